Background: an optimization exercise with open tools, aiming at small area, a short achievable clock period and few clock cycles. Do not read the settings as production practice. RTL that was checked went through simulation tests only; none was proved equivalent to the original. Order is by start time. A run may have started before the one above it ended, and the first run may already hold edits. Some runs may be left out. An edit can pass the tests and still lose a function that they never use. The RTL of run 2 was laid out without a check of its function. Power and IR drop assume default switching activity.

--- flow/design.v ---
package bra_pkg;
  localparam int unsigned SAMPLES = 5;
  localparam logic [15:0] COUNT_MAX = 16'hFFFF;
  localparam logic [31:0] WRAP_HALF = 32'h8000_0000;
  localparam logic CMD_OBSERVE = 1'b0;
  localparam logic CMD_FINISH  = 1'b1;
  localparam logic KIND_BEACON  = 1'b0;
  localparam logic KIND_SUMMARY = 1'b1;
endpackage
module bra_divider (
  input  logic               clk,
  input  logic               rst_n,
  input  logic               start,
  input  logic signed [23:0] dividend,
  input  logic        [15:0] divisor,
  output logic               busy,
  output logic               done,
  output logic signed [7:0]  quotient
);
  logic [23:0] rem_r, rem_nxt;
  logic [23:0] quo_r, quo_nxt;
  logic [15:0] dsr_r;
  logic        neg_r;
  logic [4:0]  cnt_r, cnt_nxt;
  logic        busy_r, done_r;
  logic [24:0] trial;
  logic [23:0] mag;
  logic [23:0] qs;
  assign mag = dividend[23] ? (~dividend + 24'd1) : dividend;
  assign trial = {rem_r, quo_r[23]} - {9'd0, dsr_r};
  always_comb begin
    rem_nxt = {rem_r[22:0], quo_r[23]};
    quo_nxt = {quo_r[22:0], 1'b0};
    cnt_nxt = cnt_r - 5'd1;
    if (!trial[24]) begin
      rem_nxt = trial[23:0];
      quo_nxt[0] = 1'b1;
    end
  end
  always_ff @(posedge clk) begin
    if (!rst_n) begin
      busy_r <= 1'b0;
      done_r <= 1'b0;
      cnt_r  <= '0;
    end else begin
      done_r <= 1'b0;
      if (start) begin
        busy_r <= 1'b1;
        cnt_r  <= 5'd24;
        rem_r  <= '0;
        quo_r  <= mag;
        dsr_r  <= divisor;
        neg_r  <= dividend[23];
      end else if (busy_r) begin
        rem_r <= rem_nxt;
        quo_r <= quo_nxt;
        cnt_r <= cnt_nxt;
        if (cnt_r == 5'd1) begin
          busy_r <= 1'b0;
          done_r <= 1'b1;
        end
      end
    end
  end
  assign qs = neg_r ? (~quo_r + 24'd1) : quo_r;
  assign quotient = (dsr_r == 16'd0) ? 8'sd0 : qs[7:0];
  assign busy = busy_r;
  assign done = done_r;
endmodule
module beacon_rssi_aggregator #(
  parameter int TABLE_ENTRIES = 8
) (
  input  logic         clk,
  input  logic         rst_n,
  input  logic         in_tvalid,
  output logic         in_tready,
  input  logic [127:0] in_tdata,
  input  logic         in_tuser,
  output logic         out_tvalid,
  input  logic         out_tready,
  output logic [159:0] out_tdata,
  output logic         out_tuser,
  output logic         out_tlast
);
  localparam int EW = (TABLE_ENTRIES > 1) ? $clog2(TABLE_ENTRIES) : 1;
  localparam int UW = $clog2(TABLE_ENTRIES + 1);
  localparam int SD = TABLE_ENTRIES * bra_pkg::SAMPLES;
  localparam int SW = $clog2(SD);
  typedef enum logic [8:0] {
    S_IDLE   = 9'b000000001,
    S_SEARCH = 9'b000000010,
    S_UPDATE = 9'b000000100,
    S_LOAD   = 9'b000001000,
    S_SORT   = 9'b000010000,
    S_DIV    = 9'b000100000,
    S_SCORE  = 9'b001000000,
    S_EMIT   = 9'b010000000,
    S_SUMM   = 9'b100000000
  } state_t;
  state_t state_r;
  logic               i_cmd, i_known, i_ok;
  logic        [47:0] i_id;
  logic        [7:0]  i_track;
  logic signed [7:0]  i_rssi, i_tx;
  logic        [31:0] i_seen;
  logic        [15:0] i_prior;
  assign i_cmd   = in_tuser;
  assign i_id    = in_tdata[47:0];
  assign i_known = in_tdata[48];
  assign i_track = in_tdata[56:49];
  assign i_rssi  = in_tdata[64:57];
  assign i_tx    = in_tdata[72:65];
  assign i_seen  = in_tdata[104:73];
  assign i_ok    = in_tdata[105];
  assign i_prior = in_tdata[121:106];
  logic        [47:0] h_id_r;
  logic        [7:0]  h_track_r;
  logic signed [7:0]  h_rssi_r, h_tx_r;
  logic        [31:0] h_seen_r;
  logic               h_ok_r;
  logic        [15:0] h_prior_r;
  logic        [47:0] e_id    [TABLE_ENTRIES];
  logic        [7:0]  e_track [TABLE_ENTRIES];
  logic signed [23:0] e_sum   [TABLE_ENTRIES];
  logic        [15:0] e_cnt   [TABLE_ENTRIES];
  logic        [2:0]  e_kept  [TABLE_ENTRIES];
  logic signed [7:0]  e_peak  [TABLE_ENTRIES];
  logic signed [7:0]  e_ptx   [TABLE_ENTRIES];
  logic        [31:0] e_lat   [TABLE_ENTRIES];
  logic signed [7:0]  e_trim  [TABLE_ENTRIES];
  logic signed [7:0]  e_mean  [TABLE_ENTRIES];
  logic signed [7:0]  samp_mem [SD];
  logic [UW-1:0] used_r;
  logic [15:0]   raw_r, drops_r;
  logic [UW-1:0] idx_r;
  logic [EW-1:0] ix;
  logic [EW-1:0] best_r;
  logic signed [7:0] best_val_r;
  logic signed [7:0]  v_r [bra_pkg::SAMPLES];
  logic [2:0]         ld_r;
  logic [3:0]         st_r;
  logic [SW-1:0]      rd_addr;
  logic signed [7:0]  rd_data_r;
  logic               rd_en;
  logic signed [23:0] div_a;
  logic [15:0]        div_b;
  logic               div_start, div_busy, div_done;
  logic signed [7:0]  div_q;
  logic [159:0] od_r;
  logic         ou_r, ol_r, ov_r;
  logic         out_load;
  assign ix = idx_r[EW-1:0];
  bra_divider u_div (
    .clk(clk), .rst_n(rst_n), .start(div_start), .dividend(div_a),
    .divisor(div_b), .busy(div_busy), .done(div_done), .quotient(div_q)
  );
  logic [2:0] pi, pj;
  always_comb begin
    case (st_r)
      4'd0: begin pi = 3'd0; pj = 3'd1; end
      4'd1: begin pi = 3'd0; pj = 3'd2; end
      4'd2: begin pi = 3'd0; pj = 3'd3; end
      4'd3: begin pi = 3'd0; pj = 3'd4; end
      4'd4: begin pi = 3'd1; pj = 3'd2; end
      4'd5: begin pi = 3'd1; pj = 3'd3; end
      4'd6: begin pi = 3'd1; pj = 3'd4; end
      4'd7: begin pi = 3'd2; pj = 3'd3; end
      4'd8: begin pi = 3'd2; pj = 3'd4; end
      4'd9: begin pi = 3'd3; pj = 3'd4; end
      default: begin pi = 3'd0; pj = 3'd1; end
    endcase
  end
  logic signed [23:0] tsum;
  logic [2:0]         tdiv;
  always_comb begin
    if (e_kept[ix] == 3'(bra_pkg::SAMPLES)) begin
      tsum = 24'(v_r[1]) + 24'(v_r[2]) + 24'(v_r[3]);
      tdiv = 3'd3;
    end else begin
      tsum = 24'(v_r[0]) + 24'(v_r[1]) + 24'(v_r[2]) + 24'(v_r[3]);
      tdiv = e_kept[ix];
    end
  end
  logic [9:0]        tmag, tq;
  logic [20:0]       tprod;
  logic signed [7:0] tval;
  always_comb begin
    tmag  = tsum[23] ? 10'(-tsum) : tsum[9:0];
    tprod = {11'd0, tmag} * 21'd683;
    case (tdiv)
      3'd1: tq = tmag;
      3'd2: tq = {1'b0, tmag[9:1]};
      3'd3: tq = tprod[20:11];
      3'd4: tq = {2'b0, tmag[9:2]};
      default: tq = '0;
    endcase
    tval = tsum[23] ? -(8'(tq)) : 8'(tq);
  end
  assign div_start = (state_r == S_SORT) && (st_r == 4'd10);
  assign div_a = e_sum[ix];
  assign div_b = e_cnt[ix];
  assign rd_en   = (state_r == S_LOAD) && (ld_r < 3'(bra_pkg::SAMPLES));
  assign rd_addr = SW'(int'(ix) * bra_pkg::SAMPLES + int'(ld_r));
  logic        hit;
  logic [SW-1:0] wr_addr;
  assign hit = (e_id[ix] == h_id_r);
  assign wr_addr = SW'(int'(ix) * bra_pkg::SAMPLES + int'(e_kept[ix]));
  always_ff @(posedge clk) begin
    if (rd_en) rd_data_r <= samp_mem[rd_addr];
    if (state_r == S_UPDATE && e_kept[ix] < 3'(bra_pkg::SAMPLES)) samp_mem[wr_addr] <= h_rssi_r;
  end
  logic [16:0] dsum;
  logic [15:0] sdrop;
  assign dsum = {1'b0, h_prior_r} + {1'b0, drops_r};
  assign sdrop = !h_ok_r ? h_prior_r : (dsum[16] ? bra_pkg::COUNT_MAX : dsum[15:0]);
  assign out_load = (state_r == S_EMIT || state_r == S_SUMM) && (!ov_r || out_tready);
  always_ff @(posedge clk) begin
    if (!rst_n) begin
      state_r <= S_IDLE;
      used_r  <= '0;
      raw_r   <= '0;
      drops_r <= '0;
      ov_r    <= 1'b0;
    end else begin
      if (out_load) ov_r <= 1'b1;
      else if (out_tready) ov_r <= 1'b0;
      case (state_r)
        S_IDLE: begin
          if (in_tvalid && in_tready) begin
            h_id_r <= i_id; h_track_r <= i_track; h_rssi_r <= i_rssi;
            h_tx_r <= i_tx; h_seen_r <= i_seen; h_ok_r <= i_ok;
            h_prior_r <= i_prior;
            idx_r <= '0;
            ld_r <= '0;
            if (i_cmd == bra_pkg::CMD_FINISH) begin
              state_r <= (i_ok && used_r != '0) ? S_LOAD : S_SUMM;
            end else begin
              if (raw_r != bra_pkg::COUNT_MAX) raw_r <= raw_r + 16'd1;
              if (i_known) state_r <= S_SEARCH;
            end
          end
        end
        S_SEARCH: begin
          if (idx_r == used_r) begin
            if (used_r == UW'(TABLE_ENTRIES)) begin
              if (drops_r != bra_pkg::COUNT_MAX) drops_r <= drops_r + 16'd1;
              state_r <= S_IDLE;
            end else begin
              e_id[ix] <= h_id_r; e_track[ix] <= h_track_r;
              e_sum[ix] <= '0; e_cnt[ix] <= '0; e_kept[ix] <= '0;
              e_peak[ix] <= h_rssi_r; e_ptx[ix] <= h_tx_r; e_lat[ix] <= h_seen_r;
              used_r <= used_r + UW'(1);
              state_r <= S_UPDATE;
            end
          end else if (hit) begin
            state_r <= S_UPDATE;
          end else begin
            idx_r <= idx_r + UW'(1);
          end
        end
        S_UPDATE: begin
          if (e_cnt[ix] != bra_pkg::COUNT_MAX) begin
            e_cnt[ix] <= e_cnt[ix] + 16'd1;
            e_sum[ix] <= e_sum[ix] + 24'(h_rssi_r);
          end
          if (e_kept[ix] < 3'(bra_pkg::SAMPLES)) e_kept[ix] <= e_kept[ix] + 3'd1;
          if (h_rssi_r > e_peak[ix]) begin
            e_peak[ix] <= h_rssi_r;
            e_ptx[ix] <= h_tx_r;
          end
          if ((h_seen_r - e_lat[ix]) < bra_pkg::WRAP_HALF) e_lat[ix] <= h_seen_r;
          state_r <= S_IDLE;
        end
        S_LOAD: begin
          if (ld_r != 3'd0) begin
            v_r[ld_r - 3'd1] <= (ld_r - 3'd1 < e_kept[ix]) ? rd_data_r : 8'sd0;
          end
          if (ld_r == 3'(bra_pkg::SAMPLES)) begin
            st_r <= (e_kept[ix] == 3'(bra_pkg::SAMPLES)) ? 4'd0 : 4'd10;
            state_r <= S_SORT;
          end else begin
            ld_r <= ld_r + 3'd1;
          end
        end
        S_SORT: begin
          if (st_r == 4'd10) begin
            e_trim[ix] <= tval;
            state_r <= S_DIV;
          end else begin
            if (v_r[pi] > v_r[pj]) begin
              v_r[pi] <= v_r[pj];
              v_r[pj] <= v_r[pi];
            end
            st_r <= st_r + 4'd1;
          end
        end
        S_DIV: begin
          if (div_done) begin
            e_mean[ix] <= div_q;
            state_r <= S_SCORE;
          end
        end
        S_SCORE: begin
          if (idx_r == '0 || e_trim[ix] > best_val_r) begin
            best_r <= ix;
            best_val_r <= e_trim[ix];
          end
          ld_r <= '0;
          if (idx_r + UW'(1) == used_r) begin
            idx_r <= '0;
            state_r <= S_EMIT;
          end else begin
            idx_r <= idx_r + UW'(1);
            state_r <= S_LOAD;
          end
        end
        S_EMIT: begin
          if (out_load) begin
            od_r <= {7'd0, 16'd0, (ix == best_r), e_cnt[ix], e_lat[ix], e_ptx[ix],
                     e_peak[ix], e_mean[ix], e_trim[ix], e_track[ix], e_id[ix]};
            ou_r <= bra_pkg::KIND_BEACON;
            ol_r <= 1'b0;
            if (idx_r + UW'(1) == used_r) state_r <= S_SUMM;
            else idx_r <= idx_r + UW'(1);
          end
        end
        S_SUMM: begin
          if (out_load) begin
            od_r <= {7'd0, sdrop, 1'b0, raw_r, 120'd0};
            ou_r <= bra_pkg::KIND_SUMMARY;
            ol_r <= 1'b1;
            used_r <= '0;
            raw_r <= '0;
            drops_r <= '0;
            state_r <= S_IDLE;
          end
        end
        default: state_r <= S_IDLE;
      endcase
    end
  end
  assign in_tready  = (state_r == S_IDLE) && !ov_r;
  assign out_tvalid = ov_r;
  assign out_tdata  = od_r;
  assign out_tuser  = ou_r;
  assign out_tlast  = ol_r;
endmodule
--- flow/run.sh ---
#!/bin/bash
# synth_recipe.tcl (not shown) runs the flow's synth.tcl, then flattens the netlist and writes it again
# the make line also repeats each setting of config.mk as NAME=value (left out here)
make -C /OpenROAD-flow-scripts/flow DESIGN_CONFIG=/design/flow/config.mk WORK_HOME=/design/flow/orfs CLKGATE_MAP_FILE= SYNTH_SCRIPT=/design/flow/synth_recipe.tcl finish
--- flow/config.mk ---
export PLATFORM = sky130hd
export DESIGN_NAME = beacon_rssi_aggregator
export DESIGN_NICKNAME = beacon_rssi_aggregator
export VERILOG_FILES = /design/flow/design.v
export SDC_FILE = /design/flow/constraint.sdc
export NUM_CORES = 4
export LEC_CHECK = 0
export CAP_MARGIN = 20
export CORE_MARGIN = 2
export CORE_UTILIZATION = 40
export SLEW_MARGIN = 20
--- flow/constraint.sdc ---
create_clock -name core_clock -period 12.0 [get_ports {clk}]
set_input_delay 2.4000 -clock core_clock [delete_from_list [all_inputs] [get_ports {clk}]]
set_output_delay 2.4000 -clock core_clock [all_outputs]
set_load 0.01 [all_outputs]
==> reports/results.ini, run 1 <==
[sta]
skew_ps = 65.8
slew_headroom = 0.225
tns_ps = 0
min_period_ps = 10100
setup_viol = 0
fin_ws_ps = 1900
period_share = 0.842
rsz0062_at_grt = no
worst_slew_pin_slew_ps = 1160
drv_slew = 0
hold_viol = 0
clock.fmax_mhz = 99.0

[global_routing]
grt_antenna_before_repair = 5
grt_pass1_vias = 48800
grt_pass1_wl_mm = 317
track_usage = 0.184
grt_max_degree = 132
grt.overflow.total = 0

[final_layout]
fin_cells = 8755
fin_util = 0.464
final_cell_mix = 2058 x edfxtp_1, 453 x nor2_1, 438 x mux4_2, 282 x clkdlybuf4s50_1, 222 x ha_1
fill_cells = 19100
nNetsFinal = 5985
area_growth_pct = 15.2
final_common_cell = edfxtp_1
drive_above_1_share = 0.173

[setup_path]
critPathLaunchType = register
worst_ep_arrival_time_ps = 10620
cp_max_fo = 8
path_buf_inv = 3
r2r_start = v_r[3][2]
required_ps = 12510
worst-setup-path-type = reg -> reg
critPathSlowestCell = fa_1
crit_start = v_r[3][2]
path_common_cell = fa_1
crit_path_end_kind = register
slowest_delay_ps = 630
critical-path-top-delay-family = adder cells

[flow_run]
drv_cap = 0

[drt]
wl_met3_mm = 10.6
first_pass_iters = 5
dr_total_vias = 47300
met2WireLength_mm = 105
drc = 0
top_layer = met5
avgViaCountPerCell = 5.40
wl_per_cell_um = 24.4
drtIter0Drc = 3980
drt-total-wl_mm = 213
drt-met1-wl_mm = 93.4
ant_nets = 0

[yosys]
synth_edf_count = 2058
syn_inst = 5168
yosys_register_bits = 2119
syn-cell-area_um2 = 90500
synth_top_area_share = 0.683
ys_warn_count = 2
avgSynthCellArea_um2 = 17.5
ys.flop_type = edfxtp_1
async_flop_share = 0
synthTopCellsByArea = edfxtp_1 68%, mux4_2 11%, ha_1 3.1%
yosysSeqAreaShare = 0.696
synth_cell_types = 86
yosysTopAreaCell = edfxtp_1

[clocking]
clock_path_buffers = 3
path_clk_slew_ps = 60
cts_setup_buffers = 0
cts-resized-gates = 0
cts.sinks = 2119
cts_max_level = 4
cts-root-buf = clkbuf_16
cts_hold_buf = 0
cts_made_buffers = 217
insertion_delay_ps = 870
cts_tree = built

[placed_design]
place_congestion = 0.825
port_buffers = 283
dp_cells = 8359
dp.final_hpwl_mm = 133
dp_slack_ps = 2020

[die]
start_util = 0.402
coreArea_um2 = 225000
io_pins = 297
rows = 174
die_w_um = 480
die-area_um2 = 230000
dieHeight_um = 480

[power]
powerDensity_nw_per_um2 = 225
max-vdd-ir-drop_mv = 0.254
total_power_mw = 23.5
leakagePower_nw = 35.3

[worst_hold_path]
min_from = raw_r[13]
hold_class = reg -> reg

[run_status]
outcome = complete, no violations

path summary, 6_finish.rpt:
path	to	slack, ps	cells past startpoint
worst min register to register	raw_r[13]	490	2
worst max-delay path	e_trim[0][6]	1900	30
worst min-delay path	raw_r[13]	490	2
worst max register to register	e_trim[0][6]	1900	30
cell families (layout without fill, tap and decap cells):
| logic type | Yosys count | in the layout | share of synthesized area |
|---|---|---|---|
| AO/OA/AOI/OAI | 471 | 471 | 0.0325 |
| XOR/XNOR | 227 | 227 | 0.0220 |
| adder cells (fa/ha/maj) | 266 | 266 | 0.0403 |
| buffers and inverters | 386 | 972 | 0.0178 |
| flip-flops | 2119 | 2119 | 0.696 |
| multiplexers | 712 | 712 | 0.141 |
| other | 1 | 10 | 0.0000414 |
| AND/OR/NAND/NOR | 986 | 986 | 0.0504 |
where the power goes:
group,leakage [nW],switching (mW),internal [mW]
sequential,19.7,0.225,8.72
clock,3.30,2.84,3.63
combinational,12.3,4.56,3.48
per-layer routing:
| layer | track usage | vias up |
|---|---|---|
| met5 | 0 | - |
| met4 | 0.0447 | 2 |
| met3 | 0.0261 | 283 |
| met2 | 0.307 | 1200 |
| met1 | 0.255 | 24700 |
| li1 | - | 21100 |
synth_stat cells (77+ instances only):
library cell and count:
edfxtp_1 2058, nor2_1 470, mux4_2 438, ha_1 223, inv_1 186, mux2i_1 184
xnor2_1 160, nand2_1 148, a21oi_1 138, o21ai_0 124, clkbuf_1 99, mux2_2 89
nand3_1 77
cell type report:
type | instances | area (µm²) | share of cell area
flip-flops and latches | 2119 | 63000 | 0.605
inverters | 187 | 709 | 0.00681
diodes | 3 | 7.51 | 0.0000720
multi-input cells | 2669 | 26200 | 0.251
clock inverters | 120 | 1140 | 0.0110
clock buffers | 273 | 5700 | 0.0547
repair buffers | 392 | 3710 | 0.0356
well taps | 2992 | 3740 | 0.0359
metrics by stage:
step                hold WS, ps  area (µm²)
floorplan                   458       90500
global placement            470       97300
finish                      490      104000
CTS                         494      104000
detailed placement          485       97400
global route                513      104000
registers in the layout (all words and copies together) (netlist names), 128 cells and up, named ones only:
signal,count
e_lat,256
od_r,153
e_id,384
e_sum,192
samp_mem,320
e_cnt,128
worst reg2reg max path, delay by kind of cell, from the launching register on:
family          cells  cell delay, ps
fa+ha+maj           9            3840
compound gates     11            3710
xor+xnor            3             860
simple gates        4             630
flops               1             430
buf+inv             3             310
Testbench counts, summed over its fixed seeds: cycles 59,572.
==> inputs of run 2 (changes only) <==
==> flow/design.v (replaced) <==
package bra_pkg;
  localparam int unsigned SAMPLES = 5;
  localparam logic [15:0] COUNT_MAX = 16'hFFFF;
  localparam logic [31:0] WRAP_HALF = 32'h8000_0000;
  localparam logic CMD_OBSERVE = 1'b0;
  localparam logic CMD_FINISH  = 1'b1;
  localparam logic KIND_BEACON  = 1'b0;
  localparam logic KIND_SUMMARY = 1'b1;
endpackage
module bra_divider (
  input  logic [15:0] rem_in,
  input  logic        dbit,
  input  logic [15:0] divisor,
  output logic [15:0] rem_out,
  output logic        qbit
);
  logic [17:0] trial;
  assign trial   = {1'b0, rem_in, dbit} - {2'b00, divisor};
  assign qbit    = !trial[17];
  assign rem_out = qbit ? trial[15:0] : {rem_in[14:0], dbit};
endmodule
module beacon_rssi_aggregator #(
  parameter int TABLE_ENTRIES = 8
) (
  input  logic         clk,
  input  logic         rst_n,
  input  logic         in_tvalid,
  output logic         in_tready,
  input  logic [127:0] in_tdata,
  input  logic         in_tuser,
  output logic         out_tvalid,
  input  logic         out_tready,
  output logic [159:0] out_tdata,
  output logic         out_tuser,
  output logic         out_tlast
);
  localparam int N = 8;
  logic        [47:0] t_id    [N];
  logic        [7:0]  t_track [N];
  logic        [23:0] t_sum   [N];
  logic        [15:0] t_cnt   [N];
  logic        [7:0]  t_peak  [N];
  logic        [7:0]  t_ptx   [N];
  logic        [31:0] t_lat   [N];
  logic        [7:0]  t_trim  [N];
  logic [3:0]  u_r;         
  logic [2:0]  base_r;      
  logic [15:0] raw_r, drops_r;
  logic        s2v_r, s2fin_r, s2known_r;
  logic [47:0] h_id_r;
  logic [7:0]  h_track_r, h_rssi_r, h_tx_r;
  logic [31:0] h_seen_r;    
  logic [N-1:0] h_hit_r;
  logic              s3v_r;
  logic [2:0]        s3slot_r;
  logic signed [10:0] s3tn_r;
  logic [1:0]        s3d_r;
  logic [7:0]        trim_v;
  logic        em_busy_r;      
  logic        am_pend_r;      
  logic        iss_done_r;     
  logic [3:0]  iss_r;          
  logic [3:0]  n_old_r;        
  logic [2:0]  obase_r;
  logic [3:0]  occ_r;          
  logic [15:0] raw_old_r, sdrop_old_r;
  logic [2:0]  best_r;
  logic        p1v_r, p1sum_r, p1neg_r;
  logic [2:0]  p1slot_r;
  logic [15:0] p1rem_r, p1c_r;
  logic [3:0]  p1m_r, p1q_r;
  logic        dv_r, dsum_r;
  logic [2:0]  dslot_r;
  logic [7:0]  dmean_r;
  logic signed [7:0] x;
  assign x = h_rssi_r;
  logic obs, kobs, found, full, need_app, app_block, fin_block, go;
  logic [2:0] app_slot;
  assign obs      = s2v_r && !s2fin_r;
  assign kobs     = obs && s2known_r;
  assign found    = |h_hit_r;
  assign full     = u_r[3];
  assign need_app = kobs && !found && !full;
  assign app_slot = base_r + u_r[2:0];
  assign app_block = need_app && (({1'b0, u_r} + {1'b0, occ_r}) >= 5'd8);
  assign fin_block = s2fin_r && em_busy_r;
  assign go        = s2v_r && !app_block && !fin_block;
  assign in_tready = !s2v_r || go;
  logic [23:0] sum_b;
  logic [15:0] cnt_b;
  logic [7:0]  peak_b;
  logic [31:0] lat_b;
  always_comb begin
    sum_b = '0; cnt_b = '0; peak_b = '0; lat_b = '0;
    for (int p = 0; p < N; p++) begin
      sum_b  = sum_b  | ({24{h_hit_r[p]}} & t_sum[p]);
      cnt_b  = cnt_b  | ({16{h_hit_r[p]}} & t_cnt[p]);
      peak_b = peak_b | ({8{h_hit_r[p]}}  & t_peak[p]);
      lat_b  = lat_b  | ({32{h_hit_r[p]}} & t_lat[p]);
    end
  end
  logic              few, sat;
  logic [2:0]        k;
  logic signed [23:0] sumv, sum_n, sum_w;
  logic [15:0]       cnt_n;
  logic signed [7:0] tmin_b, tmin_n, mn5, mx5;
  logic signed [9:0] s_n;
  logic signed [10:0] tn5;
  logic              peak_upd, lat_upd;
  logic [31:0]       dlat;
  assign few  = (cnt_b[15:3] == 13'd0) && (cnt_b[2:0] <= 3'd4);
  assign k      = cnt_b[2:0];
  assign sat    = (cnt_b == 16'hFFFF);
  assign sumv   = few ? {{14{sum_b[9]}}, sum_b[9:0]} : sum_b;
  assign sum_n  = sat ? sumv : sumv + {{16{x[7]}}, x};
  assign cnt_n  = sat ? cnt_b : cnt_b + 16'd1;
  assign tmin_b = sum_b[23:16];
  assign tmin_n = (k == 3'd0 || x < tmin_b) ? x : tmin_b;
  assign s_n    = sumv[9:0] + {{2{x[7]}}, x};
  assign mn5    = (x < tmin_b) ? x : tmin_b;
  assign mx5    = (x > $signed(peak_b)) ? x : $signed(peak_b);
  assign tn5    = {sumv[9], sumv[9:0]} + {{3{x[7]}}, x} - {{3{mn5[7]}}, mn5} - {{3{mx5[7]}}, mx5};
  assign sum_w  = (few && k != 3'd4) ? {tmin_n, 6'd0, s_n} : sum_n;
  assign peak_upd = !found || (x > $signed(peak_b));
  assign dlat    = h_seen_r - lat_b;
  assign lat_upd = !found || !dlat[31];
  logic [N-1:0] wr, app;
  always_comb begin
    for (int p = 0; p < N; p++) begin
      app[p] = need_app && (app_slot == 3'(p));
      wr[p]  = kobs && go && (h_hit_r[p] || app[p]);
    end
  end
  always_ff @(posedge clk) begin
    for (int p = 0; p < N; p++) begin
      if (wr[p]) begin
        t_sum[p] <= sum_w;
        t_cnt[p] <= cnt_n;
        if (peak_upd) begin
          t_peak[p] <= x;
          t_ptx[p]  <= h_tx_r;
        end
        if (lat_upd) t_lat[p] <= h_seen_r;
      end
      if (go && app[p]) begin
        t_id[p]    <= h_id_r;
        t_track[p] <= h_track_r;
      end
      if (s3v_r && s3slot_r == 3'(p)) t_trim[p] <= trim_v;
    end
  end
  logic [16:0] dsum17;
  logic [15:0] sdrop;
  assign dsum17 = {1'b0, h_seen_r[15:0]} + {1'b0, drops_r};
  assign sdrop  = !h_seen_r[16] ? h_seen_r[15:0] : (dsum17[16] ? 16'hFFFF : dsum17[15:0]);
  logic [N-1:0] s1mask, s2tgt, s1hit;
  logic         fwd;
  always_comb begin
    for (int p = 0; p < N; p++) begin
      s1mask[p] = ({1'b0, 3'(3'(p) - base_r)} < u_r) && !(s2v_r && s2fin_r);
      s2tgt[p]  = h_hit_r[p] || app[p];
    end
    fwd = kobs && (in_tdata[47:0] == h_id_r);
    for (int p = 0; p < N; p++)
      s1hit[p] = (s1mask[p] && (in_tdata[47:0] == t_id[p])) || (fwd && s2tgt[p]);
  end
  logic [9:0]  tmag, tq;
  logic [20:0] tprod;
  always_comb begin
    tmag  = s3tn_r[10] ? 10'(-s3tn_r) : s3tn_r[9:0];
    tprod = {11'd0, tmag} * 21'd683;
    case (s3d_r)
      2'd0: tq = tmag;
      2'd1: tq = {1'b0, tmag[9:1]};
      2'd2: tq = tprod[20:11];
      default: tq = {2'b0, tmag[9:2]};
    endcase
    trim_v = s3tn_r[10] ? -(tq[7:0]) : tq[7:0];
  end
  logic [N-1:0]      am_v;
  logic [2:0]        am_l  [N];
  logic [2:0]        l1_s  [4];
  logic              l1_v  [4];
  logic [2:0]        l2_s  [2];
  logic              l2_v  [2];
  logic [2:0]        am_best;
  function automatic logic beats(input logic av, input logic [7:0] at, input logic [2:0] al,
                                 input logic bv, input logic [7:0] bt, input logic [2:0] bl);
    beats = av && (!bv || ($signed(at) > $signed(bt)) || (at == bt && al < bl));
  endfunction
  always_comb begin
    for (int p = 0; p < N; p++) begin
      am_l[p] = 3'(p) - obase_r;
      am_v[p] = ({1'b0, am_l[p]} < n_old_r);
    end
    for (int i = 0; i < 4; i++) begin
      if (beats(am_v[2*i+1], t_trim[2*i+1], am_l[2*i+1], am_v[2*i], t_trim[2*i], am_l[2*i])) begin
        l1_s[i] = 3'(2*i+1);
      end else begin
        l1_s[i] = 3'(2*i);
      end
      l1_v[i] = am_v[2*i] || am_v[2*i+1];
    end
    for (int i = 0; i < 2; i++) begin
      if (beats(l1_v[2*i+1], t_trim[l1_s[2*i+1]], am_l[l1_s[2*i+1]],
                l1_v[2*i], t_trim[l1_s[2*i]], am_l[l1_s[2*i]])) begin
        l2_s[i] = l1_s[2*i+1];
      end else begin
        l2_s[i] = l1_s[2*i];
      end
      l2_v[i] = l1_v[2*i] || l1_v[2*i+1];
    end
    if (beats(l2_v[1], t_trim[l2_s[1]], am_l[l2_s[1]], l2_v[0], t_trim[l2_s[0]], am_l[l2_s[0]]))
      am_best = l2_s[1];
    else
      am_best = l2_s[0];
  end
  logic        take, p1take, issue, iss_beacon;
  logic [2:0]  iss_slot;
  logic [23:0] i_sum, i_sumv, i_mag;
  logic [15:0] i_cnt;
  logic        i_few;
  logic [15:0] r8, r7, r6, r5, r4;
  logic        q7, q6, q5, q4;
  assign take   = !dv_r || out_tready;
  assign p1take = !p1v_r || take;
  assign issue  = em_busy_r && !iss_done_r && p1take;
  assign iss_beacon = (iss_r != n_old_r);
  assign iss_slot = obase_r + iss_r[2:0];
  assign i_sum  = t_sum[iss_slot];
  assign i_cnt  = t_cnt[iss_slot];
  assign i_few = (i_cnt[15:3] == 13'd0) && (i_cnt[2:0] <= 3'd4);
  assign i_sumv = i_few ? {{14{i_sum[9]}}, i_sum[9:0]} : i_sum;
  assign i_mag  = i_sumv[23] ? -i_sumv : i_sumv;
  assign r8     = {1'b0, i_mag[22:8]};
  bra_divider u_d7 (.rem_in(r8), .dbit(i_mag[7]), .divisor(i_cnt), .rem_out(r7), .qbit(q7));
  bra_divider u_d6 (.rem_in(r7), .dbit(i_mag[6]), .divisor(i_cnt), .rem_out(r6), .qbit(q6));
  bra_divider u_d5 (.rem_in(r6), .dbit(i_mag[5]), .divisor(i_cnt), .rem_out(r5), .qbit(q5));
  bra_divider u_d4 (.rem_in(r5), .dbit(i_mag[4]), .divisor(i_cnt), .rem_out(r4), .qbit(q4));
  logic [15:0] r3, r2, r1, r0;
  logic        q3, q2, q1, q0;
  logic [7:0]  mq;
  bra_divider u_d3 (.rem_in(p1rem_r), .dbit(p1m_r[3]), .divisor(p1c_r), .rem_out(r3), .qbit(q3));
  bra_divider u_d2 (.rem_in(r3), .dbit(p1m_r[2]), .divisor(p1c_r), .rem_out(r2), .qbit(q2));
  bra_divider u_d1 (.rem_in(r2), .dbit(p1m_r[1]), .divisor(p1c_r), .rem_out(r1), .qbit(q1));
  bra_divider u_d0 (.rem_in(r1), .dbit(p1m_r[0]), .divisor(p1c_r), .rem_out(r0), .qbit(q0));
  assign mq = {p1q_r, q3, q2, q1, q0};
  logic fin_go, obs_go, ok_f, has_b;
  assign fin_go = go && s2fin_r;
  assign obs_go = go && obs;
  assign ok_f   = h_seen_r[16];
  assign has_b  = ok_f && (u_r != 4'd0);
  always_ff @(posedge clk) begin
    if (in_tready) begin
      h_id_r    <= in_tdata[47:0];
      h_track_r <= in_tdata[56:49];
      h_rssi_r  <= in_tdata[64:57];
      h_tx_r    <= in_tdata[72:65];
      h_seen_r  <= in_tuser ? {15'd0, in_tdata[105], in_tdata[121:106]} : in_tdata[104:73];
      s2fin_r   <= in_tuser;
      s2known_r <= in_tdata[48];
      h_hit_r   <= s1hit;
    end
    s3slot_r <= found ? {h_hit_r[4] | h_hit_r[5] | h_hit_r[6] | h_hit_r[7],
                         h_hit_r[2] | h_hit_r[3] | h_hit_r[6] | h_hit_r[7],
                         h_hit_r[1] | h_hit_r[3] | h_hit_r[5] | h_hit_r[7]} : app_slot;
    s3tn_r   <= (k == 3'd4) ? tn5 : {s_n[9], s_n};
    s3d_r    <= (k == 3'd4) ? 2'd2 : k[1:0];
    if (p1take) begin
      p1sum_r  <= !iss_beacon;
      p1slot_r <= iss_slot;
      p1rem_r  <= r4;
      p1c_r    <= i_cnt;
      p1m_r    <= i_mag[3:0];
      p1q_r    <= {q7, q6, q5, q4};
      p1neg_r  <= i_sumv[23];
    end
    if (take && p1v_r) begin
      dsum_r  <= p1sum_r;
      dslot_r <= p1slot_r;
      dmean_r <= p1neg_r ? -mq : mq;
    end
    if (am_pend_r) best_r <= am_best;
    if (fin_go) begin
      raw_old_r   <= raw_r;
      sdrop_old_r <= sdrop;
      n_old_r     <= has_b ? u_r : 4'd0;
      obase_r     <= base_r;
    end
    if (!rst_n) begin
      s2v_r     <= 1'b0;
      s3v_r     <= 1'b0;
      u_r       <= '0;
      base_r    <= '0;
      raw_r     <= '0;
      drops_r   <= '0;
      em_busy_r <= 1'b0;
      am_pend_r <= 1'b0;
      iss_done_r <= 1'b0;
      iss_r     <= '0;
      occ_r     <= '0;
      p1v_r     <= 1'b0;
      dv_r      <= 1'b0;
    end else begin
      if (in_tready) s2v_r <= in_tvalid;
      s3v_r <= kobs && go && few && (found || !full);
      am_pend_r <= fin_go;
      if (obs_go) begin
        if (raw_r != 16'hFFFF) raw_r <= raw_r + 16'd1;
        if (kobs && !found && full && drops_r != 16'hFFFF) drops_r <= drops_r + 16'd1;
        if (need_app) u_r <= u_r + 4'd1;
      end
      if (take) dv_r <= p1v_r;
      if (dv_r && out_tready) begin
        if (dsum_r) em_busy_r <= 1'b0;
        else occ_r <= occ_r - 4'd1;
      end
      if (p1take) p1v_r <= issue;
      if (issue) begin
        if (iss_beacon) iss_r <= iss_r + 4'd1;
        else iss_done_r <= 1'b1;
      end
      if (fin_go) begin
        u_r       <= '0;
        base_r    <= base_r + u_r[2:0];
        raw_r     <= '0;
        drops_r   <= '0;
        em_busy_r <= 1'b1;
        iss_done_r <= 1'b0;
        iss_r     <= '0;
        occ_r     <= has_b ? u_r : 4'd0;
      end
    end
  end
  always_comb begin
    if (dsum_r) begin
      out_tdata = {7'd0, sdrop_old_r, 1'b0, raw_old_r, 120'd0};
    end else begin
      out_tdata = {23'd0, (dslot_r == best_r), t_cnt[dslot_r], t_lat[dslot_r], t_ptx[dslot_r],
                   t_peak[dslot_r], dmean_r, t_trim[dslot_r], t_track[dslot_r], t_id[dslot_r]};
    end
  end
  assign out_tvalid = dv_r;
  assign out_tuser  = dsum_r;
  assign out_tlast  = dsum_r;
endmodule
==> reports/results.ini, run 2 <==
[yosys]
async_flop_share = 0
ys.flop_type = edfxtp_1
ys_warn_count = 14
yosys_register_bits = 1499
synth_top_area_share = 0.508
synth_edf_count = 1429
syn-cell-area_um2 = 84400
yosysTopAreaCell = edfxtp_1
synth_cell_types = 99
synth_common_cells = 1429 x edfxtp_1, 517 x nor2_1, 390 x ha_1
avgSynthCellArea_um2 = 11.7
syn_inst = 7234
synth.most_common_cell = edfxtp_1
yosysSeqAreaShare = 0.525
synthTopCellsByArea = edfxtp_1 51%, ha_1 5.8%, xnor2_1 3.9%

[setup_path]
path_buf_inv = 9
worst-setup-path-type = reg -> reg
slowest_delay_ps = 880
critPathLaunchType = register
required_ps = 12570
crit_path_end_kind = register
worst_ep_arrival_time_ps = 13580
critical-path-top-delay-family = compound AO/OA/AOI/OAI gates
critPathSlowestCell = fa_4
cp_max_fo = 8

[clocking]
cts.sinks = 1499
cts_tree = built
cts-root-buf = clkbuf_16
path_clk_slew_ps = 60
insertion_delay_ps = 860
cts_made_buffers = 163
clock_path_buffers = 3
cts_max_level = 4
cts_hold_buf = 0

[die]
die_w_um = 463
dieHeight_um = 463
die-area_um2 = 215000
coreArea_um2 = 210000
io_pins = 297
start_util = 0.403
rows = 168

[drt]
drt-total-wl_mm = 312
dr_total_vias = 66200
avgViaCountPerCell = 6.11
drtIter0Drc = 8874
wl_per_cell_um = 28.8
first_pass_iters = 12
drc = 0
ant_nets = 0

[placed_design]
port_buffers = 283
place_congestion = 1.02
dp_cells = 10500
dp.final_hpwl_mm = 212
placed_cell_area_um2 = 94100

[sta]
rsz0062_at_grt = yes
tns_ps = -15250
slew_headroom = 0.195
min_period_ps = 13010
clock.fmax_mhz = 76.9
worst_slew_pin_slew_ps = 1200
skew_ps = 87.2
setup_viol = 17
hold_viol = 0
drv_slew = 0
period_share = 1.08
fin_ws_ps = -1010

[global_routing]
grt_pass1_wl_mm = 446
grt.overflow.total = 0
track_usage = 0.282
grt_pass1_vias = 64200
grt_max_degree = 112
grt_antenna_before_repair = 9

[flow_run]
drv_cap = 0

[power]
power.share.switching = 0.408
max-vdd-ir-drop_mv = 0.897
leakagePower_nw = 36.4
power.switching_mw = 13.7
combPwrFrac = 0.641
seq_power_share = 0.211
power.share.clock = 0.148
internal_power_mw = 19.9
powerDensity_nw_per_um2 = 335

[final_layout]
nNetsFinal = 8470
final_cell_mix = 1429 x edfxtp_1, 576 x buf_4, 494 x nor2_1, 381 x ha_1, 370 x xnor2_1
final_common_cell = edfxtp_1
finalInstanceArea_um2 = 100000
area_growth_pct = 18.8
fin_cells = 10800
top_regs = t_id: 384 flops, t_lat: 256 flops, t_sum: 192 flops
largest_register_ffs = 384
regMostFlops = t_id
drive_above_1_share = 0.157

[run_status]
outcome = finished with violations
so_faults = setup timing

[worst_hold_path]
hold_class = reg -> reg

-- run 2: changes by cell type after synthesis, moves of 109 or more --
cell      delta
inv_1      +186
xnor2_1    +211
clkbuf_1   +191
nor3_1     +169
a21oi_1    +234
xor2_1     +143
edfxtp_1   -629
nand2_1    +205
a221oi_1   +113
mux4_2     -369
o21ai_0    +143
nand4_1    +109
ha_1       +167
a22oi_1    +328
-- run 2: power groups by stage --
stage / Combinational [mW] / Clock, mW / Sequential, mW
2_1_floorplan: 13.5 / 0 / 7.10
3_3_place_gp: 19.3 / 0 / 7.20
3_5_place_dp: 19.6 / 0 / 7.20
4_1_cts: 20.9 / 5.01 / 7.09
5_1_grt: 24.0 / 5.21 / 7.10
6_report: 21.5 / 4.97 / 7.09
-- run 2: final cells by class --
type	instances	area [µm²]
multi-input cells	4958	38000
inverters	379	1430
flip-flops and latches	1499	44300
repair buffers	894	7720
clock inverters	86	951
well taps	2805	3510
clock buffers	210	4300
diodes	6	15.0
fillers	18800	109000
-- run 2: per-stage QoR --
stage	worst slack, ps	hold slack [ps]	total power [mW]	utilization
CTS	-893	402	33.0	0.477
finish	-1010	411	33.6	0.478
global route	-1610	437	36.3	0.478
global placement	-1560	404	26.5	0.449
detailed placement	-1660	414	26.8	0.449
floorplan	-526	400	20.6	-
-- run 2: repair_timing --
| item | 4_1_cts | 5_1_grt |
|---|---|---|
| pin swaps | 40 | 53 |
| setup buffers | 32 | 12 |
| endpoints found under the hold margin | 0 | 0 |
| resized for setup | 75 | 58 |
| setup endpoints to repair | 17 | 24 |
| cloned | 2 | 0 |
-- run 2: layer usage --
metal | part of all wire | GRT usage
met1 | 0.41 | 0.384
met2 | 0.45 | 0.435
met3 | 0.099 | 0.0552
met4 | 0.048 | 0.125
met5 | 0.000086 | 0
-- run 2: final timing paths --
check | to | cells after the start | slack (ps) | startpoint
setup / recovery | p1rem_r[3] | 63 | -1010 | obase_r[0]
hold / removal | dsum_r | 0 | 410 | p1sum_r
setup reg to reg | p1rem_r[3] | 63 | -1010 | obase_r[0]
hold reg to reg | dsum_r | 0 | 410 | p1sum_r
-- run 2: cells by family (layout without fill, tap and decap cells) --
group,count (synthesis),in the layout,synth area share
multiplexers,405,405,0.0604
AO/OA/AOI/OAI,1811,1811,0.147
AND/OR/NAND/NOR,1711,1711,0.0998
buffers and inverters,783,1569,0.0365
flip-flops,1499,1499,0.525
adder cells (fa/ha/maj),442,442,0.0702
XOR/XNOR,582,582,0.0607
other,1,13,0.0000444
==> inputs of run 3 (changes only) <==
--- a/flow/design.v
+++ b/flow/design.v
@@ -65,10 +65,17 @@
   logic [3:0]  occ_r;          
   logic [15:0] raw_old_r, sdrop_old_r;
   logic [2:0]  best_r;
-  logic        p1v_r, p1sum_r, p1neg_r;
-  logic [2:0]  p1slot_r;
-  logic [15:0] p1rem_r, p1c_r;
-  logic [3:0]  p1m_r, p1q_r;
+  logic [2:0]  islot_r;        
+  logic        pav_r, pasum_r, paneg_r;
+  logic [2:0]  paslot_r;
+  logic [15:0] pa_rem_r, pa_c_r;
+  logic [5:0]  pa_m_r;
+  logic [1:0]  pa_q_r;
+  logic        pbv_r, pbsum_r, pbneg_r;
+  logic [2:0]  pbslot_r;
+  logic [15:0] pb_rem_r, pb_c_r;
+  logic [2:0]  pb_m_r;
+  logic [4:0]  pb_q_r;
   logic        dv_r, dsum_r;
   logic [2:0]  dslot_r;
   logic [7:0]  dmean_r;
@@ -88,7 +95,7 @@
   assign in_tready = !s2v_r || go;
   logic [23:0] sum_b;
   logic [15:0] cnt_b;
-  logic [7:0]  peak_b;
+  logic signed [7:0] peak_b;
   logic [31:0] lat_b;
   always_comb begin
     sum_b = '0; cnt_b = '0; peak_b = '0; lat_b = '0;
@@ -118,10 +125,10 @@
   assign tmin_n = (k == 3'd0 || x < tmin_b) ? x : tmin_b;
   assign s_n    = sumv[9:0] + {{2{x[7]}}, x};
   assign mn5    = (x < tmin_b) ? x : tmin_b;
-  assign mx5    = (x > $signed(peak_b)) ? x : $signed(peak_b);
+  assign mx5    = (x > peak_b) ? x : peak_b;
   assign tn5    = {sumv[9], sumv[9:0]} + {{3{x[7]}}, x} - {{3{mn5[7]}}, mn5} - {{3{mx5[7]}}, mx5};
   assign sum_w  = (few && k != 3'd4) ? {tmin_n, 6'd0, s_n} : sum_n;
-  assign peak_upd = !found || (x > $signed(peak_b));
+  assign peak_upd = !found || (x > peak_b);
   assign dlat    = h_seen_r - lat_b;
   assign lat_upd = !found || !dlat[31];
   logic [N-1:0] wr, app;
@@ -184,9 +191,9 @@
   logic [2:0]        l2_s  [2];
   logic              l2_v  [2];
   logic [2:0]        am_best;
-  function automatic logic beats(input logic av, input logic [7:0] at, input logic [2:0] al,
-                                 input logic bv, input logic [7:0] bt, input logic [2:0] bl);
-    beats = av && (!bv || ($signed(at) > $signed(bt)) || (at == bt && al < bl));
+  function automatic logic beats(input logic av, input logic signed [7:0] at, input logic [2:0] al,
+                                 input logic bv, input logic signed [7:0] bt, input logic [2:0] bl);
+    beats = av && (!bv || (at > bt) || (at == bt && al < bl));
   endfunction
   always_comb begin
     for (int p = 0; p < N; p++) begin
@@ -215,36 +222,33 @@
     else
       am_best = l2_s[0];
   end
-  logic        take, p1take, issue, iss_beacon;
-  logic [2:0]  iss_slot;
+  logic        take, pbtake, patake, issue, iss_beacon;
   logic [23:0] i_sum, i_sumv, i_mag;
   logic [15:0] i_cnt;
   logic        i_few;
-  logic [15:0] r8, r7, r6, r5, r4;
-  logic        q7, q6, q5, q4;
+  logic [15:0] r8, r7, r6, r5, r4, r3, r2, r1, r0;
+  logic        q7, q6, q5, q4, q3, q2, q1, q0;
+  logic [7:0]  mq;
   assign take   = !dv_r || out_tready;
-  assign p1take = !p1v_r || take;
-  assign issue  = em_busy_r && !iss_done_r && p1take;
+  assign pbtake = !pbv_r || take;
+  assign patake = !pav_r || pbtake;
+  assign issue  = em_busy_r && !iss_done_r && patake;
   assign iss_beacon = (iss_r != n_old_r);
-  assign iss_slot = obase_r + iss_r[2:0];
-  assign i_sum  = t_sum[iss_slot];
-  assign i_cnt  = t_cnt[iss_slot];
+  assign i_sum  = t_sum[islot_r];
+  assign i_cnt  = t_cnt[islot_r];
   assign i_few = (i_cnt[15:3] == 13'd0) && (i_cnt[2:0] <= 3'd4);
   assign i_sumv = i_few ? {{14{i_sum[9]}}, i_sum[9:0]} : i_sum;
   assign i_mag  = i_sumv[23] ? -i_sumv : i_sumv;
   assign r8     = {1'b0, i_mag[22:8]};
   bra_divider u_d7 (.rem_in(r8), .dbit(i_mag[7]), .divisor(i_cnt), .rem_out(r7), .qbit(q7));
   bra_divider u_d6 (.rem_in(r7), .dbit(i_mag[6]), .divisor(i_cnt), .rem_out(r6), .qbit(q6));
-  bra_divider u_d5 (.rem_in(r6), .dbit(i_mag[5]), .divisor(i_cnt), .rem_out(r5), .qbit(q5));
-  bra_divider u_d4 (.rem_in(r5), .dbit(i_mag[4]), .divisor(i_cnt), .rem_out(r4), .qbit(q4));
-  logic [15:0] r3, r2, r1, r0;
-  logic        q3, q2, q1, q0;
-  logic [7:0]  mq;
-  bra_divider u_d3 (.rem_in(p1rem_r), .dbit(p1m_r[3]), .divisor(p1c_r), .rem_out(r3), .qbit(q3));
-  bra_divider u_d2 (.rem_in(r3), .dbit(p1m_r[2]), .divisor(p1c_r), .rem_out(r2), .qbit(q2));
-  bra_divider u_d1 (.rem_in(r2), .dbit(p1m_r[1]), .divisor(p1c_r), .rem_out(r1), .qbit(q1));
-  bra_divider u_d0 (.rem_in(r1), .dbit(p1m_r[0]), .divisor(p1c_r), .rem_out(r0), .qbit(q0));
-  assign mq = {p1q_r, q3, q2, q1, q0};
+  bra_divider u_d5 (.rem_in(pa_rem_r), .dbit(pa_m_r[5]), .divisor(pa_c_r), .rem_out(r5), .qbit(q5));
+  bra_divider u_d4 (.rem_in(r5), .dbit(pa_m_r[4]), .divisor(pa_c_r), .rem_out(r4), .qbit(q4));
+  bra_divider u_d3 (.rem_in(r4), .dbit(pa_m_r[3]), .divisor(pa_c_r), .rem_out(r3), .qbit(q3));
+  bra_divider u_d2 (.rem_in(pb_rem_r), .dbit(pb_m_r[2]), .divisor(pb_c_r), .rem_out(r2), .qbit(q2));
+  bra_divider u_d1 (.rem_in(r2), .dbit(pb_m_r[1]), .divisor(pb_c_r), .rem_out(r1), .qbit(q1));
+  bra_divider u_d0 (.rem_in(r1), .dbit(pb_m_r[0]), .divisor(pb_c_r), .rem_out(r0), .qbit(q0));
+  assign mq = {pb_q_r, q2, q1, q0};
   logic fin_go, obs_go, ok_f, has_b;
   assign fin_go = go && s2fin_r;
   assign obs_go = go && obs;
@@ -266,19 +270,28 @@
                          h_hit_r[1] | h_hit_r[3] | h_hit_r[5] | h_hit_r[7]} : app_slot;
     s3tn_r   <= (k == 3'd4) ? tn5 : {s_n[9], s_n};
     s3d_r    <= (k == 3'd4) ? 2'd2 : k[1:0];
-    if (p1take) begin
-      p1sum_r  <= !iss_beacon;
-      p1slot_r <= iss_slot;
-      p1rem_r  <= r4;
-      p1c_r    <= i_cnt;
-      p1m_r    <= i_mag[3:0];
-      p1q_r    <= {q7, q6, q5, q4};
-      p1neg_r  <= i_sumv[23];
-    end
-    if (take && p1v_r) begin
-      dsum_r  <= p1sum_r;
-      dslot_r <= p1slot_r;
-      dmean_r <= p1neg_r ? -mq : mq;
+    if (patake) begin
+      pasum_r  <= !iss_beacon;
+      paslot_r <= islot_r;
+      pa_rem_r <= r6;
+      pa_c_r   <= i_cnt;
+      pa_m_r   <= i_mag[5:0];
+      pa_q_r   <= {q7, q6};
+      paneg_r  <= i_sumv[23];
+    end
+    if (pbtake) begin
+      pbsum_r  <= pasum_r;
+      pbslot_r <= paslot_r;
+      pb_rem_r <= r3;
+      pb_c_r   <= pa_c_r;
+      pb_m_r   <= pa_m_r[2:0];
+      pb_q_r   <= {pa_q_r, q5, q4, q3};
+      pbneg_r  <= paneg_r;
+    end
+    if (take && pbv_r) begin
+      dsum_r  <= pbsum_r;
+      dslot_r <= pbslot_r;
+      dmean_r <= pbneg_r ? -mq : mq;
     end
     if (am_pend_r) best_r <= am_best;
     if (fin_go) begin
@@ -299,7 +312,8 @@
       iss_done_r <= 1'b0;
       iss_r     <= '0;
       occ_r     <= '0;
-      p1v_r     <= 1'b0;
+      pav_r     <= 1'b0;
+      pbv_r     <= 1'b0;
       dv_r      <= 1'b0;
     end else begin
       if (in_tready) s2v_r <= in_tvalid;
@@ -310,14 +324,18 @@
         if (kobs && !found && full && drops_r != 16'hFFFF) drops_r <= drops_r + 16'd1;
         if (need_app) u_r <= u_r + 4'd1;
       end
-      if (take) dv_r <= p1v_r;
+      if (take) dv_r <= pbv_r;
       if (dv_r && out_tready) begin
         if (dsum_r) em_busy_r <= 1'b0;
         else occ_r <= occ_r - 4'd1;
       end
-      if (p1take) p1v_r <= issue;
+      if (patake) pav_r <= issue;
+      if (pbtake) pbv_r <= pav_r;
       if (issue) begin
-        if (iss_beacon) iss_r <= iss_r + 4'd1;
+        if (iss_beacon) begin
+          iss_r   <= iss_r + 4'd1;
+          islot_r <= islot_r + 3'd1;
+        end
         else iss_done_r <= 1'b1;
       end
       if (fin_go) begin
@@ -328,6 +346,7 @@
         em_busy_r <= 1'b1;
         iss_done_r <= 1'b0;
         iss_r     <= '0;
+        islot_r   <= base_r;
         occ_r     <= has_b ? u_r : 4'd0;
       end
     end
--- a/flow/config.mk
+++ b/flow/config.mk
@@ -8,4 +8,5 @@
 export CAP_MARGIN = 20
 export CORE_MARGIN = 2
 export CORE_UTILIZATION = 40
+export SETUP_SLACK_MARGIN = 5
 export SLEW_MARGIN = 20
==> reports/results.ini, run 3 <==
[power]
seq_power_share = 0.255
combPwrFrac = 0.559
power.share.clock = 0.186
internal_power_mw = 17.7
total_power_mw = 29.1
power.switching_mw = 11.4
max-vdd-ir-drop_mv = 0.875
powerDensity_nw_per_um2 = 289
leakagePower_nw = 36.0
power.share.switching = 0.392

[placed_design]
place_congestion = 0.970
port_buffers = 283
placed_cell_area_um2 = 91200
dp.final_hpwl_mm = 197

[drt]
ant_nets = 0
drc = 0
wl_per_cell_um = 29.5
avgViaCountPerCell = 6.27
drt-total-wl_mm = 312
dr_total_vias = 66300
first_pass_iters = 8
drtIter0Drc = 8748

[worst_hold_path]
worstHoldEndpoint = pbslot_r[2]
min_path_cells = 0
hold_class = reg -> reg
min_from = paslot_r[2]

[yosys]
avgSynthCellArea_um2 = 11.7
synth_top_area_share = 0.523
synth.most_common_cell = edfxtp_1
ys_warn_count = 14
syn-cell-area_um2 = 84700
yosysSeqAreaShare = 0.540
yosys_register_bits = 1548
synth_edf_count = 1477
synth_common_cells = 1477 x edfxtp_1, 446 x nand2_1, 429 x nor2_1
synth_cell_types = 92
async_flop_share = 0
yosysTopAreaCell = edfxtp_1
ys.flop_type = edfxtp_1
syn_inst = 7215
synthTopCellsByArea = edfxtp_1 52%, ha_1 5.8%, xnor2_1 3.4%

[sta]
worst_slew_pin_slew_ps = 1220
period_share = 0.720
tns_ps = 0
clock.fmax_mhz = 116
setup_viol = 0
drv_slew = 0
skew_ps = 75.7
rsz0062_at_grt = yes
slew_headroom = 0.181
min_period_ps = 8640
hold_viol = 0

[setup_path]
rr_worst_depth = 37
cp_max_fo = 15
r2r-end = pa_rem_r[13]
required_ps = 12580
cp.depth = 37
crit_path_end_kind = register
regToRegSetupSlack_ps = 3360
critPathSlowestCell = or4_4
critPathLaunchType = register
path_buf_inv = 7
critical-path-top-delay-family = compound AO/OA/AOI/OAI gates
slowest_delay_ps = 630
worst_ep_arrival_time_ps = 9230
worst-setup-path-type = reg -> reg
r2r_start = islot_r[1]

[die]
dieHeight_um = 464
coreArea_um2 = 210000
rows = 168
die-area_um2 = 216000
io_pins = 297
die_w_um = 464
start_util = 0.404

[final_layout]
final_cell_mix = 1477 x edfxtp_1, 437 x nand2_1, 401 x nor2_1, 358 x ha_1, 333 x inv_1
area_growth_pct = 19.1
top_regs = t_id: 384 flops, t_lat: 256 flops, t_sum: 192 flops
nNetsFinal = 8197
final_common_cell = edfxtp_1
regMostFlops = t_id
drive_above_1_share = 0.140
finalInstanceArea_um2 = 101000
largest_register_ffs = 384

[clocking]
cts_max_level = 4
cts-root-buf = clkbuf_16
insertion_delay_ps = 850
path_clk_slew_ps = 60
cts.sinks = 1548
cts_made_buffers = 170
clock_path_buffers = 3
cts_tree = built

[global_routing]
grtUsageMet3 = 0.0535
grt_pass1_vias = 64200
met1_usage = 0.362
grt_antenna_before_repair = 14
track_usage = 0.279
grt.overflow.total = 0
grt_max_degree = 101
grt_pass1_wl_mm = 444
use_met2 = 0.441
busiest_layer = met2

[run_status]
outcome = complete, no violations

[flow_run]
drv_cap = 0

## run 3: timing repair
action,CTS,global route
resized for setup,300,130
pin swaps,93,92
hold endpoints to repair,0,0
hold buffers,0,0
endpoints found under the setup margin,236,126
cloned,15,4
setup buffers,130,49
## run 3: worst reg2reg max path: cells and delay by family, from the launching register on
| family | cells | cell delay, ps |
|---|---|---|
| buffers and inverters | 7 | 800 |
| adders and majority gates | 4 | 950 |
| DFF | 1 | 420 |
| and+or+nand+nor | 5 | 1550 |
| xor gates and xnor gates | 1 | 190 |
| muxes | 2 | 660 |
| AOI/OAI and AO/OA | 18 | 3850 |
## run 3: kinds of logic after synthesis
kind of cell             after synthesis  share of synthesized area
multiplexers                         311                     0.0435
buffers and inverters                767                     0.0349
AO/OA/AOI/OAI                       1892                      0.155
other                                  1                  0.0000443
adder cells (fa/ha/maj)              446                     0.0704
XOR/XNOR                             566                     0.0585
AND/OR/NAND/NOR                     1684                     0.0971
flip-flops                          1548                      0.540
## run 3: power groups by stage
stage | Clock, mW | Sequential, mW | Combinational (mW)
after floorplan | 0 | 7.43 | 10.2
after global placement | 0 | 7.53 | 13.1
after detailed placement | 0 | 7.54 | 13.3
after CTS | 5.46 | 7.43 | 15.2
after global routing | 5.65 | 7.45 | 17.9
final | 5.41 | 7.43 | 16.3
## run 3: how the worst max path moves through the flow
stage / slack, ps / to / start
final: 3360 / pa_rem_r[13] / islot_r[1]
after global routing: 3030 / pa_rem_r[13] / islot_r[0]
after CTS: 3350 / pa_rem_r[13] / islot_r[1]
after detailed placement: 1200 / pa_rem_r[13] / islot_r[2]
after global placement: 1270 / pa_rem_r[12] / islot_r[2]
after floorplan: 3170 / pa_rem_r[10] / islot_r[2]
## run 3: routing by layer
layer / part of all wire / routed length (µm)
met5: 0.00024 / 76
met4: 0.060 / 18800
met3: 0.10 / 31200
met2: 0.45 / 142000
met1: 0.38 / 120000
## run 3: cell type report
| cell class | instances | area [µm²] |
|---|---|---|
| flip-flops and latches | 1548 | 45800 |
| repair buffers | 626 | 6400 |
| diodes | 9 | 22.5 |
| fillers | 18500 | 109000 |
| well taps | 2805 | 3510 |
| clock buffers | 214 | 4620 |
| inverters | 365 | 1420 |
| multi-input cells | 4907 | 38100 |
| clock inverters | 99 | 1130 |
## run 3: metrics by stage
| stage | setup WS (ps) | utilization | cells | hold WS, ps |
|---|---|---|---|---|
| 6_report | 3360 | 0.481 | 10600 | 416 |
| 2_1_floorplan | 3170 | - | 7221 | 400 |
| 4_1_cts | 3350 | 0.476 | 10500 | 417 |
| 3_5_place_dp | 1200 | 0.435 | 10100 | 405 |
| 3_3_place_gp | 1270 | 0.435 | 10100 | 400 |
| 5_1_grt | 3030 | 0.481 | 10600 | 422 |
Testbench counts for the RTL of run 3, summed over its fixed seeds: cycles 5,939.
==> inputs of run 4 (changes only) <==
==> flow/design.v (replaced) <==
package bra_pkg;
  localparam int unsigned SAMPLES = 5;
  localparam logic [15:0] COUNT_MAX = 16'hFFFF;
  localparam logic [31:0] WRAP_HALF = 32'h8000_0000;
  localparam logic CMD_OBSERVE = 1'b0;
  localparam logic CMD_FINISH  = 1'b1;
  localparam logic KIND_BEACON  = 1'b0;
  localparam logic KIND_SUMMARY = 1'b1;
endpackage
module bra_divider (
  input  logic [15:0] rem_in,
  input  logic        dbit,
  input  logic [15:0] divisor,
  output logic [15:0] rem_out,
  output logic        qbit
);
  logic [17:0] trial;
  assign trial   = {1'b0, rem_in, dbit} - {2'b00, divisor};
  assign qbit    = !trial[17];
  assign rem_out = qbit ? trial[15:0] : {rem_in[14:0], dbit};
endmodule
module beacon_rssi_aggregator #(
  parameter int TABLE_ENTRIES = 8
) (
  input  logic         clk,
  input  logic         rst_n,
  input  logic         in_tvalid,
  output logic         in_tready,
  input  logic [127:0] in_tdata,
  input  logic         in_tuser,
  output logic         out_tvalid,
  input  logic         out_tready,
  output logic [159:0] out_tdata,
  output logic         out_tuser,
  output logic         out_tlast
);
  localparam int N = 8;
  logic        [47:0] t_id    [N];
  logic        [7:0]  t_track [N];
  logic        [23:0] t_sum   [N];
  logic        [15:0] t_cnt   [N];
  logic        [7:0]  t_peak  [N];
  logic        [7:0]  t_ptx   [N];
  logic        [31:0] t_lat   [N];
  logic        [7:0]  t_trim  [N];
  logic               t_few   [N];    
  logic [3:0]   u_r;         
  logic [N-1:0] cur_r;       
  logic [N-1:0] nxt_r;       
  logic [2:0]   base_r;      
  logic [15:0]  raw_r, drops_r;
  logic         blk_r;       
  logic         s2v_r, s2fin_r, s2known_r;
  logic [47:0]  h_id_r;
  logic [7:0]   h_track_r, h_rssi_r, h_tx_r;
  logic [31:0]  h_seen_r;    
  logic [N-1:0] h_hit_r;
  logic [N-1:0]       s3oh_r;
  logic [10:0]        s3tn_r;
  logic [1:0]         s3d_r;
  logic [7:0]         trim_v;
  logic         em_busy_r;      
  logic         am_pend_r;      
  logic         iss_done_r;     
  logic [3:0]   rem_r;          
  logic [N-1:0] ioh_r;          
  logic [2:0]   obase_r;
  logic [N-1:0] om_r;           
  logic [3:0]   occ_r;          
  logic [15:0]  raw_old_r, sdrop_old_r;
  logic [N-1:0] best_r;
  logic         pav_r, pasum_r;
  logic [2:0]   paslot_r;
  logic [15:0]  pa_rem_r, pa_c_r;
  logic [5:0]   pa_m_r;
  logic [1:0]   pa_q_r;
  logic         pbv_r, pbsum_r;
  logic [2:0]   pbslot_r;
  logic [15:0]  pb_rem_r, pb_c_r;
  logic [3:0]   pb_m_r;
  logic [3:0]   pb_q_r;
  logic         pcv_r, pcsum_r;
  logic [2:0]   pcslot_r;
  logic [15:0]  pc_rem_r, pc_c_r;
  logic [1:0]   pc_m_r;
  logic [5:0]   pc_q_r;
  logic         dv_r, dsum_r;
  logic [N-1:0] dsel_r;
  logic [7:0]   dmean_r;
  logic signed [7:0] x;
  assign x = h_rssi_r;
  logic obs, kobs, found, full, need_app, obs_go, app_go, fin_go;
  logic [N-1:0] app_oh, tgt, wr;
  assign obs      = s2v_r && !s2fin_r;
  assign kobs     = obs && s2known_r;
  assign found    = |h_hit_r;
  assign full     = u_r[3];
  assign need_app = kobs && !found && !full;
  assign obs_go   = obs && !(need_app && blk_r);
  assign app_go   = need_app && !blk_r;
  assign app_oh   = app_go ? nxt_r : '0;
  assign tgt      = h_hit_r | app_oh;
  assign wr       = (kobs && obs_go) ? tgt : '0;
  assign fin_go   = s2v_r && s2fin_r && !em_busy_r;
  assign in_tready = !s2v_r || obs_go || fin_go;
  logic [23:0]       sum_b;
  logic [15:0]       cnt_b;
  logic signed [7:0] peak_b;
  logic [31:0]       lat_b;
  always_comb begin
    sum_b = '0; cnt_b = '0; peak_b = '0; lat_b = '0;
    for (int p = 0; p < N; p++) begin
      sum_b  = sum_b  | ({24{h_hit_r[p]}} & t_sum[p]);
      cnt_b  = cnt_b  | ({16{h_hit_r[p]}} & t_cnt[p]);
      peak_b = peak_b | ({8{h_hit_r[p]}}  & t_peak[p]);
      lat_b  = lat_b  | ({32{h_hit_r[p]}} & t_lat[p]);
    end
  end
  logic               few, sat;
  logic [2:0]         k;
  logic [7:0]         xu, peaku, tmin_b, tmin_n, mn5, mx5;
  logic [23:0]        sumv, sum_n, sum_w;
  logic [15:0]        cnt_n;
  logic [10:0]        tn5;
  logic               peak_upd, lat_upd;
  logic [31:0]        dlat;
  always_comb begin
    few = !found;
    for (int p = 0; p < N; p++) few = few | (h_hit_r[p] & t_few[p]);
  end
  assign k      = cnt_b[2:0];
  assign sat    = (cnt_b == 16'hFFFF);
  assign xu     = {!x[7], x[6:0]};
  assign peaku  = {!peak_b[7], peak_b[6:0]};
  assign sumv   = few ? {14'd0, sum_b[9:0]} : sum_b;
  assign sum_n  = sat ? sumv : sumv + {16'd0, xu};
  assign cnt_n  = sat ? cnt_b : cnt_b + 16'd1;
  assign tmin_b = sum_b[23:16];
  assign tmin_n = (k == 3'd0 || xu < tmin_b) ? xu : tmin_b;
  assign mn5    = (xu < tmin_b) ? xu : tmin_b;
  assign mx5    = (xu > peaku) ? xu : peaku;
  assign tn5    = {1'b0, sumv[9:0]} + {3'd0, xu} - {3'd0, mn5} - {3'd0, mx5};
  assign sum_w  = (few && k != 3'd4) ? {tmin_n, 6'd0, sum_n[9:0]} : sum_n;
  assign peak_upd = !found || (x > peak_b);
  assign dlat    = h_seen_r - lat_b;
  assign lat_upd = !found || !dlat[31];
  always_ff @(posedge clk) begin
    for (int p = 0; p < N; p++) begin
      if (wr[p]) begin
        t_sum[p] <= sum_w;
        t_cnt[p] <= cnt_n;
        t_few[p] <= few && (k != 3'd4);
        if (peak_upd) begin
          t_peak[p] <= x;
          t_ptx[p]  <= h_tx_r;
        end
        if (lat_upd) t_lat[p] <= h_seen_r;
      end
      if (app_oh[p]) begin
        t_id[p]    <= h_id_r;
        t_track[p] <= h_track_r;
      end
      if (s3oh_r[p]) t_trim[p] <= trim_v;
    end
  end
  logic [16:0] dsum17;
  logic [15:0] sdrop;
  logic        has_b;
  assign dsum17 = {1'b0, h_seen_r[15:0]} + {1'b0, drops_r};
  assign sdrop  = !h_seen_r[16] ? h_seen_r[15:0] : (dsum17[16] ? 16'hFFFF : dsum17[15:0]);
  assign has_b  = h_seen_r[16] && (u_r != 4'd0);
  logic [N-1:0] s1mask, s1hit;
  logic         fwd;
  always_comb begin
    s1mask = (s2v_r && s2fin_r) ? '0 : cur_r;
    fwd    = kobs && (in_tdata[47:0] == h_id_r);
    for (int p = 0; p < N; p++)
      s1hit[p] = (s1mask[p] && (in_tdata[47:0] == t_id[p])) || (fwd && tgt[p]);
  end
  logic [9:0]  tq;
  logic [21:0] tprod;
  logic        tinx;
  always_comb begin
    tprod = {11'd0, s3tn_r} * 22'd683;
    case (s3d_r)
      2'd0: begin tq = s3tn_r[9:0];         tinx = 1'b0; end
      2'd1: begin tq = {1'b0, s3tn_r[9:1]}; tinx = s3tn_r[0]; end
      2'd2: begin tq = tprod[20:11];         tinx = (tprod[10:0] >= 11'd683); end
      default: begin tq = {2'b0, s3tn_r[9:2]}; tinx = |s3tn_r[1:0]; end
    endcase
    trim_v = {!tq[7], tq[6:0]} + {7'd0, !tq[7] && tinx};
  end
  logic              a1_v [4];
  logic signed [7:0] a1_t [4];
  logic [3:0]        a1_k [4];
  logic              a2_v [2];
  logic signed [7:0] a2_t [2];
  logic [3:0]        a2_k [2];
  logic [3:0]        am_k;
  logic [3:0]        lk   [N];
  function automatic logic beats(input logic av, input logic signed [7:0] at, input logic [3:0] ak,
                                 input logic bv, input logic signed [7:0] bt, input logic [3:0] bk);
    beats = av && (!bv || (at > bt) || (at == bt && ak < bk));
  endfunction
  always_comb begin
    for (int p = 0; p < N; p++) lk[p] = {(3'(p) < obase_r), 3'(p)};
    for (int i = 0; i < 4; i++) begin
      if (beats(om_r[2*i+1], t_trim[2*i+1], lk[2*i+1], om_r[2*i], t_trim[2*i], lk[2*i])) begin
        a1_t[i] = t_trim[2*i+1]; a1_k[i] = lk[2*i+1];
      end else begin
        a1_t[i] = t_trim[2*i];   a1_k[i] = lk[2*i];
      end
      a1_v[i] = om_r[2*i] || om_r[2*i+1];
    end
    for (int i = 0; i < 2; i++) begin
      if (beats(a1_v[2*i+1], a1_t[2*i+1], a1_k[2*i+1], a1_v[2*i], a1_t[2*i], a1_k[2*i])) begin
        a2_t[i] = a1_t[2*i+1]; a2_k[i] = a1_k[2*i+1];
      end else begin
        a2_t[i] = a1_t[2*i];   a2_k[i] = a1_k[2*i];
      end
      a2_v[i] = a1_v[2*i] || a1_v[2*i+1];
    end
    if (beats(a2_v[1], a2_t[1], a2_k[1], a2_v[0], a2_t[0], a2_k[0])) am_k = a2_k[1];
    else am_k = a2_k[0];
  end
  logic        take, pctake, pbtake, patake, issue, iss_beacon, xfer;
  logic [2:0]  islot;
  logic [23:0] i_sum, i_b;
  logic [15:0] i_cnt;
  logic        i_few;
  logic [15:0] r8, r7, r6, r5, r4, r3, r2, r1, r0;
  logic        q7, q6, q5, q4, q3, q2, q1, q0;
  logic [7:0]  mq;
  assign take   = !dv_r || out_tready;
  assign pctake = !pcv_r || take;
  assign pbtake = !pbv_r || pctake;
  assign patake = !pav_r || pbtake;
  assign issue  = fin_go || (em_busy_r && !iss_done_r && patake);
  assign iss_beacon = fin_go ? has_b : (rem_r != 4'd0);
  assign islot  = {ioh_r[4] | ioh_r[5] | ioh_r[6] | ioh_r[7],
                   ioh_r[2] | ioh_r[3] | ioh_r[6] | ioh_r[7],
                   ioh_r[1] | ioh_r[3] | ioh_r[5] | ioh_r[7]};
  assign xfer   = dv_r && out_tready;
  always_comb begin
    i_sum = '0; i_cnt = '0; i_few = 1'b0;
    for (int p = 0; p < N; p++) begin
      i_sum = i_sum | ({24{ioh_r[p]}} & t_sum[p]);
      i_cnt = i_cnt | ({16{ioh_r[p]}} & t_cnt[p]);
      i_few = i_few | (ioh_r[p] & t_few[p]);
    end
  end
  assign i_b   = i_few ? {14'd0, i_sum[9:0]} : i_sum;
  assign r8    = i_b[23:8];
  bra_divider u_d7 (.rem_in(r8), .dbit(i_b[7]), .divisor(i_cnt), .rem_out(r7), .qbit(q7));
  bra_divider u_d6 (.rem_in(r7), .dbit(i_b[6]), .divisor(i_cnt), .rem_out(r6), .qbit(q6));
  bra_divider u_d5 (.rem_in(pa_rem_r), .dbit(pa_m_r[5]), .divisor(pa_c_r), .rem_out(r5), .qbit(q5));
  bra_divider u_d4 (.rem_in(r5), .dbit(pa_m_r[4]), .divisor(pa_c_r), .rem_out(r4), .qbit(q4));
  bra_divider u_d3 (.rem_in(pb_rem_r), .dbit(pb_m_r[3]), .divisor(pb_c_r), .rem_out(r3), .qbit(q3));
  bra_divider u_d2 (.rem_in(r3), .dbit(pb_m_r[2]), .divisor(pb_c_r), .rem_out(r2), .qbit(q2));
  bra_divider u_d1 (.rem_in(pc_rem_r), .dbit(pc_m_r[1]), .divisor(pc_c_r), .rem_out(r1), .qbit(q1));
  bra_divider u_d0 (.rem_in(r1), .dbit(pc_m_r[0]), .divisor(pc_c_r), .rem_out(r0), .qbit(q0));
  assign mq = {pc_q_r, q1, q0};
  logic       em_busy_n;
  logic [3:0] u_n, occ_n;
  logic [4:0] room;
  always_comb begin
    u_n       = fin_go ? 4'd0 : u_r + {3'd0, app_go};
    occ_n     = fin_go ? (has_b ? u_r : 4'd0) : occ_r - {3'd0, xfer && !dsum_r};
    em_busy_n = fin_go || (em_busy_r && !(xfer && dsum_r));
    room      = {1'b0, u_n} + {1'b0, occ_n};
  end
  always_ff @(posedge clk) begin
    if (in_tready) begin
      h_id_r    <= in_tdata[47:0];
      h_track_r <= in_tdata[56:49];
      h_rssi_r  <= in_tdata[64:57];
      h_tx_r    <= in_tdata[72:65];
      h_seen_r  <= in_tuser ? {15'd0, in_tdata[105], in_tdata[121:106]} : in_tdata[104:73];
      s2known_r <= in_tdata[48];
      s2fin_r   <= in_tuser;
      h_hit_r   <= s1hit;
    end
    s3oh_r <= few ? wr : '0;
    s3tn_r <= (k == 3'd4) ? tn5 : {1'b0, sum_n[9:0]};
    s3d_r  <= (k == 3'd4) ? 2'd2 : k[1:0];
    if (patake) begin
      pasum_r  <= !iss_beacon;
      paslot_r <= islot;
      pa_rem_r <= r6;
      pa_c_r   <= i_cnt;
      pa_m_r   <= i_b[5:0];
      pa_q_r   <= {q7, q6};
    end
    if (pbtake) begin
      pbsum_r  <= pasum_r;
      pbslot_r <= paslot_r;
      pb_rem_r <= r4;
      pb_c_r   <= pa_c_r;
      pb_m_r   <= pa_m_r[3:0];
      pb_q_r   <= {pa_q_r, q5, q4};
    end
    if (pctake) begin
      pcsum_r  <= pbsum_r;
      pcslot_r <= pbslot_r;
      pc_rem_r <= r2;
      pc_c_r   <= pb_c_r;
      pc_m_r   <= pb_m_r[1:0];
      pc_q_r   <= {pb_q_r, q3, q2};
    end
    if (take && pcv_r) begin
      dsum_r  <= pcsum_r;
      for (int p = 0; p < N; p++) dsel_r[p] <= (pcslot_r == 3'(p));
      dmean_r <= {!mq[7], mq[6:0]} + {7'd0, !mq[7] && (r0 != 16'd0)};
    end
    if (am_pend_r) begin
      for (int p = 0; p < N; p++) best_r[p] <= (am_k[2:0] == 3'(p));
    end
    if (fin_go) begin
      raw_old_r   <= raw_r;
      sdrop_old_r <= sdrop;
      om_r        <= has_b ? cur_r : '0;
      obase_r     <= base_r;
    end
    if (!rst_n) begin
      blk_r      <= 1'b0;
      s2v_r      <= 1'b0;
      s3oh_r     <= '0;
      u_r        <= '0;
      cur_r      <= '0;
      nxt_r      <= 8'd1;
      base_r     <= '0;
      raw_r      <= '0;
      drops_r    <= '0;
      em_busy_r  <= 1'b0;
      am_pend_r  <= 1'b0;
      iss_done_r <= 1'b0;
      rem_r      <= '0;
      ioh_r      <= 8'd1;
      occ_r      <= '0;
      pav_r      <= 1'b0;
      pbv_r      <= 1'b0;
      pcv_r      <= 1'b0;
      dv_r       <= 1'b0;
    end else begin
      blk_r     <= (room >= 5'd8);
      if (in_tready) s2v_r <= in_tvalid;
      u_r       <= u_n;
      occ_r     <= occ_n;
      em_busy_r <= em_busy_n;
      am_pend_r <= fin_go;
      if (obs_go) begin
        if (raw_r != 16'hFFFF) raw_r <= raw_r + 16'd1;
        if (kobs && !found && full && drops_r != 16'hFFFF) drops_r <= drops_r + 16'd1;
      end
      if (app_go) begin
        cur_r <= cur_r | nxt_r;
        nxt_r <= {nxt_r[N-2:0], nxt_r[N-1]};
      end
      if (take) dv_r <= pcv_r;
      if (patake) pav_r <= issue;
      if (pbtake) pbv_r <= pav_r;
      if (pctake) pcv_r <= pbv_r;
      if (fin_go) begin
        cur_r      <= '0;
        base_r     <= base_r + u_r[2:0];
        raw_r      <= '0;
        drops_r    <= '0;
        iss_done_r <= 1'b0;
        rem_r      <= u_r - 4'd1;
        if (!has_b) ioh_r <= nxt_r;
      end
      if (issue) begin
        if (iss_beacon) begin
          if (!fin_go) rem_r <= rem_r - 4'd1;
          ioh_r <= {ioh_r[N-2:0], ioh_r[N-1]};
        end else begin
          iss_done_r <= 1'b1;
        end
      end
    end
  end
  logic [135:0] bd;
  always_comb begin
    bd = '0;
    for (int p = 0; p < N; p++)
      bd = bd | ({136{dsel_r[p]}} & {t_cnt[p], t_lat[p], t_ptx[p], t_peak[p], 8'd0, t_trim[p],
                                     t_track[p], t_id[p]});
    if (dsum_r)
      out_tdata = {7'd0, sdrop_old_r, 1'b0, raw_old_r, 120'd0};
    else
      out_tdata = {23'd0, |(dsel_r & best_r), bd[135:72], dmean_r, bd[63:0]};
  end
  assign out_tvalid = dv_r;
  assign out_tuser  = dsum_r;
  assign out_tlast  = dsum_r;
endmodule
==> reports/results.ini, run 4 <==
[setup_path]
critical-path-top-delay-family = buffers and inverters
worst-setup-path-type = reg -> out
slowest_delay_ps = 850
critPathLaunchType = register
crit_path_end_kind = output port
critPathSlowestCell = a41oi_1
path_common_cell = buf_4
path_buf_inv = 3
cp_max_fo = 47
crit_chain = buf_4 -> buf_4 -> a22oi_1 -> a41oi_1 -> clkdlybuf4s50_1
required_ps = 9600
worst_ep_arrival_time_ps = 4530

[final_layout]
top_regs = t_id: 384 flops, t_lat: 256 flops, t_sum: 192 flops
fin_util = 0.462
nNetsFinal = 7197
regMostFlops = t_id
finalInstanceArea_um2 = 94800
final_common_cell = edfxtp_1
final_cell_mix = 1538 x edfxtp_1, 1004 x a22oi_1, 345 x ha_1, 313 x xnor2_1, 295 x xor2_1
largest_register_ffs = 384
area_growth_pct = 14.6
drive_above_1_share = 0.0885
fin_cells = 9509

[yosys]
synth_common_cells = 1538 x edfxtp_1, 1005 x a22oi_1, 346 x ha_1
yosysTopAreaCell = edfxtp_1
synth_top_area_share = 0.559
ys.flop_type = edfxtp_1
yosysSeqAreaShare = 0.583
synth.most_common_cell = edfxtp_1
async_flop_share = 0
synth_edf_count = 1538
synthTopCellsByArea = edfxtp_1 56%, a22oi_1 9.1%, ha_1 5.2%
syn-cell-area_um2 = 82700
avgSynthCellArea_um2 = 12.8
yosys_register_bits = 1639
ys_warn_count = 17
syn_inst = 6445
synth_cell_types = 94

[sta]
skew_ps = 60.1
min_period_ps = 6930
setup_viol = 0
period_share = 0.577
slew_headroom = 0.230
clock.fmax_mhz = 144
fin_ws_ps = 5070
hold_viol = 0
tns_ps = 0
drv_slew = 0
rsz0062_at_grt = yes
whs_ps = 413
worst_slew_pin_slew_ps = 1150

[placed_design]
dp.final_hpwl_mm = 171
port_buffers = 283
dp_slack_ps = 4200
place_congestion = 0.930
placed_cell_area_um2 = 88400
dp_cells = 9147

[clocking]
path_clk_slew_ps = 60
cts-root-buf = clkbuf_16
insertion_delay_ps = 860
cts_max_level = 4
cts_made_buffers = 176
cts_tree = built
cts.sinks = 1639
clock_path_buffers = 3

[power]
leakagePower_nw = 32.8
max-vdd-ir-drop_mv = 0.415
total_power_mw = 23.9
powerDensity_nw_per_um2 = 253

[global_routing]
grt_antenna_before_repair = 18
grt.overflow.total = 0
grt_pass1_vias = 58200
grt_max_degree = 158
grt_pass1_wl_mm = 395
track_usage = 0.253

[drt]
drtIter0Drc = 7870
first_pass_iters = 9
ant_nets = 0
wl_per_cell_um = 28.9
dr_total_vias = 59600
drt-total-wl_mm = 275
drc = 0
avgViaCountPerCell = 6.27

[die]
io_pins = 297
die-area_um2 = 210000
start_util = 0.403
rows = 166
dieHeight_um = 459
die_w_um = 459
coreArea_um2 = 205000

[run_status]
outcome = complete, no violations

[flow_run]
drv_cap = 0

[worst_hold_path]
hold_class = reg -> reg

-- run 4: cell types whose count changed in the layout (fill, tap and decap cells not counted), moves of 100 or more --
cell,change
a22oi_1,+686
nand2_1,-280
o21ai_0,-190
buf_4,-155
a221oi_1,-146
nor2_1,-140
a41oi_1,+114
nor3_1,-108
mux2i_1,-104
a21oi_1,-100
-- run 4: cell type report --
class                   instances  area [µm²]
repair buffers                405        3960
well taps                    2688        3360
fillers                     18100      110000
clock inverters                84        1060
inverters                     301        1140
diodes                          6        15.0
clock buffers                 245        4830
multi-input cells            4141       32200
flip-flops and latches       1639       48200
-- run 4: kinds of logic after synthesis --
group           synth area share
buf+inv                   0.0318
mux                       0.0215
xor+xnor                  0.0645
compound gates             0.159
simple gates              0.0743
other cells            0.0000454
flops                      0.583
fa+ha+maj                 0.0655
-- run 4: power breakdown --
group          switching, mW  internal, mW  total (mW)
clock                   2.35          3.15        5.49
sequential             0.307          7.32        7.63
combinational           6.18          4.64        10.8
total                   8.84          15.1        23.9
-- run 4: metal layers --
layer / share of wire / global-route usage / vias to the layer above
li1: - / - / 25700
met1: 0.40 / 0.348 / 29600
met2: 0.45 / 0.393 / 3643
met3: 0.11 / 0.0528 / 624
met4: 0.037 / 0.0959 / 10
met5: 0.00021 / 0 / -
-- run 4: repair_timing --
action / in CTS / in global routing
hold buffers: 0 / 0
resized for setup: 14 / 38
endpoints found under the setup margin: 11 / 39
setup buffers: 6 / 20
pin swaps: 2 / 15
-- run 4: final timing paths --
check	depth (start not counted)	start	slack (ps)	to
hold reg to reg	0	pb_m_r[1]	410	pc_m_r[1]
hold / removal	0	pb_m_r[1]	410	pc_m_r[1]
setup reg to reg	32	h_hit_r[3]	5230	s3tn_r[10]
setup / recovery	5	dsel_r[3]	5070	out_tdata[72]
Testbench counts for the RTL of run 4, summed over its fixed seeds: cycles 5,939.
==> inputs of run 5 (changes only) <==
==> flow/flow/run.sh (new file) <==
#!/bin/bash
# the standard layout, with timing repair aiming 6 ns below the clock period
set -euo pipefail
bash standard.sh SETUP_SLACK_MARGIN=6 finish > make_finish.log 2>&1
==> flow/standard.sh (new file) <==
#!/bin/bash
# synth_recipe.tcl (not shown) runs the flow's synth.tcl, then flattens the netlist and writes it again
# the make line also repeats each setting of config.mk as NAME=value (left out here)
make -C /OpenROAD-flow-scripts/flow DESIGN_CONFIG=/design/flow/config.mk WORK_HOME=/design/flow/orfs CLKGATE_MAP_FILE= SYNTH_SCRIPT=/design/flow/synth_recipe.tcl "${@:-finish}"
--- a/flow/config.mk
+++ b/flow/config.mk
@@ -8,5 +8,4 @@
 export CAP_MARGIN = 20
 export CORE_MARGIN = 2
 export CORE_UTILIZATION = 40
-export SETUP_SLACK_MARGIN = 5
 export SLEW_MARGIN = 20
removed: flow/run.sh
==> reports/results.ini, run 5 <==
[final_layout]
top_regs = t_id: 384 flops, t_lat: 256 flops, t_sum: 192 flops
area_growth_pct = 18.5
largest_register_ffs = 384
regMostFlops = t_id
final_cell_mix = 1538 x edfxtp_1, 996 x a22oi_1, 319 x ha_1, 310 x xnor2_1, 291 x xor2_1
nNetsFinal = 7390
fill_cells = 17600
final_common_cell = edfxtp_1
fin_cells = 9700
drive_above_1_share = 0.134

[sta]
skew_ps = 59.1
fin_ws_ps = 5530
worst_slew_pin_slew_ps = 1200
drv_slew = 0
hold_viol = 0
setup_viol = 0
period_share = 0.539
min_period_ps = 6470
clock.fmax_mhz = 155
whs_ps = 418
rsz0062_at_grt = yes
slew_headroom = 0.203
tns_ps = 0

[setup_path]
worst_ep_arrival_time_ps = 7080
worst-setup-path-type = reg -> reg
required_ps = 12620
cp_max_fo = 8
regToRegSetupSlack_ps = 5530
critPathLaunchType = register
r2r_start = t_trim[0][1]
critical-path-top-delay-family = buffers and inverters
path_buf_inv = 17
rr_worst_depth = 38
path_common_cell = buf_4
slowest_delay_ps = 390
r2r-end = best_r[4]
critPathSlowestCell = edfxtp_1
crit_path_end_kind = register

[clocking]
path_clk_slew_ps = 70
cts.sinks = 1639
cts_hold_buf = 0
cts_tree = built
cts-root-buf = clkbuf_16
insertion_delay_ps = 860
cts_max_level = 4
cts_made_buffers = 177
clock_path_buffers = 3

[drt]
drt-total-wl_mm = 292
wl_per_cell_um = 30.2
drtIter0Drc = 8983
avgViaCountPerCell = 6.30
ant_nets = 0
dr_total_vias = 61100
first_pass_iters = 10
drc = 0

[placed_design]
dp.final_hpwl_mm = 172
place_congestion = 0.934
port_buffers = 283
dp_slack_ps = 4880
dp_cells = 9145

[power]
leakagePower_nw = 34.1
seq_power_share = 0.303
total_power_mw = 25.1
power.share.switching = 0.372
power.share.clock = 0.216
power.switching_mw = 9.35
internal_power_mw = 15.8
powerDensity_nw_per_um2 = 257
max-vdd-ir-drop_mv = 0.594
combPwrFrac = 0.481

[die]
start_util = 0.403
coreArea_um2 = 205000
rows = 166
dieHeight_um = 459
io_pins = 297
die_w_um = 459
die-area_um2 = 210000

[yosys]
ys.flop_type = edfxtp_1
synthTopCellsByArea = edfxtp_1 56%, a22oi_1 9.1%, ha_1 5.2%
syn-cell-area_um2 = 82700
yosys_register_bits = 1639
synth_edf_count = 1538
yosysSeqAreaShare = 0.583
avgSynthCellArea_um2 = 12.8
yosysTopAreaCell = edfxtp_1
ys_warn_count = 17
async_flop_share = 0
syn_inst = 6445
synth_cell_types = 94
synth_common_cells = 1538 x edfxtp_1, 1005 x a22oi_1, 346 x ha_1
synth_top_area_share = 0.559
synth.most_common_cell = edfxtp_1

[global_routing]
grt_pass1_vias = 59500
track_usage = 0.263
grt.overflow.total = 0
grt_max_degree = 130
grt_antenna_before_repair = 27
grt_pass1_wl_mm = 407

[worst_hold_path]
hold_class = reg -> reg
worstHoldEndpoint = pcslot_r[1]
min_from = pbslot_r[1]
min_path_cells = 0

[run_status]
outcome = complete, no violations

[flow_run]
drv_cap = 0

-- run 5: power groups by stage --
| stage | combinational (mW) | clock [mW] | sequential, mW |
|---|---|---|---|
| floorplan | 8.27 | 0 | 7.60 |
| global placement | 10.3 | 0 | 7.75 |
| detailed placement | 10.6 | 0 | 7.76 |
| CTS | 11.2 | 5.49 | 7.62 |
| global route | 13.5 | 5.72 | 7.66 |
| finish | 12.1 | 5.44 | 7.62 |
-- run 5: timing repair --
| action | 4_1_cts | 5_1_grt |
|---|---|---|
| gates resized for setup | 158 | 176 |
| cloned | 11 | 21 |
| pin swaps | 21 | 70 |
| endpoints found under the setup margin | 258 | 125 |
| setup buffers | 98 | 90 |
-- run 5: cell type report --
class | instances | area [µm²] | area share
Antenna cell | 10 | 25.0 | 0.000255
Multi-Input combinational cell | 4141 | 33200 | 0.339
Timing Repair Buffer | 597 | 6210 | 0.0634
Sequential cell | 1639 | 48300 | 0.493
Clock inverter | 101 | 1090 | 0.0111
Clock buffer | 223 | 4650 | 0.0475
Tap cell | 2688 | 3360 | 0.0343
Inverter | 301 | 1150 | 0.0118
-- run 5: how the worst max path moves through the flow --
stage / cells after the start / endpoint / start
detailed placement: 30 / s3tn_r[10] / h_hit_r[0]
CTS: 32 / best_r[4] / t_trim[3][1]
global placement: 29 / best_r[4] / t_trim[7][7]
floorplan: 35 / s3tn_r[10] / h_hit_r[0]
finish: 38 / best_r[4] / t_trim[0][1]
global route: 33 / best_r[4] / t_trim[0][1]
-- run 5: stage by stage --
step           instance area (µm²)   util
2_1_floorplan                82800      -
3_3_place_gp                 88400  0.431
3_5_place_dp                 88400  0.431
4_1_cts                      96100  0.469
5_1_grt                      97900  0.478
6_report                     98000  0.478
-- run 5: worst register-to-register path, delay by kind of cell, from the launching register on --
family,cells,cell delay (ps)
compound gates,12,2060
fa+ha+maj,2,550
buf+inv,17,2080
flops,1,390
mux,1,200
simple gates,6,980
-- run 5: routing by layer --
layer	global-route usage	wire length (µm)	part of all wire
met3	0.0613	34400	0.12
met2	0.411	131000	0.45
met1	0.349	113000	0.39
met4	0.110	13500	0.046
met5	0	142	0.00049
-- run 5: kinds of logic (layout without fill, tap and decap cells) --
family                   count (synthesis)  after routing  synth area share
other                                    1             17         0.0000454
multiplexers                           159            159            0.0215
AND/OR/NAND/NOR                       1145           1145            0.0743
XOR/XNOR                               609            609            0.0645
flip-flops                            1639           1639             0.583
buffers and inverters                  671           1222            0.0318
adder cells (fa/ha/maj)                400            400            0.0655
AO/OA/AOI/OAI                         1821           1821             0.159
==> inputs of run 6 (changes only) <==
--- a/flow/design.v
+++ b/flow/design.v
@@ -223,7 +223,7 @@
     if (beats(a2_v[1], a2_t[1], a2_k[1], a2_v[0], a2_t[0], a2_k[0])) am_k = a2_k[1];
     else am_k = a2_k[0];
   end
-  logic        take, pctake, pbtake, patake, issue, iss_beacon, xfer;
+  logic        take, flush, issue, iss_beacon, xfer;
   logic [2:0]  islot;
   logic [23:0] i_sum, i_b;
   logic [15:0] i_cnt;
@@ -232,10 +232,8 @@
   logic        q7, q6, q5, q4, q3, q2, q1, q0;
   logic [7:0]  mq;
   assign take   = !dv_r || out_tready;
-  assign pctake = !pcv_r || take;
-  assign pbtake = !pbv_r || pctake;
-  assign patake = !pav_r || pbtake;
-  assign issue  = fin_go || (em_busy_r && !iss_done_r && patake);
+  assign flush  = !take;
+  assign issue  = fin_go || (em_busy_r && !iss_done_r && !flush);
   assign iss_beacon = fin_go ? has_b : (rem_r != 4'd0);
   assign islot  = {ioh_r[4] | ioh_r[5] | ioh_r[6] | ioh_r[7],
                    ioh_r[2] | ioh_r[3] | ioh_r[6] | ioh_r[7],
@@ -283,7 +281,7 @@
     s3oh_r <= few ? wr : '0;
     s3tn_r <= (k == 3'd4) ? tn5 : {1'b0, sum_n[9:0]};
     s3d_r  <= (k == 3'd4) ? 2'd2 : k[1:0];
-    if (patake) begin
+    begin
       pasum_r  <= !iss_beacon;
       paslot_r <= islot;
       pa_rem_r <= r6;
@@ -291,7 +289,7 @@
       pa_m_r   <= i_b[5:0];
       pa_q_r   <= {q7, q6};
     end
-    if (pbtake) begin
+    begin
       pbsum_r  <= pasum_r;
       pbslot_r <= paslot_r;
       pb_rem_r <= r4;
@@ -299,7 +297,7 @@
       pb_m_r   <= pa_m_r[3:0];
       pb_q_r   <= {pa_q_r, q5, q4};
     end
-    if (pctake) begin
+    begin
       pcsum_r  <= pbsum_r;
       pcslot_r <= pbslot_r;
       pc_rem_r <= r2;
@@ -357,9 +355,9 @@
         nxt_r <= {nxt_r[N-2:0], nxt_r[N-1]};
       end
       if (take) dv_r <= pcv_r;
-      if (patake) pav_r <= issue;
-      if (pbtake) pbv_r <= pav_r;
-      if (pctake) pcv_r <= pbv_r;
+      pav_r <= issue;
+      pbv_r <= pav_r && !flush;
+      pcv_r <= pbv_r && !flush;
       if (fin_go) begin
         cur_r      <= '0;
         base_r     <= base_r + u_r[2:0];
@@ -377,6 +375,11 @@
           iss_done_r <= 1'b1;
         end
       end
+      if (flush && !dsum_r) begin
+        iss_done_r <= 1'b0;
+        rem_r      <= occ_r - 4'd1;
+        ioh_r      <= {dsel_r[N-2:0], dsel_r[N-1]};
+      end
     end
   end
   logic [135:0] bd;
--- a/flow/config.mk
+++ b/flow/config.mk
@@ -7,5 +7,5 @@
 export LEC_CHECK = 0
 export CAP_MARGIN = 20
 export CORE_MARGIN = 2
-export CORE_UTILIZATION = 40
+export CORE_UTILIZATION = 55
 export SLEW_MARGIN = 20
==> reports/results.ini, run 6 <==
[placed_design]
dp.final_hpwl_mm = 170
dp_cells = 8424
placed_cell_area_um2 = 86400
place_congestion = 0.971
port_buffers = 283

[yosys]
synth_cell_types = 95
synth.most_common_cell = edfxtp_1
synth_compound_area_frac = 0.160
yosys.area_share.simple = 0.0753
yosys_register_bits = 1639
syn-cell-area_um2 = 81500
synth_edf_count = 1406
yosys.area_share.adder = 0.0666
ys.flop_type = edfxtp_1
synthTopCellsByArea = edfxtp_1 52%, a22oi_1 9.0%, dfxtp_1 5.7%
synthMuxAreaShare = 0.0246
synth_top_area_share = 0.518
yosysTopAreaCell = edfxtp_1
syn_inst = 6467
async_flop_share = 0
synth_comb_area_leader = compound AO/OA/AOI/OAI gates
ys_warn_count = 17
synth-xor-area-share = 0.0657
avgSynthCellArea_um2 = 12.6
yosysSeqAreaShare = 0.576
synth_common_cells = 1406 x edfxtp_1, 981 x a22oi_1, 347 x ha_1

[final_layout]
fin_cells = 8865
final_common_cell = edfxtp_1
fill_cells = 11200
largest_register_ffs = 384
nNetsFinal = 7315
regMostFlops = t_id
area_growth_pct = 16.0
finalInstanceArea_um2 = 94500
top_regs = t_id: 384 flops, t_lat: 256 flops, t_sum: 192 flops
final_cell_mix = 1406 x edfxtp_1, 979 x a22oi_1, 324 x ha_1, 311 x xor2_1, 295 x xnor2_1
drive_above_1_share = 0.114

[clocking]
insertion_delay_ps = 840
cts_max_level = 4
cts-root-buf = clkbuf_16
cts.sinks = 1639
cts_tree = built
path_clk_slew_ps = 60
cts_made_buffers = 174
clock_path_buffers = 3

[worst_hold_path]
hold_class = reg -> reg
min_path_cells = 0

[die]
die_w_um = 389
die-area_um2 = 151000
io_pins = 297
coreArea_um2 = 147000
dieHeight_um = 389
start_util = 0.553
rows = 141

[sta]
worst_slew_pin_slew_ps = 1270
rsz0062_at_grt = yes
hold_viol = 0
slew_headroom = 0.151
drv_slew = 0
period_share = 0.503
whs_ps = 313
skew_ps = 53.8
min_period_ps = 6040
clock.fmax_mhz = 166
tns_ps = 0
setup_viol = 0

[setup_path]
cp_max_fo = 8
rr_worst_depth = 30
crit_path_end_kind = register
worst_ep_arrival_time_ps = 6710
slowest_delay_ps = 450
worst-setup-path-type = reg -> reg
critPathLaunchType = register
regToRegSetupSlack_ps = 5960
critPathSlowestCell = edfxtp_1
required_ps = 12670

[global_routing]
track_usage = 0.358
grt_max_degree = 131
grt_pass1_wl_mm = 396
grt_pass1_vias = 58300
grt.overflow.total = 0
grt_antenna_before_repair = 12

[drt]
avgViaCountPerCell = 6.79
dr_total_vias = 60200
drc = 0
drt-total-wl_mm = 279
first_pass_iters = 6
wl_per_cell_um = 31.5
ant_nets = 0
drtIter0Drc = 7756

[flow_run]
drv_cap = 0

[power]
powerDensity_nw_per_um2 = 260
max-vdd-ir-drop_mv = 0.715
leakagePower_nw = 33.2

[run_status]
outcome = complete, no violations

==> run 6: cell count changes in the layout (fill, tap and decap cells not counted), moves of 17 or more <==
cell,change
mux2i_1,+28
a31oi_1,+18
dfxtp_1,+132
a22oi_1,-17
nand2_1,+20
buf_4,-59
mux2_2,-27
buf_6,-20
xor2_1,+20
edfxtp_1,-132
==> run 6: path summary, 6_finish.rpt <==
| check | from | end |
|---|---|---|
| worst max register to register | t_trim[1][1] | best_r[2] |
| worst min register to register | pa_m_r[3] | pb_m_r[3] |
| worst min-delay path | pa_m_r[3] | pb_m_r[3] |
| worst max-delay path | t_trim[1][1] | best_r[2] |
==> run 6: final cells by class <==
cell class	instances	area, µm²	share of cell area
sequential	1639	46900	0.497
multi-input combinational	4164	33200	0.351
timing repair buffer	500	5100	0.0540
clock buffer	232	4730	0.0500
tap	1930	2410	0.0256
inverter	302	1140	0.0120
clock inverter	92	1020	0.0108
antenna	6	15.0	0.000159
==> run 6: worst max-delay path: cells and delay by family (launching register included) <==
| kind | cells | cell delay [ps] |
|---|---|---|
| DFF | 1 | 450 |
| adders and majority gates | 3 | 820 |
| buffers and inverters | 3 | 440 |
| muxes | 2 | 660 |
| AOI/OAI and AO/OA | 16 | 2740 |
| and+or+nand+nor | 6 | 790 |
==> run 6: where the power goes <==
group | leakage [nW] | internal (mW) | total (mW) | switching [mW]
sequential | 14.8 | 7.14 | 7.45 | 0.304
combinational | 15.6 | 5.14 | 11.7 | 6.53
clock | 2.79 | 3.11 | 5.42 | 2.30
total | 33.2 | 15.4 | 24.5 | 9.14
==> run 6: cells by family (layout without fill, tap and decap cells) <==
logic type / Yosys count / after routing
muxes: 181 / 181
AOI/OAI and AO/OA: 1809 / 1809
DFF: 1639 / 1639
buffers and inverters: 671 / 1126
and+or+nand+nor: 1154 / 1155
xor gates and xnor gates: 611 / 611
other: 1 / 13
adders and majority gates: 401 / 401
==> run 6: timing repair <==
item	CTS	global route
pin swaps	26	44
hold buffers	0	0
setup buffers	28	73
cloned	6	4
resized for setup	134	134
setup endpoints to repair	167	111
==> run 6: stage by stage <==
step | utilization | power (mW) | setup slack [ps]
after floorplan | - | 15.2 | 5830
after global placement | 0.586 | 17.6 | 4580
after detailed placement | 0.586 | 17.7 | 4450
after CTS | 0.632 | 23.9 | 5990
after global routing | 0.641 | 26.0 | 5710
final | 0.642 | 24.5 | 5960
==> run 6: per-layer routing <==
layer / track usage / vias up / wire length, µm
met4: 0.147 / 12 / 11700
met3: 0.0798 / 595 / 30800
met5: 0 / - / 75
met2: 0.561 / 3677 / 127000
met1: 0.485 / 30000 / 109000
li1: - / 25900 / -
Testbench counts for the RTL of run 6, summed over its fixed seeds: cycles 5,939.
==> inputs of run 7 (changes only) <==
--- a/flow/design.v
+++ b/flow/design.v
@@ -61,6 +61,10 @@
   logic [7:0]         trim_v;
   logic         em_busy_r;      
   logic         am_pend_r;      
+  logic         am_pend2_r;     
+  logic         b2_v_r [2];
+  logic [7:0]   b2_t_r [2];
+  logic [3:0]   b2_k_r [2];
   logic         iss_done_r;     
   logic [3:0]   rem_r;          
   logic [N-1:0] ioh_r;          
@@ -96,13 +100,18 @@
   assign found    = |h_hit_r;
   assign full     = u_r[3];
   assign need_app = kobs && !found && !full;
-  assign obs_go   = obs && !(need_app && blk_r);
-  assign app_go   = need_app && !blk_r;
+  logic blk;    
+  assign blk = blk_r && !(dv_r && out_tready && !dsum_r);
+  assign obs_go   = obs && !(need_app && blk);
+  assign app_go   = need_app && !blk;
   assign app_oh   = app_go ? nxt_r : '0;
   assign tgt      = h_hit_r | app_oh;
   assign wr       = (kobs && obs_go) ? tgt : '0;
   assign fin_go   = s2v_r && s2fin_r && !em_busy_r;
-  assign in_tready = !s2v_r || obs_go || fin_go;
+  logic rdy_base, rdy_xfer;
+  assign rdy_base  = !s2v_r || fin_go || (obs && !(need_app && blk_r));
+  assign rdy_xfer  = obs && need_app && dv_r && !dsum_r;
+  assign in_tready = rdy_base || (rdy_xfer && out_tready);
   logic [23:0]       sum_b;
   logic [15:0]       cnt_b;
   logic signed [7:0] peak_b;
@@ -220,8 +229,8 @@
       end
       a2_v[i] = a1_v[2*i] || a1_v[2*i+1];
     end
-    if (beats(a2_v[1], a2_t[1], a2_k[1], a2_v[0], a2_t[0], a2_k[0])) am_k = a2_k[1];
-    else am_k = a2_k[0];
+    if (beats(b2_v_r[1], b2_t_r[1], b2_k_r[1], b2_v_r[0], b2_t_r[0], b2_k_r[0])) am_k = b2_k_r[1];
+    else am_k = b2_k_r[0];
   end
   logic        take, flush, issue, iss_beacon, xfer;
   logic [2:0]  islot;
@@ -310,7 +319,12 @@
       for (int p = 0; p < N; p++) dsel_r[p] <= (pcslot_r == 3'(p));
       dmean_r <= {!mq[7], mq[6:0]} + {7'd0, !mq[7] && (r0 != 16'd0)};
     end
-    if (am_pend_r) begin
+    for (int i = 0; i < 2; i++) begin
+      b2_v_r[i] <= a2_v[i];
+      b2_t_r[i] <= a2_t[i];
+      b2_k_r[i] <= a2_k[i];
+    end
+    if (am_pend2_r) begin
       for (int p = 0; p < N; p++) best_r[p] <= (am_k[2:0] == 3'(p));
     end
     if (fin_go) begin
@@ -331,6 +345,7 @@
       drops_r    <= '0;
       em_busy_r  <= 1'b0;
       am_pend_r  <= 1'b0;
+      am_pend2_r <= 1'b0;
       iss_done_r <= 1'b0;
       rem_r      <= '0;
       ioh_r      <= 8'd1;
@@ -346,6 +361,7 @@
       occ_r     <= occ_n;
       em_busy_r <= em_busy_n;
       am_pend_r <= fin_go;
+      am_pend2_r <= am_pend_r;
       if (obs_go) begin
         if (raw_r != 16'hFFFF) raw_r <= raw_r + 16'd1;
         if (kobs && !found && full && drops_r != 16'hFFFF) drops_r <= drops_r + 16'd1;
==> reports/results.ini, run 7 <==
[run_status]
outcome = complete, no violations

[die]
start_util = 0.554
dieHeight_um = 390
die_w_um = 390
rows = 141
io_pins = 297
die-area_um2 = 152000
coreArea_um2 = 148000

[drt]
drt-total-wl_mm = 275
first_pass_iters = 6
ant_nets = 0
drc = 0
drtIter0Drc = 8395
avgViaCountPerCell = 6.73
wl_per_cell_um = 31.2
dr_total_vias = 59300

[yosys]
syn_inst = 6434
avgSynthCellArea_um2 = 12.7
synth_common_cells = 1406 x edfxtp_1, 981 x a22oi_1, 347 x ha_1
ys.flop_type = edfxtp_1
syn-cell-area_um2 = 81800
yosys_register_bits = 1664
synthTopCellsByArea = edfxtp_1 52%, a22oi_1 9.0%, dfxtp_1 6.3%
yosysTopAreaCell = edfxtp_1
synth_top_area_share = 0.516
synth_edf_count = 1406
yosysSeqAreaShare = 0.579
async_flop_share = 0
ys_warn_count = 20
synth.most_common_cell = edfxtp_1
synth_cell_types = 105

[clocking]
cts-root-buf = clkbuf_16
cts_made_buffers = 173
insertion_delay_ps = 820
cts_hold_buf = 0
path_clk_slew_ps = 60
cts.sinks = 1664
cts_max_level = 4
cts_tree = built
clock_path_buffers = 3

[global_routing]
grt.overflow.total = 0
grt_pass1_wl_mm = 387
grt_pass1_vias = 56800
grt_antenna_before_repair = 19
track_usage = 0.349
grt_max_degree = 131

[sta]
setup_viol = 0
fin_ws_ps = 6000
min_period_ps = 6000
period_share = 0.500
whs_ps = 326
hold_viol = 0
skew_ps = 39.2
clock.fmax_mhz = 167
worst_slew_pin_slew_ps = 1180
tns_ps = 0
rsz0062_at_grt = yes
slew_headroom = 0.215
drv_slew = 0

[final_layout]
regMostFlops = t_id
largest_register_ffs = 384
final_cell_mix = 1406 x edfxtp_1, 975 x a22oi_1, 330 x ha_1, 323 x xnor2_1, 294 x xor2_1
multi_input_area_um2 = 32800
finalInstanceArea_um2 = 94500
drive_above_1_share = 0.113
fill_cells = 11200
area_growth_pct = 15.5
nNetsFinal = 7260
regArea_um2 = 47400
final_common_cell = edfxtp_1
top_regs = t_id: 384 flops, t_lat: 256 flops, t_sum: 192 flops

[power]
max-vdd-ir-drop_mv = 0.169
leakagePower_nw = 33.3
powerDensity_nw_per_um2 = 201

[setup_path]
required_ps = 12520
slowest_delay_ps = 940
crit_chain = clkdlybuf4s50_1 -> xnor2_1 -> nand4_1 -> nor4_1 -> nand4_1 -> nor4_1 -> nand3_1 -> o32ai_1
worst-setup-path-type = in -> reg
critPathLaunchType = primary input
crit_path_end_kind = register
cp_max_fo = 10
worst_ep_arrival_time_ps = 6520
critPathSlowestCell = nor4_1

[placed_design]
dp.final_hpwl_mm = 167
dp_slack_ps = 4140
placed_cell_area_um2 = 86700
place_congestion = 0.943
port_buffers = 283

[flow_run]
drv_cap = 0

[worst_hold_path]
hold_class = reg -> reg

[run 7: cell count changes in the layout (fill, tap and decap cells not counted), moves of 21 or more]
cell and delta:
a21o_1 +21, buf_4 -35, dfxtp_1 +25, mux2_2 +27, nand2_1 -21, nor3_1 -26
xnor2_1 +28
[run 7: worst paths after layout]
path,startpoint,end,slack [ps],cells after the start
worst min register to register,paslot_r[1],pbslot_r[1],330,0
worst min-delay path,paslot_r[1],pbslot_r[1],330,0
worst max register to register,h_hit_r[5],s3tn_r[10],6070,26
worst max-delay path,in_tdata[30],h_hit_r[7],6000,8
[run 7: kinds of logic after synthesis]
kind of cell,count (synthesis),synth area share
compound gates,1787,0.158
xor+xnor,621,0.0665
fa+ha+maj,401,0.0663
buf+inv,669,0.0320
flops,1664,0.579
mux,184,0.0253
other cells,1,0.0000458
simple gates,1107,0.0730
[run 7: power by group]
| group | total, mW | leakage (nW) | switching (mW) | internal (mW) |
|---|---|---|---|---|
| Sequential | 6.85 | 15.1 | 0.227 | 6.62 |
| Combinational | 6.70 | 15.4 | 3.59 | 3.10 |
| Clock | 5.43 | 2.80 | 2.29 | 3.14 |
[run 7: critical path: cells and delay by family]
family                 cells  cell delay (ps)
XOR/XNOR                   1              700
AO/OA/AOI/OAI              1              490
AND/OR/NAND/NOR            5             2200
buffers and inverters      1              720
[run 7: area by class of cell]
| type | count | area share |
|---|---|---|
| timing repair buffer | 472 | 0.0520 |
| sequential | 1664 | 0.502 |
| tap | 1930 | 0.0255 |
| clock inverter | 88 | 0.0102 |
| clock buffer | 232 | 0.0504 |
| multi-input combinational | 4112 | 0.347 |
| inverter | 303 | 0.0123 |
| antenna | 11 | 0.000291 |
[run 7: timing repair]
item                                    in CTS  in global routing
setup buffers                               23                 49
gates resized for setup                    132                115
cloned                                       8                  9
pin swaps                                   29                 60
endpoints found under the setup margin     195                151
[run 7: per-stage QoR]
step                 util  cells  total power, mW
floorplan               -   6440             11.6
global placement    0.587   8391             12.9
detailed placement  0.587   8391             13.0
CTS                 0.632   8742             18.6
global route        0.640   8805             20.0
finish              0.640   8812             19.0
[run 7: per-layer routing]
layer / routed length [µm] / track usage
met5: 69 / 0
met4: 10700 / 0.135
met3: 32100 / 0.0867
met2: 120000 / 0.519
met1: 112000 / 0.495
Testbench counts for the RTL of run 7, summed over its fixed seeds: cycles 5,864.
==> inputs of run 8 (changes only) <==
--- a/flow/config.mk
+++ b/flow/config.mk
@@ -7,5 +7,5 @@
 export LEC_CHECK = 0
 export CAP_MARGIN = 20
 export CORE_MARGIN = 2
-export CORE_UTILIZATION = 55
+export CORE_UTILIZATION = 65
 export SLEW_MARGIN = 20
==> reports/results.ini, run 8 <==
[run_status]
outcome = complete, no violations

[yosys]
syn_inst = 6434
yosys_register_bits = 1664
synth.most_common_cell = edfxtp_1
synth_edf_count = 1406
avgSynthCellArea_um2 = 12.7
yosysTopAreaCell = edfxtp_1
synth_common_cells = 1406 x edfxtp_1, 981 x a22oi_1, 347 x ha_1
synth_comb_area_leader = compound AO/OA/AOI/OAI gates
ys.flop_type = edfxtp_1
synth_compound_area_frac = 0.158
syn-cell-area_um2 = 81800
synth-xor-area-share = 0.0665
synthMuxAreaShare = 0.0253
synthTopCellsByArea = edfxtp_1 52%, a22oi_1 9.0%, dfxtp_1 6.3%
synth_cell_types = 105
synth_top_area_share = 0.516
ys_warn_count = 20
yosys.area_share.simple = 0.0730
yosys.area_share.adder = 0.0663
yosysSeqAreaShare = 0.579
async_flop_share = 0

[setup_path]
worst-setup-path-type = reg -> reg
slowest_delay_ps = 370
crit_path_end_kind = register
required_ps = 12660
critPathSlowestCell = dfxtp_4
cp_max_fo = 9
critPathLaunchType = register
path_common_cell = buf_12
worst_ep_arrival_time_ps = 6730

[placed_design]
dp_slack_ps = 4570
dp.final_hpwl_mm = 159
dp_cells = 8102
place_congestion = 1.00
placed_cell_area_um2 = 86300
port_buffers = 283

[sta]
drv_slew = 0
worst_slew_pin_slew_ps = 1260
clock.fmax_mhz = 165
rsz0062_at_grt = yes
slew_headroom = 0.150
skew_ps = 60.9
fin_ws_ps = 5930
min_period_ps = 6070
hold_viol = 0
tns_ps = 0
period_share = 0.506
setup_viol = 0

[clocking]
cts_made_buffers = 169
cts_tree = built
cts.sinks = 1664
cts-root-buf = clkbuf_16
insertion_delay_ps = 830
path_clk_slew_ps = 60
cts_max_level = 4
clock_path_buffers = 3
cts_hold_buf = 0

[die]
start_util = 0.653
coreArea_um2 = 125000
rows = 130
io_pins = 297
dieHeight_um = 359
die_w_um = 359
die-area_um2 = 129000

[drt]
dr_total_vias = 60800
avgViaCountPerCell = 7.09
drc = 0
ant_nets = 0
drt-total-wl_mm = 268
first_pass_iters = 7
drtIter0Drc = 10400
wl_per_cell_um = 31.3

[power]
power.share.switching = 0.324
max-vdd-ir-drop_mv = 0.182
seq_power_share = 0.366
internal_power_mw = 12.6
powerDensity_nw_per_um2 = 198
leakagePower_nw = 33.6
combPwrFrac = 0.355
power.share.clock = 0.279
power.switching_mw = 6.06

[final_layout]
final_cell_mix = 1406 x edfxtp_1, 975 x a22oi_1, 329 x ha_1, 323 x xnor2_1, 294 x xor2_1
drive_above_1_share = 0.121
regMostFlops = t_id
nNetsFinal = 7315
largest_register_ffs = 384
area_growth_pct = 15.6
final_common_cell = edfxtp_1
fin_util = 0.755
top_regs = t_id: 384 flops, t_lat: 256 flops, t_sum: 192 flops
finalInstanceArea_um2 = 94600
fin_cells = 8576

[global_routing]
grt_antenna_before_repair = 13
grt_pass1_wl_mm = 378
track_usage = 0.397
grt_pass1_vias = 58300
grt_max_degree = 160
grt.overflow.total = 0

[flow_run]
drv_cap = 0

[worst_hold_path]
hold_class = reg -> reg

[run 8: cell counts after synthesis]
No cell type changed its count.
[run 8: kinds of logic (layout without fill, tap and decap cells)]
family,count (synthesis),in the layout
AO/OA/AOI/OAI,1787,1787
adder cells (fa/ha/maj),401,401
flip-flops,1664,1664
buffers and inverters,669,1148
multiplexers,184,184
XOR/XNOR,621,621
AND/OR/NAND/NOR,1107,1109
other,1,12
[run 8: worst max-delay path, delay by kind of cell, from the launching register on]
family	cells	cell delay (ps)
flops	1	370
mux	2	530
simple gates	4	550
buf+inv	5	730
fa+ha+maj	2	530
compound gates	15	3160
[run 8: worst paths after layout]
check | end | from | cells after the start | slack (ps)
max | pa_rem_r[1] | ioh_r[4] | 28 | 5930
min | pb_m_r[2] | pa_m_r[2] | 0 | 300
max reg2reg | pa_rem_r[1] | ioh_r[4] | 28 | 5930
min reg2reg | pb_m_r[2] | pa_m_r[2] | 0 | 300
[run 8: repair_timing]
action	CTS	global route
setup endpoints to repair	194	108
pin swaps	26	69
resized for setup	137	93
gates cloned	10	18
setup buffers	43	87
endpoints found under the hold margin	0	0
[run 8: power by group through the flow]
| stage | clock (mW) | combinational, mW | sequential (mW) |
|---|---|---|---|
| floorplan | 0 | 4.78 | 6.85 |
| global placement | 0 | 5.83 | 6.96 |
| detailed placement | 0 | 5.97 | 6.97 |
| CTS | 5.23 | 6.22 | 6.84 |
| global route | 5.45 | 7.34 | 6.87 |
| finish | 5.22 | 6.64 | 6.85 |
[run 8: layout make-up]
cell class	instances	area, µm²
Tap cell	1650	2060
Clock buffer	212	4540
Inverter	303	1170
Fill cell	7952	30600
Sequential cell	1664	47400
Timing Repair Buffer	534	5670
Clock inverter	99	940
Multi-Input combinational cell	4109	32800
Antenna cell	5	12.5
[run 8: per-stage QoR]
| step | power, mW | hold WS [ps] |
|---|---|---|
| after floorplan | 11.6 | 310 |
| after global placement | 12.8 | 311 |
| after detailed placement | 12.9 | 313 |
| after CTS | 18.3 | 298 |
| after global routing | 19.7 | 304 |
| final | 18.7 | 297 |
[run 8: metal layers]
metal  wire length, µm  track usage  vias to the layer above
met5               203            0                        -
met4             13400        0.181                       18
met3             39500        0.115                      900
met2            117000        0.593                     4899
met1             97800        0.540                    29300
li1                  -            -                    25700
==> inputs of run 9 (changes only) <==
--- a/flow/design.v
+++ b/flow/design.v
@@ -89,7 +89,7 @@
   logic [1:0]   pc_m_r;
   logic [5:0]   pc_q_r;
   logic         dv_r, dsum_r;
-  logic [N-1:0] dsel_r;
+  logic [N-1:0] dsel_r;         
   logic [7:0]   dmean_r;
   logic signed [7:0] x;
   assign x = h_rssi_r;
@@ -316,7 +316,7 @@
     end
     if (take && pcv_r) begin
       dsum_r  <= pcsum_r;
-      for (int p = 0; p < N; p++) dsel_r[p] <= (pcslot_r == 3'(p));
+      for (int p = 0; p < N; p++) dsel_r[p] <= !pcsum_r && (pcslot_r == 3'(p));
       dmean_r <= {!mq[7], mq[6:0]} + {7'd0, !mq[7] && (r0 != 16'd0)};
     end
     for (int i = 0; i < 2; i++) begin
@@ -404,10 +404,9 @@
     for (int p = 0; p < N; p++)
       bd = bd | ({136{dsel_r[p]}} & {t_cnt[p], t_lat[p], t_ptx[p], t_peak[p], 8'd0, t_trim[p],
                                      t_track[p], t_id[p]});
-    if (dsum_r)
-      out_tdata = {7'd0, sdrop_old_r, 1'b0, raw_old_r, 120'd0};
-    else
-      out_tdata = {23'd0, |(dsel_r & best_r), bd[135:72], dmean_r, bd[63:0]};
+    out_tdata = {7'd0, sdrop_old_r & {16{dsum_r}}, |(dsel_r & best_r),
+                 bd[135:120] | (raw_old_r & {16{dsum_r}}), bd[119:72],
+                 dmean_r & {8{!dsum_r}}, bd[63:0]};
   end
   assign out_tvalid = dv_r;
   assign out_tuser  = dsum_r;
==> flow/flow/run.sh (replaced) <==
#!/bin/bash
# the standard layout, with timing repair aiming 6.3 ns below the clock period
set -euo pipefail
bash standard.sh SETUP_SLACK_MARGIN=6.3 finish > make_finish.log 2>&1
--- a/flow/config.mk
+++ b/flow/config.mk
@@ -7,5 +7,5 @@
 export LEC_CHECK = 0
 export CAP_MARGIN = 20
 export CORE_MARGIN = 2
-export CORE_UTILIZATION = 65
+export CORE_UTILIZATION = 55
 export SLEW_MARGIN = 20
==> reports/results.ini, run 9 <==
[setup_path]
cp.depth = 25
path_common_cell = o21a_1
critical-path-top-delay-family = compound AO/OA/AOI/OAI gates
worst_ep_arrival_time_ps = 6460
crit_path_end_kind = register
required_ps = 12690
critPathLaunchType = register
path_buf_inv = 2
worst-setup-path-type = reg -> reg
critPathSlowestCell = fa_1
regToRegSetupSlack_ps = 6240
rr_worst_depth = 25
slowest_delay_ps = 630
cp_max_fo = 10

[drt]
ant_nets = 0
drtIter0Drc = 8505
avgViaCountPerCell = 6.80
drc = 0
dr_total_vias = 60400
wl_per_cell_um = 31.4
drt-total-wl_mm = 279
first_pass_iters = 7

[power]
combPwrFrac = 0.367
powerDensity_nw_per_um2 = 202
max-vdd-ir-drop_mv = 0.212
seq_power_share = 0.359
power.switching_mw = 6.29
power.share.clock = 0.274
power.share.switching = 0.329
internal_power_mw = 12.9
leakagePower_nw = 32.8
total_power_mw = 19.1

[clocking]
cts.sinks = 1664
cts-root-buf = clkbuf_16
cts_tree = built
insertion_delay_ps = 830
clock_path_buffers = 3
path_clk_slew_ps = 60
cts_max_level = 4
cts_hold_buf = 0
cts_made_buffers = 174

[die]
die-area_um2 = 152000
dieHeight_um = 390
die_w_um = 390
coreArea_um2 = 148000
io_pins = 297
rows = 141
start_util = 0.554

[final_layout]
nNetsFinal = 7347
regMostFlops = t_id
finalInstanceArea_um2 = 94700
largest_register_ffs = 384
final_cell_mix = 1406 x edfxtp_1, 933 x a22oi_1, 320 x ha_1, 317 x xor2_1, 291 x xnor2_1
multi_input_area_um2 = 33100
drive_above_1_share = 0.107
top_regs = t_id: 384 flops, t_lat: 256 flops, t_sum: 192 flops
fill_cells = 11300
area_growth_pct = 15.7
regArea_um2 = 47400
final_common_cell = edfxtp_1

[sta]
worst_slew_pin_slew_ps = 1280
tns_ps = 0
skew_ps = 48.8
drv_slew = 0
setup_viol = 0
clock.fmax_mhz = 174
rsz0062_at_grt = yes
hold_viol = 0
min_period_ps = 5760
slew_headroom = 0.141
fin_ws_ps = 6240
period_share = 0.480

[yosys]
syn_inst = 6509
yosysTopAreaCell = edfxtp_1
synth_top_area_share = 0.516
syn-cell-area_um2 = 81800
avgSynthCellArea_um2 = 12.6
synth_cell_types = 93
async_flop_share = 0
yosysSeqAreaShare = 0.579
synth_edf_count = 1406
yosys_register_bits = 1664
synth_common_cells = 1406 x edfxtp_1, 935 x a22oi_1, 347 x ha_1
synthTopCellsByArea = edfxtp_1 52%, a22oi_1 8.6%, dfxtp_1 6.3%
synth.most_common_cell = edfxtp_1
ys.flop_type = edfxtp_1
ys_warn_count = 20

[global_routing]
track_usage = 0.354
grt_pass1_wl_mm = 392
grt_max_degree = 117
grt.overflow.total = 0
grt_antenna_before_repair = 11
grt_pass1_vias = 57600

[placed_design]
placed_cell_area_um2 = 86600
dp.final_hpwl_mm = 172
port_buffers = 283
dp_slack_ps = 4460
place_congestion = 0.935

[flow_run]
drv_cap = 0

[worst_hold_path]
min_path_cells = 0
hold_class = reg -> reg

[run_status]
outcome = complete, no violations

run 9: layer usage:
layer / vias to the layer above / global-route usage / part of all wire
met1: 29900 / 0.499 / 0.40
met5: - / 0 / 0.00021
li1: 26000 / - / -
met2: 3876 / 0.533 / 0.44
met4: 8 / 0.132 / 0.040
met3: 680 / 0.0851 / 0.12
run 9: cells by family after synthesis:
kind of cell / count (synthesis) / share of synthesized area
adders and majority gates: 401 / 0.0663
xor gates and xnor gates: 614 / 0.0657
AOI/OAI and AO/OA: 1735 / 0.151
buffers and inverters: 642 / 0.0302
DFF: 1664 / 0.579
and+or+nand+nor: 1304 / 0.0866
muxes: 148 / 0.0210
other: 1 / 0.0000458
run 9: path summary, 6_finish.rpt:
path | start | end
max | h_hit_r[5] | s3tn_r[9]
min | paslot_r[1] | pbslot_r[1]
max reg2reg | h_hit_r[5] | s3tn_r[9]
min reg2reg | paslot_r[1] | pbslot_r[1]
run 9: power by group through the flow:
| stage | logic, mW | registers, mW | clock network (mW) |
|---|---|---|---|
| 2_1_floorplan | 4.87 | 6.86 | 0 |
| 3_3_place_gp | 6.08 | 6.97 | 0 |
| 3_5_place_dp | 6.15 | 6.97 | 0 |
| 4_1_cts | 6.60 | 6.85 | 5.29 |
| 5_1_grt | 7.77 | 6.89 | 5.50 |
| 6_report | 7.02 | 6.86 | 5.25 |
run 9: what timing repair did:
| action | in CTS | in global routing |
|---|---|---|
| setup buffers | 49 | 29 |
| setup endpoints to repair | 506 | 320 |
| pin swaps | 30 | 47 |
| resized for setup | 197 | 105 |
| cloned | 11 | 11 |
run 9: worst reg2reg max path, stage by stage, from the launching register on:
cell and delay (ps):
edfxtp_1 440, clkbuf_16 240, a22oi_1 200, and4_4 300
ha_4 210, nor2b_4 120, o21a_1 160, o21a_1 160
o21a_1 160, o21a_1 190, o21ai_2 170, a21boi_2 90
o21ai_4 180, buf_4 160, mux2_2 340, fa_1 480
fa_1 630, ha_4 240, a21oi_4 170, o21bai_1 100
a21oi_2 200, o21ai_2 90, a21o_1 170, a21oi_2 130
xnor2_1 70, mux2_2 270
run 9: stage by stage:
stage               hold WS [ps]   util  instances
floorplan                    310      -       6515
global placement             312  0.587       8467
detailed placement           313  0.587       8467
CTS                          327  0.635       8842
global route                 330  0.641       8882
finish                       326  0.641       8888
run 9: area by class of cell:
cell class                 instances  share of cell area
sequential                      1664               0.501
multi-input combinational       4211               0.349
timing repair buffer             478              0.0540
clock buffer                     229              0.0511
tap                             1930              0.0255
inverter                         283              0.0116
clock inverter                    86             0.00733
antenna                            6            0.000159
timing repair inverter             1           0.0000793
Testbench counts for the RTL of run 9, summed over its fixed seeds: cycles 5,864.
==> inputs of run 10 (changes only) <==
==> flow/flow/run.sh (replaced) <==
#!/bin/bash
# the standard layout, with timing repair aiming 6 ns below the clock period
set -euo pipefail
bash standard.sh SETUP_SLACK_MARGIN=6 finish > make_finish.log 2>&1
==> reports/results.ini, run 10 <==
[final_layout]
regMostFlops = t_id
fin_util = 0.638
final_common_cell = edfxtp_1
largest_register_ffs = 384
fill_cells = 11300
final_cell_mix = 1406 x edfxtp_1, 933 x a22oi_1, 337 x ha_1, 316 x xor2_1, 290 x xnor2_1
finalInstanceArea_um2 = 94200
area_growth_pct = 15.1
top_regs = t_id: 384 flops, t_lat: 256 flops, t_sum: 192 flops
nNetsFinal = 7318
drive_above_1_share = 0.0941

[yosys]
synth_top_area_share = 0.516
yosys.area_share.adder = 0.0663
async_flop_share = 0
yosys_register_bits = 1664
synthTopCellsByArea = edfxtp_1 52%, a22oi_1 8.6%, dfxtp_1 6.3%
avgSynthCellArea_um2 = 12.6
synth-xor-area-share = 0.0657
synth_edf_count = 1406
synth_compound_area_frac = 0.151
yosys.area_share.simple = 0.0866
synth_common_cells = 1406 x edfxtp_1, 935 x a22oi_1, 347 x ha_1
synth_comb_area_leader = compound AO/OA/AOI/OAI gates
yosysSeqAreaShare = 0.579
ys_warn_count = 20
synthMuxAreaShare = 0.0210
ys.flop_type = edfxtp_1
syn_inst = 6509
synth.most_common_cell = edfxtp_1
synth_cell_types = 93
yosysTopAreaCell = edfxtp_1
syn-cell-area_um2 = 81800

[worst_hold_path]
hold_class = reg -> reg
min_path_cells = 0

[setup_path]
crit_chain = clkdlybuf4s15_1 -> nand2_2 -> o21ai_4 -> nor4_4 -> a21o_2 -> nand2_8 -> buf_2
slowest_delay_ps = 270
critPathSlowestCell = a21o_2
worst_ep_arrival_time_ps = 3560
rr_worst_depth = 27
required_ps = 9600
cp_max_fo = 3
worst-setup-path-type = in -> out
critPathLaunchType = primary input
crit_path_end_kind = output port
regToRegSetupSlack_ps = 6060

[run_status]
outcome = complete, no violations

[clocking]
cts_max_level = 4
cts.sinks = 1664
insertion_delay_ps = 830
cts_made_buffers = 174
cts_tree = built
cts-root-buf = clkbuf_16
path_clk_slew_ps = 60
clock_path_buffers = 3
cts_hold_buf = 0

[global_routing]
grt_antenna_before_repair = 15
grt_pass1_vias = 57600
track_usage = 0.356
grt_max_degree = 87
grt.overflow.total = 0
grt_pass1_wl_mm = 393

[placed_design]
placed_cell_area_um2 = 86600
dp.final_hpwl_mm = 171
place_congestion = 0.963
port_buffers = 283

[drt]
drt-total-wl_mm = 279
drtIter0Drc = 8724
dr_total_vias = 59900
avgViaCountPerCell = 6.76
first_pass_iters = 7
drc = 0
wl_per_cell_um = 31.5
ant_nets = 0

[die]
die_w_um = 390
coreArea_um2 = 148000
rows = 141
die-area_um2 = 152000
dieHeight_um = 390
io_pins = 297
start_util = 0.554

[sta]
tns_ps = 0
drv_slew = 0
worst_slew_pin_slew_ps = 1420
clock.fmax_mhz = 168
period_share = 0.497
min_period_ps = 5960
slew_headroom = 0.0465
setup_viol = 0
hold_viol = 0
skew_ps = 45.5
rsz0062_at_grt = yes

[power]
leakagePower_nw = 32.7
max-vdd-ir-drop_mv = 0.161
powerDensity_nw_per_um2 = 202
total_power_mw = 19.0

[flow_run]
drv_cap = 0

==> run 10: path summary, 6_finish.rpt <==
path          startpoint           to
max           out_tready    in_tready
min reg2reg  paslot_r[0]  pbslot_r[0]
min          paslot_r[0]  pbslot_r[0]
max reg2reg   h_hit_r[0]   s3tn_r[10]
==> run 10: final cells by class <==
type	instances	area (µm²)	area share
antenna	5	12.5	0.000133
sequential	1664	47400	0.503
clock inverter	90	982	0.0104
timing repair buffer	450	4780	0.0507
inverter	283	1100	0.0116
clock buffer	234	4860	0.0516
multi-input combinational	4211	32700	0.347
tap	1930	2410	0.0256
==> run 10: power by group <==
part	switching (mW)	internal, mW	total (mW)
sequential	0.231	6.62	6.85
clock	2.29	3.23	5.52
combinational	3.64	3.01	6.65
total	6.16	12.9	19.0
==> run 10: through the flow <==
stage | setup slack [ps] | std cells | hold WS, ps
finish | 6040 | 8867 | 312
global route | 5810 | 8864 | 327
CTS | 5930 | 8818 | 318
detailed placement | 4660 | 8463 | 312
global placement | 4710 | 8462 | 310
floorplan | 5960 | 6515 | 310
==> run 10: what timing repair did <==
item	4_1_cts	5_1_grt
pin swaps	11	27
gates resized for setup	111	93
cloned	8	13
endpoints found under the setup margin	373	205
setup buffers	23	27
==> run 10: worst max-delay path: cells and delay by family <==
family,cells,cell delay (ps)
AND/OR/NAND/NOR,3,290
AO/OA/AOI/OAI,2,480
buffers and inverters,2,400
==> run 10: per-layer routing <==
layer / global-route usage / vias to the layer above / share of wire / wire [µm]
met2: 0.530 / 3960 / 0.44 / 122000
met5: 0 / - / 0.00033 / 91
li1: - / 25900 / - / -
met1: 0.504 / 29400 / 0.40 / 112000
met3: 0.0867 / 627 / 0.12 / 34700
met4: 0.135 / 14 / 0.040 / 11100
==> run 10: kinds of logic after synthesis <==
| logic type | count (synthesis) |
|---|---|
| AOI/OAI and AO/OA | 1735 |
| xor gates and xnor gates | 614 |
| adders and majority gates | 401 |
| buffers and inverters | 642 |
| DFF | 1664 |
| muxes | 148 |
| other | 1 |
| and+or+nand+nor | 1304 |
==> inputs of run 11 (changes only) <==
==> flow/flow/run.sh (replaced) <==
#!/bin/bash
# the standard layout, with timing repair aiming 6.6 ns below the clock period
set -euo pipefail
bash standard.sh SETUP_SLACK_MARGIN=6.6 finish > make_finish.log 2>&1
==> reports/results.ini, run 11 <==
[drt]
drt-total-wl_mm = 286
ant_nets = 0
drtIter0Drc = 8716
dr_total_vias = 61600
avgViaCountPerCell = 6.85
wl_per_cell_um = 31.8
first_pass_iters = 7
drc = 0

[clocking]
cts_made_buffers = 172
cts.sinks = 1664
clock_path_buffers = 3
path_clk_slew_ps = 60
insertion_delay_ps = 840
cts-root-buf = clkbuf_16
cts_hold_buf = 0
cts_max_level = 4
cts_tree = built

[setup_path]
crit_path_end_kind = register
path_common_cell = o21a_1
cp_max_fo = 3
critPathSlowestCell = fa_2
critical-path-top-delay-family = compound AO/OA/AOI/OAI gates
critPathLaunchType = register
worst-setup-path-type = reg -> reg
required_ps = 12680
worst_ep_arrival_time_ps = 6490
path_buf_inv = 3
regToRegSetupSlack_ps = 6180
slowest_delay_ps = 540

[global_routing]
grt_max_degree = 58
grt_pass1_wl_mm = 404
track_usage = 0.365
grt_pass1_vias = 58800
grt.overflow.total = 0
grt_antenna_before_repair = 15

[power]
max-vdd-ir-drop_mv = 0.192
internal_power_mw = 13.5
leakagePower_nw = 33.9
power.switching_mw = 6.65
powerDensity_nw_per_um2 = 207
total_power_mw = 20.2
power.share.clock = 0.267
combPwrFrac = 0.393
seq_power_share = 0.340
power.share.switching = 0.329

[sta]
clock.fmax_mhz = 172
rsz0062_at_grt = yes
min_period_ps = 5820
hold_viol = 0
setup_viol = 0
period_share = 0.485
worst_slew_pin_slew_ps = 1250
slew_headroom = 0.170
drv_slew = 0
fin_ws_ps = 6180
tns_ps = 0
skew_ps = 53.3
whs_ps = 324

[final_layout]
regMostFlops = t_id
fin_cells = 8997
largest_register_ffs = 384
final_cell_mix = 1406 x edfxtp_1, 923 x a22oi_1, 316 x xor2_1, 294 x ha_1, 288 x xnor2_1
area_growth_pct = 19.2
drive_above_1_share = 0.139
top_regs = t_id: 384 flops, t_lat: 256 flops, t_sum: 192 flops
final_common_cell = edfxtp_1
fill_cells = 10800
nNetsFinal = 7458

[yosys]
ys.flop_type = edfxtp_1
synth.most_common_cell = edfxtp_1
yosysTopAreaCell = edfxtp_1
yosysSeqAreaShare = 0.579
synth-xor-area-share = 0.0657
ys_warn_count = 20
synthTopCellsByArea = edfxtp_1 52%, a22oi_1 8.6%, dfxtp_1 6.3%
async_flop_share = 0
yosys_register_bits = 1664
avgSynthCellArea_um2 = 12.6
syn_inst = 6509
yosys.area_share.simple = 0.0866
synth_comb_area_leader = compound AO/OA/AOI/OAI gates
synthMuxAreaShare = 0.0210
synth_compound_area_frac = 0.151
synth_edf_count = 1406
synth_cell_types = 93
synth_top_area_share = 0.516
yosys.area_share.adder = 0.0663
synth_common_cells = 1406 x edfxtp_1, 935 x a22oi_1, 347 x ha_1
syn-cell-area_um2 = 81800

[placed_design]
dp_cells = 8465
dp_slack_ps = 4790
dp.final_hpwl_mm = 169
port_buffers = 283
place_congestion = 0.952

[run_status]
outcome = complete, no violations

[die]
io_pins = 297
start_util = 0.554
die_w_um = 390
rows = 141
coreArea_um2 = 148000
dieHeight_um = 390
die-area_um2 = 152000

[worst_hold_path]
hold_class = reg -> reg

[flow_run]
drv_cap = 0

run 11: cell counts after synthesis:
Identical to the previous run, type by type.
run 11: per-layer routing:
metal / part of all wire / track usage / up-vias / wire (µm)
met5: 0.00051 / 0 / - / 145
met3: 0.13 / 0.0990 / 799 / 36900
met1: 0.39 / 0.504 / 30300 / 111000
met4: 0.047 / 0.149 / 22 / 13400
li1: - / - / 26200 / -
met2: 0.44 / 0.548 / 4252 / 125000
run 11: kinds of logic (layout without fill, tap and decap cells):
group | Yosys count | in the layout
XOR/XNOR | 614 | 614
AO/OA/AOI/OAI | 1735 | 1736
other | 1 | 9
adder cells (fa/ha/maj) | 401 | 401
flip-flops | 1664 | 1664
buffers and inverters | 642 | 1190
multiplexers | 148 | 148
AND/OR/NAND/NOR | 1304 | 1305
run 11: cell type report:
type                       count  area (µm²)  share of cell area
clock inverter                95        1060              0.0109
clock buffer                 220        4600              0.0471
timing repair buffer         592        6770              0.0694
inverter                     283        1100              0.0113
sequential                  1664       47500               0.486
tap                         1930        2410              0.0248
antenna                        2        5.00           0.0000513
multi-input combinational   4211       34200               0.350
run 11: through the flow:
step,cell area (µm²),util
floorplan,82300,-
global placement,86700,0.587
detailed placement,86700,0.587
CTS,96000,0.650
global route,97600,0.661
finish,97600,0.661
run 11: power by group through the flow:
stage	Combinational, mW	Clock, mW	Sequential (mW)
floorplan	4.90	0	6.86
global placement	6.10	0	6.96
detailed placement	6.16	0	6.97
CTS	7.06	5.41	6.85
global route	8.69	5.65	6.89
finish	7.95	5.38	6.86
run 11: final timing paths:
path                            cells past startpoint       start    endpoint
worst max-delay path                               28  h_hit_r[7]  s3tn_r[10]
worst min-delay path                                0     pasum_r     pbsum_r
worst max register to register                     28  h_hit_r[7]  s3tn_r[10]
worst min register to register                      0     pasum_r     pbsum_r
run 11: repair_timing:
item,CTS,global route
cloned,36,8
pin swaps,74,103
setup endpoints to repair,533,421
resized for setup,336,190
setup buffers,118,53
==> inputs of run 12 (changes only) <==
==> flow/flow/run.sh (replaced) <==
#!/bin/bash
# the standard layout, with timing repair aiming 7.0 ns below the clock period
set -euo pipefail
bash standard.sh SETUP_SLACK_MARGIN=7.0 finish > make_finish.log 2>&1
==> reports/results.ini, run 12 <==
[placed_design]
dp_slack_ps = 4970
dp.final_hpwl_mm = 169
place_congestion = 0.980
port_buffers = 283

[die]
die-area_um2 = 152000
die_w_um = 390
rows = 141
dieHeight_um = 390
io_pins = 297
start_util = 0.554
coreArea_um2 = 148000

[power]
leakagePower_nw = 35.3
total_power_mw = 21.4
powerDensity_nw_per_um2 = 213
max-vdd-ir-drop_mv = 0.212

[final_layout]
regMostFlops = t_id
final_common_cell = edfxtp_1
final_cell_mix = 1406 x edfxtp_1, 887 x a22oi_1, 315 x xor2_1, 284 x xnor2_1, 275 x ha_1
nNetsFinal = 7601
fin_util = 0.681
drive_above_1_share = 0.186
area_growth_pct = 23.0
largest_register_ffs = 384
top_regs = t_id: 384 flops, t_lat: 256 flops, t_sum: 192 flops

[setup_path]
critPathSlowestCell = fa_2
cp_max_fo = 9
cp-endpoint = s3tn_r[10]
r2r-end = s3tn_r[10]
crit_start = h_hit_r[4]
crit_path_end_kind = register
worst-setup-path-type = reg -> reg
worst_ep_arrival_time_ps = 6530
required_ps = 12650
regToRegSetupSlack_ps = 6130
rr_worst_depth = 28
path_common_cell = o21a_1
slowest_delay_ps = 540
critPathLaunchType = register
r2r_start = h_hit_r[4]

[clocking]
path_clk_slew_ps = 60
cts_max_level = 4
cts_made_buffers = 173
cts-root-buf = clkbuf_16
cts.sinks = 1664
clock_path_buffers = 3
insertion_delay_ps = 840
cts_tree = built

[sta]
slew_headroom = 0.269
drv_slew = 0
skew_ps = 48.4
rsz0062_at_grt = yes
clock.fmax_mhz = 170
setup_viol = 0
tns_ps = 0
period_share = 0.489
min_period_ps = 5870
fin_ws_ps = 6130
worst_slew_pin_slew_ps = 1090
hold_viol = 0
whs_ps = 327

[drt]
avgViaCountPerCell = 6.86
dr_total_vias = 62700
ant_nets = 0
drc = 0
wl_per_cell_um = 32.7
drtIter0Drc = 9242
drt-total-wl_mm = 299
first_pass_iters = 9

[yosys]
synth_edf_count = 1406
syn_inst = 6509
synth_top_area_share = 0.516
yosysTopAreaCell = edfxtp_1
ys.flop_type = edfxtp_1
synth_common_cells = 1406 x edfxtp_1, 935 x a22oi_1, 347 x ha_1
synth.most_common_cell = edfxtp_1
avgSynthCellArea_um2 = 12.6
synth_cell_types = 93
async_flop_share = 0
ys_warn_count = 20
yosysSeqAreaShare = 0.579
yosys_register_bits = 1664
synthTopCellsByArea = edfxtp_1 52%, a22oi_1 8.6%, dfxtp_1 6.3%
syn-cell-area_um2 = 81800

[global_routing]
grt.overflow.total = 0
grt_pass1_vias = 59500
grt_max_degree = 62
grt_antenna_before_repair = 18
track_usage = 0.379
grt_pass1_wl_mm = 416

[worst_hold_path]
hold_class = reg -> reg

[flow_run]
drv_cap = 0

[run_status]
outcome = complete, no violations

## run 12: kinds of logic (layout without fill, tap and decap cells)
group,Yosys count,after routing,synth area share
flops,1664,1664,0.579
simple gates,1304,1315,0.0866
other cells,1,10,0.0000458
compound gates,1735,1737,0.151
buf+inv,642,1332,0.0302
mux,148,148,0.0210
xor+xnor,614,614,0.0657
fa+ha+maj,401,401,0.0663
## run 12: worst min path at each step
stage	start	to	depth (start not counted)	slack, ps
finish	pa_m_r[3]	pb_m_r[3]	0	330
global route	pbslot_r[2]	pcslot_r[2]	0	330
CTS	pa_m_r[3]	pb_m_r[3]	0	320
detailed placement	pbslot_r[2]	pcslot_r[2]	0	310
global placement	pbslot_r[2]	pcslot_r[2]	0	310
floorplan	pa_m_r[0]	pb_m_r[0]	0	310
## run 12: layout make-up
class,count,area [µm²]
antenna,3,7.51
inverter,283,1100
multi-input combinational,4222,35200
tap,1930,2410
fill,10500,47000
timing repair buffer,722,8500
timing repair inverter,1,7.51
clock inverter,100,1110
sequential,1664,47500
clock buffer,226,4770
## run 12: report_power, final
group          switching [mW]  leakage (nW)  internal (mW)
logic                    4.44          17.3           4.57
registers               0.253          15.1           6.63
clock network            2.36          2.86           3.18
total                    7.05          35.3           14.4
## run 12: critical path, delay by kind of cell, from the launching register on
kind,cells,cell delay (ps)
buf+inv,3,450
mux,1,330
simple gates,3,330
fa+ha+maj,5,1740
xor+xnor,1,140
compound gates,15,2270
flops,1,410
## run 12: repair_timing
action | in CTS | in global routing
gates resized for setup | 766 | 284
hold buffers | 0 | 0
pin swaps | 169 | 166
endpoints found under the setup margin | 899 | 590
cloned | 67 | 15
endpoints found under the hold margin | 0 | 0
setup buffers | 207 | 73
## run 12: routing by layer
layer  vias to the layer above  track usage  routed length (µm)
met5                         -            0                 142
li1                      26500            -                   -
met1                     30800        0.515              114000
met4                        22        0.170               15600
met2                      4496        0.566              131000
met3                       868        0.110               39000
## run 12: through the flow
stage	std cells	cell area, µm²
after CTS	9060	98700
after global routing	9149	101000
after global placement	8460	87000
after floorplan	6515	82800
final	9151	101000
after detailed placement	8460	87100

re-timing with driven ports:
Ports are ideal in the flow. The routed layouts listed here were re-timed in OpenROAD. Step 1: set_driving_cell puts a clkbuf_16 on clk and a buf_2 on each other input, an assumption about the parent block. Step 2 also shifts input and output timing later by t, the mid clock arrival at the registers, as if the neighbouring blocks saw the same clock. a / b / c = no drivers / after step 1 / after step 2; a / b = the first two.
run | shift t [ns] | setup WS [ns] | worst setup path at the end | pins driven straight from the clock port
run 1 | 0.925 | 1.895 / 1.895 / 1.895 | register to register | 1
run 2 | 0.912 | -1.007 / -1.007 / -1.007 | register to register | 1
run 3 | 0.918 | 3.355 / 3.355 / 3.355 | register to register | 1
run 4 | 0.916 | 5.071 / 4.981 / 5.228 | register to register | 1
run 5 | 0.914 | 5.531 / 5.531 / 5.531 | register to register | 1
run 6 | 0.885 | 5.958 / 5.899 / 5.953 | input to register | 1
run 7 | 0.883 | 5.998 / 5.956 / 5.178 | input to register | 1
run 8 | 0.883 | 5.934 / 5.879 / 5.693 | input to register | 1
run 9 | 0.887 | 6.238 / 6.144 / 5.620 | input to register | 1
run 10 | 0.894 | 6.035 / 5.834 / 5.458 | input to register | 1
run 11 | 0.898 | 6.185 / 6.083 / 5.831 | input to register | 1
run 12 | 0.887 | 6.126 / 6.027 / 6.027 | input to output | 1
For run 7, which loses most, drivers alone change the setup slack by -0.042 ns; drivers and shift together by -0.820 ns.
